Context: an optimization exercise on an open-source flow, tuned for small area. The choices shown serve that exercise and are no tape-out recipe. The RTL was checked by simulation tests, not by an equivalence proof against the original design. Runs are listed by start time; runs that overlapped did not see each other's results, and the first one shown may already differ from the original design. Not every run is shown, and edits may drop behaviour that the tests do not exercise.

===== run.sh =====
#!/bin/bash
# synth_recipe.tcl (not shown) runs the flow's synth.tcl, then flattens the netlist and writes it again
# the make line also repeats each setting of config.mk as NAME=value (left out here)
make -C /OpenROAD-flow-scripts/flow DESIGN_CONFIG=/design/flow/config.mk WORK_HOME=/design/flow/orfs CLKGATE_MAP_FILE= SYNTH_SCRIPT=/design/flow/synth_recipe.tcl finish

===== config.mk =====
export PLATFORM = sky130hd
export DESIGN_NAME = intra_recon_top
export DESIGN_NICKNAME = intra_recon_top
export VERILOG_FILES = /design/flow/design.v
export SDC_FILE = /design/flow/constraint.sdc
export NUM_CORES = 4
export LEC_CHECK = 0
export CAP_MARGIN = 20
export CORE_MARGIN = 2
export CORE_UTILIZATION = 40
export SLEW_MARGIN = 20

===== constraint.sdc =====
create_clock -name core_clock -period 10.0 [get_ports {clk}]
set_input_delay 2.0000 -clock core_clock [delete_from_list [all_inputs] [get_ports {clk}]]
set_output_delay 2.0000 -clock core_clock [all_outputs]
set_load 0.01 [all_outputs]

===== design.v =====
package intra_pkg;
    localparam int QUEUE_DEPTH = 4;                          
    localparam int ENTRY_W     = 76;                         
endpackage
module intra_pred_4x4 (
    input  logic [107:0]      req,
    output logic [75:0]        entry
);
    logic [10:0] dc_sum;
    logic [7:0]  dc_val;
    logic [8:0][7:0] s;
    logic [8:0]  s_ab, s_cd, s_ij, s_kl;
    logic [9:0]  s_top, s_left;
    function automatic logic [10:0] radd(logic [9:0] x, logic [9:0] y, logic cin, int w);
        logic c;
        c = cin;
        radd = '0;
        for (int n = 0; n < 10; n++) begin
            if (n < w) begin
                radd[n] = x[n] ^ y[n] ^ c;
                c = (x[n] & y[n]) | (c & (x[n] ^ y[n]));
            end
        end
        radd[w] = c;
    endfunction
    assign s_ab   = 9'(radd(10'(req[103:96]), 10'(req[95:88]), 1'b1, 8));
    assign s_cd   = 9'(radd(10'(req[87:80]),  10'(req[79:72]), 1'b1, 8));
    assign s_ij   = 9'(radd(10'(req[39:32]),  10'(req[31:24]), 1'b1, 8));
    assign s_kl   = 9'(radd(10'(req[23:16]),  10'(req[15:8]),  1'b1, 8));
    assign s_top  = 10'(radd(10'(s_ab), 10'(s_cd), 1'b0, 9));
    assign s_left = 10'(radd(10'(s_ij), 10'(s_kl), 1'b0, 9));
    assign dc_sum = radd(s_top, s_left, 1'b0, 10);
    assign dc_val = dc_sum[10:3];
    always_comb begin
        case (req[107:104])
            4'd0: s[0] = req[95:88];
            4'd3, 4'd7: s[0] = req[103:96];
            default: s[0] = req[15:8];
        endcase
    end
    always_comb begin
        case (req[107:104])
            4'd0, 4'd5: s[1] = req[79:72];
            4'd3, 4'd7: s[1] = req[95:88];
            4'd4: s[1] = req[23:16];
            default: s[1] = req[15:8];
        endcase
    end
    always_comb begin
        case (req[107:104])
            4'd0, 4'd3, 4'd5, 4'd7: s[2] = req[87:80];
            4'd1, 4'd6, 4'd8: s[2] = req[23:16];
            4'd4: s[2] = req[31:24];
            default: s[2] = dc_val;
        endcase
    end
    always_comb begin
        case (req[107:104])
            4'd0, 4'd5: s[3] = req[95:88];
            4'd1, 4'd6, 4'd8: s[3] = req[31:24];
            4'd3, 4'd7: s[3] = req[79:72];
            4'd4: s[3] = req[39:32];
            default: s[3] = dc_val;
        endcase
    end
    always_comb begin
        case (req[107:104])
            4'd0, 4'd5: s[4] = req[103:96];
            4'd1, 4'd6, 4'd8: s[4] = req[39:32];
            4'd3, 4'd7: s[4] = req[71:64];
            4'd4: s[4] = req[7:0];
            default: s[4] = dc_val;
        endcase
    end
    always_comb begin
        case (req[107:104])
            4'd1: s[5] = req[39:32];
            4'd4: s[5] = req[103:96];
            4'd5, 4'd6: s[5] = req[7:0];
            default: s[5] = req[63:56];
        endcase
    end
    always_comb begin
        case (req[107:104])
            4'd3, 4'd7: s[6] = req[55:48];
            4'd4: s[6] = req[95:88];
            4'd6: s[6] = req[103:96];
            default: s[6] = req[39:32];
        endcase
    end
    always_comb begin
        case (req[107:104])
            4'd4: s[7] = req[87:80];
            4'd5: s[7] = req[31:24];
            4'd6: s[7] = req[95:88];
            default: s[7] = req[47:40];
        endcase
    end
    always_comb begin
        case (req[107:104])
            4'd4: s[8] = req[79:72];
            4'd5: s[8] = req[23:16];
            4'd6: s[8] = req[87:80];
            default: s[8] = req[47:40];
        endcase
    end
    assign entry = {req[107:104], s};
endmodule
module pred_queue (
    input  logic                            clk,
    input  logic                            rst_n,
    input  logic                            req_strobe,
    input  logic [intra_pkg::ENTRY_W-1:0]   entry,
    input  logic                            residue_strobe,
    output logic [intra_pkg::ENTRY_W-1:0]   head,
    output logic                            head_taken,
    output logic                            overflow_error,
    output logic                            order_error
);
    logic [intra_pkg::ENTRY_W-1:0] mem [intra_pkg::QUEUE_DEPTH];
    logic [1:0] wr_ptr;       
    logic [1:0] rd_ptr;       
    logic [2:0] count;        
    logic       pend;         
    logic       full;
    logic       empty;
    logic       push;
    logic       pop;
    logic [1:0] wr_ptr_next;
    logic [2:0] count_next;
    assign full  = count[2];
    assign empty = (count == 3'd0);
    assign push = pend && !full;
    assign pop  = residue_strobe && !empty;
    assign head           = mem[rd_ptr];
    assign head_taken     = pop;
    assign overflow_error = pend && full;
    assign order_error    = residue_strobe && empty;
    assign wr_ptr_next = wr_ptr + 2'(push);
    assign count_next  = count + 3'(push) - 3'(pop);
    always_ff @(posedge clk) begin
        if (!rst_n) begin
            wr_ptr <= '0;
            rd_ptr <= '0;
            count  <= '0;
            pend   <= 1'b0;
        end else begin
            wr_ptr <= wr_ptr_next;
            rd_ptr <= rd_ptr + 2'(pop);
            count  <= count_next;
            pend   <= req_strobe;
        end
    end
    always_ff @(posedge clk) begin
        if (req_strobe && !count_next[2]) begin
            mem[wr_ptr_next] <= entry;
        end
    end
endmodule
module recon_clip (
    input  logic                clk,
    input  logic                rst_n,
    input  logic                head_taken,
    input  logic [75:0]         head,
    input  logic [15:0][8:0]    residue,
    output logic                recon_valid,
    output logic [15:0][7:0]    recon
);
    logic [3:0]        mode;
    logic [8:0][7:0]   s;
    logic [7:0][7:0]   a2;     
    logic [7:0][7:0]   a3;     
    logic [15:0][7:0]  pred;
    logic [15:0][7:0]  sum_blk;
    assign mode = head[75:72];
    assign s    = head[71:0];
    function automatic logic [7:0] half_sum(logic [7:0] x, logic [7:0] y, logic cin);
        logic c;
        logic [8:0] t;
        c = cin;
        for (int n = 0; n < 8; n++) begin
            t[n] = x[n] ^ y[n] ^ c;
            c = (x[n] & y[n]) | (c & (x[n] ^ y[n]));
        end
        t[8] = c;
        half_sum = t[8:1];
    endfunction
    function automatic logic [7:0] avg3(logic [7:0] x, logic [7:0] y, logic [7:0] z);
        avg3 = half_sum(half_sum(x, z, 1'b0), y, 1'b1);
    endfunction
    assign a2[0] = half_sum(s[0], s[1], 1'b1);
    assign a2[1] = half_sum(s[1], s[2], 1'b1);
    assign a2[2] = half_sum(s[2], s[3], 1'b1);
    assign a2[3] = half_sum(s[3], s[4], 1'b1);
    assign a2[4] = half_sum(s[4], s[5], 1'b1);
    assign a3[1] = avg3(s[0], s[1], s[2]);
    assign a3[2] = avg3(s[1], s[2], s[3]);
    assign a3[3] = avg3(s[2], s[3], s[4]);
    assign a3[4] = avg3(s[3], s[4], s[5]);
    assign a3[5] = avg3(s[4], s[5], s[6]);
    assign a3[6] = avg3(s[5], s[6], s[7]);
    assign a3[7] = avg3(s[6], s[7], s[8]);
    assign a3[0] = 8'd0;
    assign a2[5] = 8'd0;
    assign a2[6] = 8'd0;
    assign a2[7] = 8'd0;
    always_comb begin
        case (mode)
            4'd0: pred[0] = s[4];
            4'd1, 4'd5, 4'd6: pred[0] = a2[4];
            4'd3: pred[0] = a3[1];
            4'd4: pred[0] = a3[4];
            4'd7: pred[0] = a2[0];
            default: pred[0] = a2[3];
        endcase
    end
    always_comb begin
        case (mode)
            4'd0: pred[1] = s[0];
            4'd1, 4'd4, 4'd6: pred[1] = a3[5];
            4'd3: pred[1] = a3[2];
            4'd7: pred[1] = a2[1];
            4'd8: pred[1] = a3[3];
            default: pred[1] = a2[3];
        endcase
    end
    always_comb begin
        case (mode)
            4'd0: pred[2] = s[2];
            4'd1: pred[2] = a2[4];
            4'd3: pred[2] = a3[3];
            4'd4, 4'd6: pred[2] = a3[6];
            default: pred[2] = a2[2];
        endcase
    end
    always_comb begin
        case (mode)
            4'd0: pred[3] = s[1];
            4'd1: pred[3] = a2[4];
            4'd3: pred[3] = a3[4];
            4'd4, 4'd6: pred[3] = a3[7];
            4'd5: pred[3] = a2[1];
            4'd8: pred[3] = a3[2];
            default: pred[3] = a2[3];
        endcase
    end
    always_comb begin
        case (mode)
            4'd0: pred[4] = s[4];
            4'd1: pred[4] = s[3];
            4'd3: pred[4] = a3[2];
            4'd4: pred[4] = a3[3];
            4'd5: pred[4] = a3[5];
            4'd6: pred[4] = a2[3];
            4'd7: pred[4] = a3[1];
            default: pred[4] = a2[2];
        endcase
    end
    always_comb begin
        case (mode)
            4'd0, 4'd1: pred[5] = s[3];
            4'd4, 4'd5, 4'd6: pred[5] = a3[4];
            4'd7, 4'd8: pred[5] = a3[2];
            default: pred[5] = a3[3];
        endcase
    end
    always_comb begin
        case (mode)
            4'd0: pred[6] = s[2];
            4'd1: pred[6] = s[3];
            4'd3: pred[6] = a3[4];
            4'd4: pred[6] = a3[5];
            4'd6: pred[6] = a2[4];
            4'd8: pred[6] = a2[1];
            default: pred[6] = a3[3];
        endcase
    end
    always_comb begin
        case (mode)
            4'd0: pred[7] = s[1];
            4'd3, 4'd6: pred[7] = a3[5];
            4'd4: pred[7] = a3[6];
            4'd5: pred[7] = a3[2];
            4'd7: pred[7] = a3[4];
            4'd8: pred[7] = a3[1];
            default: pred[7] = s[3];
        endcase
    end
    always_comb begin
        case (mode)
            4'd0: pred[8] = s[4];
            4'd1: pred[8] = s[2];
            4'd3: pred[8] = a3[3];
            4'd4: pred[8] = a3[2];
            4'd5: pred[8] = a3[6];
            4'd7, 4'd8: pred[8] = a2[1];
            default: pred[8] = a2[2];
        endcase
    end
    always_comb begin
        case (mode)
            4'd0: pred[9] = s[0];
            4'd1: pred[9] = s[2];
            4'd3: pred[9] = a3[4];
            4'd4, 4'd6: pred[9] = a3[3];
            4'd5: pred[9] = a2[4];
            4'd8: pred[9] = a3[1];
            default: pred[9] = a2[2];
        endcase
    end
    always_comb begin
        case (mode)
            4'd0, 4'd1: pred[10] = s[2];
            4'd3: pred[10] = a3[5];
            4'd4: pred[10] = a3[4];
            4'd8: pred[10] = a2[0];
            default: pred[10] = a2[3];
        endcase
    end
    always_comb begin
        case (mode)
            4'd0, 4'd8: pred[11] = s[1];
            4'd1: pred[11] = s[2];
            4'd3: pred[11] = a3[6];
            4'd4: pred[11] = a3[5];
            4'd6: pred[11] = a3[4];
            4'd7: pred[11] = a2[4];
            default: pred[11] = a2[2];
        endcase
    end
    always_comb begin
        case (mode)
            4'd1, 4'd8: pred[12] = a2[0];
            4'd3: pred[12] = a3[4];
            4'd4: pred[12] = a3[1];
            4'd5: pred[12] = a3[7];
            4'd6: pred[12] = a2[1];
            4'd7: pred[12] = a3[2];
            default: pred[12] = s[4];
        endcase
    end
    always_comb begin
        case (mode)
            4'd0, 4'd1, 4'd8: pred[13] = s[0];
            4'd3, 4'd5: pred[13] = a3[5];
            4'd4, 4'd6: pred[13] = a3[2];
            default: pred[13] = a3[3];
        endcase
    end
    always_comb begin
        case (mode)
            4'd0: pred[14] = s[2];
            4'd1, 4'd8: pred[14] = a2[0];
            4'd3: pred[14] = a3[6];
            4'd4: pred[14] = a3[3];
            4'd5, 4'd7: pred[14] = a3[4];
            default: pred[14] = a2[2];
        endcase
    end
    always_comb begin
        case (mode)
            4'd0, 4'd1, 4'd8: pred[15] = s[1];
            4'd3: pred[15] = a3[7];
            4'd4: pred[15] = a3[4];
            4'd7: pred[15] = a3[5];
            default: pred[15] = a3[3];
        endcase
    end
    function automatic logic [7:0] clip_add(logic [7:0] px, logic [8:0] r);
        logic c;
        logic [7:0] u;
        c = 1'b0;
        for (int n = 0; n < 8; n++) begin
            u[n] = px[n] ^ r[n] ^ c;
            c = (px[n] & r[n]) | (c & (px[n] ^ r[n]));
        end
        clip_add = (c ^ r[8]) ? {8{c}} : u;
    endfunction
    always_comb begin
        for (int n = 0; n < 16; n++) begin
            sum_blk[n] = clip_add(pred[n], residue[n]);
        end
    end
    always_ff @(posedge clk) begin
        if (!rst_n) begin
            recon_valid <= 1'b0;
        end else begin
            recon_valid <= head_taken;
        end
    end
    always_ff @(posedge clk) begin
        recon <= sum_blk;
    end
endmodule
module intra_recon_top (
    input  logic                 clk,
    input  logic                 rst_n,
    input  logic                 req_strobe,
    input  logic [107:0]         req,
    input  logic                 residue_strobe,
    input  logic [15:0][8:0]     residue,
    output logic                 recon_valid,
    output logic [15:0][7:0]     recon,
    output logic                 overflow_error,
    output logic                 order_error
);
    logic [intra_pkg::ENTRY_W-1:0] entry;
    logic [intra_pkg::ENTRY_W-1:0] head;
    logic                          head_taken;
    intra_pred_4x4 intra_pred_4x4_i (
        .req   (req),
        .entry (entry)
    );
    pred_queue pred_queue_i (
        .clk            (clk),
        .rst_n          (rst_n),
        .req_strobe     (req_strobe),
        .entry          (entry),
        .residue_strobe (residue_strobe),
        .head           (head),
        .head_taken     (head_taken),
        .overflow_error (overflow_error),
        .order_error    (order_error)
    );
    recon_clip recon_clip_i (
        .clk         (clk),
        .rst_n       (rst_n),
        .head_taken  (head_taken),
        .head        (head),
        .residue     (residue),
        .recon_valid (recon_valid),
        .recon       (recon)
    );
endmodule

==> run summary, run 1 <==
* Final worst-path cycle share at 0.8684
* Ports at between 300 and 400
* Worst-case clock buffer depth at 3
* Clock buffer count from CTS at 46
* CP endpoint kind: flop
* Required @ worst endpoint at 10,520 ps
* GRT overflow at 0
* Synth top area share at 0.2960
* Pins Over Slew Limit at 0
* Setup tns final at 0 ps
* CP max stage cell: fa_1
* Drt pass-1 iters at 9
* Core area at around 76,000 um2
* Postcts setup bufs at 0
* Worst Setup Path Type: flop to flop
* DR WL/cell at about 38 um
* Largest net degree at the start of global routing at 58
* Async set-reset flop share out of synthesis at 0
* Global Route Usage Sum at 0.3994
* Routed wire length at 159,400 um
* Max-Cap Viols at 0
* Worst Skew at between 30 and 40 ps
* Fin crit period at 8684 ps
* Post-synthesis register bit count at between 400 and 500
* DRC marker count from the first detailed-route iteration at 3,691
* Worst-Margin Slew at roughly 1200 ps
* Die H at 281.7 um
* Final ANT Viol Nets at 0
* Nets@finish at around 3,700
* Critical path buffers and inverters at 5
* HPWL Detailed at about 120,000 um
* Synth area leader: edfxtp_1
* Area Growth Syn to Fin at 22.22%
* CTS HTree Levels at 2
* Vias at 26,738
* DIE AREA at approximately 79,000 um2
* Relative slew slack at 0.1544
* CTS Sinks at 441
* Count of cell types in the netlist at 78
* Initial antenna violation count at 8
* Post-Syn Nets at 3,360
* Post-synthesis sequential area ratio at 0.3850
* Count leader, synth: inv_1
* Primary FF master, synth: edfxtp_1
* Hold_buf cts at 0
* Worst-skew pair later-pin latency at 640 ps
* Max frequency at around 120 MHz
* Pre-CTS setup slack at 1216 ps
* CTS tree: done
* Clock transition at the registers of the reported paths at roughly 60 ps
* EDFF count, synth at a little over 300
* # port buffers at 386
* Worst min path class: flop to flop
* Top cells by area, synth: edfxtp_1, fa_1, dfxtp_1, mux4_2, inv_1
* GPL Wtd Cong at 1.097
* First-pass GRT wire length at ~220,000 um
* Placed cell area at about 36,000 um2
* Final hold viol count at 0
* # rows at 101
* RSZ-0062 raised after global routing: false
* Syn_area_per_cell at 11.10 um2
* Ys Warns at 3
* Initial Utilization at 0.4053
* Root buf cell: clkbuf_16
* Vias in the first global route at 27,138
* Via density per instance at 6.347
* Post-Synthesis Cell Area at approximately 31,000 um2
* Setup-failing EPs final at 0
* DRC at 0
* Status: timing/DRC/antenna clean
* Max stage delay on crit path at 1220 ps
* Crit Path Max Fanout at 30
* Setup WS post-layout at about 1300 ps
* Finished Cell Area at around 38,000 um2
* Crit path cell chain: mux4_2, inv_1, fa_1, fa_1, inv_1, fa_1, fa_1, a31oi_1, o22a_1, a32o_1, fa_1, fa_1, fa_1, fa_1, inv_1, fa_1, inv_1, fa_1, inv_1, fa_1, maj3_1
* Startpoint types: flop
* Syn Inst Count at 2,779
* Layout cell share with drive strength beyond 1 at 0.09638
* WP data arrival at 9200 ps
* Die width at around 280 um
* CTS resizes at 0
* Commonest cells post-synth: inv_1, edfxtp_1, fa_1
* Most frequent CP cell: fa_1
* Cell family with most CP delay: adder cells
* Core Util, Final at 0.4954
layout by cell type (no fill, tap or decap), types with 12 or more instances in the layout:
| cell type | synthesis | layout |
|---|---|---|
| a211oi_1 | 21 | 21 |
| a22oi_1 | 93 | 93 |
| a32oi_1 | 12 | 12 |
| a222oi_1 | 33 | 33 |
| nor3_1 | 15 | 14 |
| ha_1 | 28 | 28 |
| nand2b_1 | 38 | 37 |
| and2_1 | 23 | 23 |
| nand2_1 | 270 | 270 |
| o221ai_1 | 14 | 14 |
| a22o_1 | 15 | 15 |
| maj3_1 | 50 | 50 |
| a221o_1 | 49 | 49 |
| mux4_2 | 78 | 76 |
| clkbuf_16 | 0 | 47 |
| inv_1 | 371 | 371 |
| o2bb2ai_1 | 12 | 12 |
| mux2i_1 | 42 | 41 |
| nand3_1 | 28 | 28 |
| o22ai_1 | 68 | 68 |
| a21oi_1 | 127 | 127 |
| o21ai_0 | 134 | 134 |
| fa_1 | 297 | 296 |
| o211ai_1 | 12 | 12 |
| clkdlybuf4s50_1 | 0 | 386 |
| nor2b_1 | 26 | 24 |
| edfxtp_1 | 304 | 304 |
| a221oi_1 | 29 | 29 |
| nor2_1 | 105 | 100 |
| a2bb2oi_1 | 17 | 17 |
| dfxtp_1 | 137 | 135 |
| buf_4 | 3 | 105 |
| a32o_1 | 13 | 13 |
per-stage QoR:
step                      hold slack [ps]  std cells
after detailed placement            605.6       4119
final                               631.1       4213
after floorplan                     556.4       2779
after global routing                649.3       4207
after CTS                           629.2       4205
after global placement              577.4       4119
cell type report:
class | instances | area, um2
fillers | 6683 | 38390
repair buffers | 492 | 4672
clock inverters | 25 | 314.1
flip-flops and latches | 441 | 11880
multi-input cells | 1785 | 16880
well taps | 1030 | 1289
diodes | 8 | 20.02
clock buffers | 61 | 1241
inverters | 371 | 1393
registers in the layout, summed over array words and instances, names as in the netlist:
signal / cells
pred_queue_i.pend: 1
recon_clip_i.recon: 128
pred_queue_i.count: 3
pred_queue_i.rd_ptr: 2
pred_queue_i.wr_ptr: 2
recon_clip_i.recon_valid: 1
pred_queue_i.mem: 304
worst register-to-register path: stages (launching register included):
cell and delay [ps]:
dfxtp_4 780, mux4_2 760, inv_1 280, fa_1 470
fa_1 500, inv_1 60, fa_1 430, fa_1 1220
a31oi_1 470, o22a_1 330, a32o_1 260, fa_1 410
fa_1 400, fa_1 400, fa_1 370, inv_1 70
fa_1 160, inv_1 50, fa_1 350, inv_1 70
fa_1 410, maj3_1 350
worst paths after layout:
check                                    startpoint                                end  slack [ps]  cells after the start
setup / recovery  pred_queue_i.rd_ptr[0]$_SDFF_PN0_     recon_clip_i.recon[39]$_DFF_P_        1320                     21
hold / removal    pred_queue_i.wr_ptr[1]$_SDFF_PN0_  pred_queue_i.wr_ptr[1]$_SDFF_PN0_         630                      2
setup reg to reg  pred_queue_i.rd_ptr[0]$_SDFF_PN0_     recon_clip_i.recon[39]$_DFF_P_        1320                     21
hold reg to reg   pred_queue_i.wr_ptr[1]$_SDFF_PN0_  pred_queue_i.wr_ptr[1]$_SDFF_PN0_         630                      2
kinds of logic (layout without fill, tap and decap cells):
logic type                 count (synthesis)  count (layout)  synth area share
muxes                                    131             131           0.07462
other                                      0               8                 0
AOI/OAI and AO/OA                        732             732            0.1672
DFF                                      441             441            0.3850
and+or+nand+nor                          540             540           0.07933
buffers and inverters                    553             949           0.07121
xor gates and xnor gates                   7               7          0.002232
adders and majority gates                375             375            0.2204
per-layer routing:
layer	wire length [um]	share of wire	vias up	track usage
met2	73580	0.46	1949	0.6419
met1	57190	0.36	13524	0.4751
li1	-	-	10741	-
met4	12750	0.080	2	0.2640
met3	15840	0.099	522	0.1027
met5	15	0.000094	-	0
Power of run 1 is left out: the tool's default activity adds up to more than one toggle a clock period on the data nets, which glitch-free logic cannot reach.
==> run 2: changes to the inputs <==
==> flow/run.sh (new file) <==
#!/bin/bash
# Standard ORFS layout, with smaller port buffers and a clock tree of smaller
# buffers without dummy loads. Every tool's output goes to a log here.
set -euo pipefail
export BUFFER_PORTS_ARGS="-buffer_cell sky130_fd_sc_hd__buf_1"
export CTS_ARGS="-sink_clustering_enable -repair_clock_nets -dont_use_dummy_load -buf_list sky130_fd_sc_hd__clkbuf_4 -root_buf sky130_fd_sc_hd__clkbuf_8"
bash standard.sh > flow_standard.log 2>&1
==> standard.sh (new file) <==
#!/bin/bash
# synth_recipe.tcl (not shown) runs the flow's synth.tcl, then flattens the netlist and writes it again
# the make line also repeats each setting of config.mk as NAME=value (left out here)
make -C /OpenROAD-flow-scripts/flow DESIGN_CONFIG=/design/flow/config.mk WORK_HOME=/design/flow/orfs CLKGATE_MAP_FILE= SYNTH_SCRIPT=/design/flow/synth_recipe.tcl "${@:-finish}"
removed: run.sh
==> run summary, run 2 <==
* Area Growth Syn to Fin at 11.33%
* Nets@finish at 3,746
* Synth top area share at 0.2960
* CTS resizes at 0
* Post-synthesis sequential area ratio at 0.3850
* Relative slew slack at 0.2146
* RSZ-0062 raised after global routing: false
* Simple-Gate Fraction of Synth Area at 0.07933
* Fillers at approximately 7,300
* Synth area leader: edfxtp_1
* Max-Cap Viols at 0
* GRT overflow at 0
* Die H at about 280 um
* Critical path buffers and inverters at 6
* Async set-reset flop share out of synthesis at 0
* GRT busiest layer: met2
* Final hold viol count at 0
* DR WL/cell at around 31 um
* GPL Wtd Cong at 1.106
* Core area at ~76,000 um2
* Register bank with the most flops: pred_queue_i.mem
* Most frequent cells in the layout: buf_1, inv_1, edfxtp_1, fa_1, nand2_1
* Crit Path Max Fanout at 30
* WP data arrival at 8880 ps
* Status: timing/DRC/antenna clean
* Finished Cell Area at roughly 34,000 um2
* Startpoint types: flop
* Vias in the first global route at approximately 26,000
* Layout cell share with drive strength beyond 1 at 0.09801
* Worst-Margin Slew at 1166 ps
* Max stage delay on crit path at 790 ps
* Post-Syn Nets at between 3,000 and 4,000
* CTS HTree Levels at 3
* Required @ worst endpoint at 10,540 ps
* Crit path cell chain: buf_4, mux4_2, inv_1, fa_1, fa_1, fa_1, fa_1, fa_1, inv_1, fa_1, fa_1, inv_1, fa_1, inv_1, fa_1, nand2_1, o211a_1, a311oi_1, o21ai_1, fa_1, inv_1, fa_1, maj3_1
* Worst min path class: flop to flop
* Drt pass-1 iters at 8
* Initial Utilization at 0.4053
* Syn_area_per_cell at 11.10 um2
* Root buf cell: clkbuf_8
* DIE AREA at 79,330 um2
* Vias at 26,219
* Largest net degree at the start of global routing at 73
* Pre-CTS setup slack at 1712 ps
* Ports at roughly 390
* Fin crit period at about 8300 ps
* CTS Sinks at 441
* Layout Cells excl Fill at 4,197
* Ys Warns at 3
* Main combinational cell family by area after synthesis: adder cells
* Fraction of synthesized area in multiplexers at 0.07462
* Count of cell types in the netlist at 78
* Commonest cells post-synth: inv_1, edfxtp_1, fa_1
* DRC at 0
* Postcts setup bufs at 0
* CTS tree: done
* Pins Over Slew Limit at 0
* Routed wire length at 132,200 um
* Most frequent CP cell: fa_1
* Via density per instance at around 6.2
* Commonest non-fill, non-tap cell in the layout: buf_1
* Setup-failing EPs final at 0
* Placed cell area at approximately 33,000 um2
* Worst Setup Path Type: flop to flop
* Fraction of the mapped netlist area in adder cells at 0.2204
* Clock buffer count from CTS at 107
* Met3 usage at 0.1166
* Setup tns final at 0 ps
* Grt met1 use at 0.4099
* Post-Synthesis Cell Area at 30,840 um2
* Global Route Usage Sum at 0.3316
* Count leader, synth: inv_1
* Post-synthesis register bit count at 441
* Die width at 281.7 um
* Worst Skew at 72.76 ps
* Top Registers: pred_queue_i.mem (304), recon_clip_i.recon (128), pred_queue_i.count (3)
* Max frequency at approximately 120 MHz
* First-pass GRT wire length at 185,500 um
* CP max stage cell: fa_1
* Primary FF master, synth: edfxtp_1
* R2R setup slack at around 1700 ps
* GR Util met2 at 0.4922
* Hold_buf cts at 0
* HPWL Detailed at 96,790 um
* CP endpoint kind: flop
* # port buffers at 386
* Final worst-path cycle share at 0.8337
* Cell family with most CP delay: adder cells
* Syn Inst Count at 2,779
* # rows at 101
* XOR/XNOR share of the synthesized area at 0.002232
* EDFF count, synth at about 300
* DRC marker count from the first detailed-route iteration at 3,896
* Top cells by area, synth: edfxtp_1, fa_1, dfxtp_1, mux4_2, inv_1
* Placed cell count at 4,085
* Final ANT Viol Nets at 0
* Initial antenna violation count at 7
* Max reg flops at 304
* Clock transition at the registers of the reported paths at 60 ps
* Worst-case clock buffer depth at 3
* Setup WS post-layout at approximately 1700 ps
* Complex-gate fraction of the synthesized area at 0.1672
* Worst-skew pair later-pin latency at 680 ps
==> run 2: changes by cell type in the layout (fill, tap and decap cells not counted), moves of 5 or more <==
cell and delta:
clkbuf_4 +98, buf_4 -35, clkbuf_8 +8, clkinvlp_4 -5
buf_1 +386, clkinv_2 -6, clkdlybuf4s50_1 -386, clkbuf_1 -11
clkbuf_16 -47, bufinv_16 -5, clkinv_1 -5
==> run 2: final cells by class <==
class	instances	area, um2	area share
diodes	4	10.01	0.0002916
clock buffers	107	859.6	0.02504
inverters	371	1393	0.04057
multi-input cells	1785	16880	0.4917
flip-flops and latches	441	11880	0.3460
well taps	1030	1289	0.03754
repair buffers	459	2019	0.05883
==> run 2: worst min-delay path: cells and delay by family (launching register included) <==
family        cells  cell delay (ps)
flops             1              370
xor+xnor          1              110
simple gates      1              100
==> run 2: path summary, 6_finish.rpt <==
kind         cells past startpoint                               from                          endpoint
max                             23  pred_queue_i.rd_ptr[1]$_SDFF_PN0_    recon_clip_i.recon[71]$_DFF_P_
min                              2   pred_queue_i.count[2]$_SDFF_PN0_  pred_queue_i.count[2]$_SDFF_PN0_
max reg2reg                     23  pred_queue_i.rd_ptr[1]$_SDFF_PN0_    recon_clip_i.recon[71]$_DFF_P_
min reg2reg                      2   pred_queue_i.count[2]$_SDFF_PN0_  pred_queue_i.count[2]$_SDFF_PN0_
==> run 2: kinds of logic (layout without fill, tap and decap cells) <==
kind of cell / after synthesis / after routing
AND/OR/NAND/NOR: 540 / 540
buffers and inverters: 553 / 937
XOR/XNOR: 7 / 7
other: 0 / 4
multiplexers: 131 / 131
flip-flops: 441 / 441
AO/OA/AOI/OAI: 732 / 732
adder cells (fa/ha/maj): 375 / 375
==> run 2: metrics by stage <==
stage                       util  hold slack, ps
after detailed placement  0.4397           598.4
after global placement    0.4397           589.4
final                     0.4513           607.9
after CTS                 0.4510           609.3
after floorplan                -           556.4
after global routing      0.4512           645.9
==> run 2: routing by layer <==
| layer | share of wire | wire [um] |
|---|---|---|
| met2 | 0.43 | 56880 |
| met1 | 0.36 | 47490 |
| met5 | 0.00017 | 23 |
| met4 | 0.080 | 10580 |
| met3 | 0.13 | 17210 |
Power of run 2 is left out for the same reason.
==> run 3: changes to the inputs <==
==> design.v (replaced) <==
package intra_pkg;
    localparam int QUEUE_DEPTH = 4;      
    localparam int ENTRY_W     = 73;     
endpackage
module intra_pred_4x4 (
    input  logic [107:0]                   req,
    output logic [intra_pkg::ENTRY_W-1:0]  entry
);
    logic [8:0]       s_ab, s_cd, s_ij, s_kl;
    logic [9:0]       s_top, s_left;
    logic [10:0]      dc_sum;
    logic [7:0]       dc_val;
    logic [15:0]      md;     
    logic [8:0]       mh;     
    logic [8:0][7:0]  s;
    function automatic logic [10:0] radd(logic [9:0] x, logic [9:0] y, logic cin, int w);
        logic c;
        c = cin;
        radd = '0;
        for (int n = 0; n < 10; n++) begin
            if (n < w) begin
                radd[n] = x[n] ^ y[n] ^ c;
                c = (x[n] & y[n]) | (c & (x[n] ^ y[n]));
            end
        end
        radd[w] = c;
    endfunction
    assign s_ab   = 9'(radd(10'(req[103:96]), 10'(req[95:88]), 1'b1, 8));
    assign s_cd   = 9'(radd(10'(req[87:80]),  10'(req[79:72]), 1'b1, 8));
    assign s_ij   = 9'(radd(10'(req[39:32]),  10'(req[31:24]), 1'b1, 8));
    assign s_kl   = 9'(radd(10'(req[23:16]),  10'(req[15:8]),  1'b1, 8));
    assign s_top  = 10'(radd(10'(s_ab), 10'(s_cd), 1'b0, 9));
    assign s_left = 10'(radd(10'(s_ij), 10'(s_kl), 1'b0, 9));
    assign dc_sum = radd(s_top, s_left, 1'b0, 10);
    assign dc_val = dc_sum[10:3];
    always_comb begin
        md = 16'd0;
        md[req[107:104]] = 1'b1;
    end
    assign mh = {md[8:3], md[2] | (|md[15:9]), md[1:0]};
    assign s[0] = ({8{mh[0] | mh[2] | mh[4] | mh[5]}} & req[79:72])
                | ({8{mh[1] | mh[6] | mh[8]}} & req[15:8])
                | ({8{mh[3] | mh[7]}} & req[103:96]);
    assign s[1] = ({8{mh[0] | mh[2] | mh[4] | mh[5]}} & req[87:80])
                | ({8{mh[1] | mh[6]}} & req[23:16])
                | ({8{mh[3] | mh[7]}} & req[95:88])
                | ({8{mh[8]}} & req[15:8]);
    assign s[2] = ({8{mh[0] | mh[2] | mh[4] | mh[5]}} & req[95:88])
                | ({8{mh[1] | mh[6]}} & req[31:24])
                | ({8{mh[3] | mh[7]}} & req[87:80])
                | ({8{mh[8]}} & req[23:16]);
    assign s[3] = ({8{mh[0] | mh[4] | mh[5]}} & req[103:96])
                | ({8{mh[1] | mh[6]}} & req[39:32])
                | ({8{mh[2]}} & dc_val)
                | ({8{mh[3] | mh[7]}} & req[79:72])
                | ({8{mh[8]}} & req[31:24]);
    assign s[4] = ({8{mh[0] | mh[1] | mh[4] | mh[5] | mh[6]}} & req[7:0])
                | ({8{mh[2]}} & dc_val)
                | ({8{mh[3] | mh[7]}} & req[71:64])
                | ({8{mh[8]}} & req[39:32]);
    assign s[5] = ({8{mh[0] | mh[1] | mh[3] | mh[7] | mh[8]}} & req[63:56])
                | ({8{mh[2]}} & dc_val)
                | ({8{mh[4] | mh[5]}} & req[39:32])
                | ({8{mh[6]}} & req[103:96]);
    assign s[6] = ({8{mh[0] | mh[1] | mh[2] | mh[3] | mh[7] | mh[8]}} & req[55:48])
                | ({8{mh[4] | mh[5]}} & req[31:24])
                | ({8{mh[6]}} & req[95:88]);
    assign s[7] = ({8{mh[0] | mh[1] | mh[2] | mh[4] | mh[5] | mh[7] | mh[8]}} & req[23:16])
                | ({8{mh[3]}} & req[47:40])
                | ({8{mh[6]}} & req[87:80]);
    assign s[8] = mh[4] ? req[15:8] : {4'd0, req[107:104]};
    assign entry = {mh[4], s};
endmodule
module pred_queue (
    input  logic                            clk,
    input  logic                            rst_n,
    input  logic                            req_strobe,
    input  logic [intra_pkg::ENTRY_W-1:0]   entry,
    input  logic                            residue_strobe,
    output logic [intra_pkg::ENTRY_W-1:0]   head,
    output logic                            head_taken,
    output logic                            overflow_error,
    output logic                            order_error
);
    logic [intra_pkg::ENTRY_W-1:0] mem [intra_pkg::QUEUE_DEPTH];
    logic [1:0] wr_ptr;       
    logic [1:0] rd_ptr;       
    logic [2:0] count;        
    logic       pend;         
    logic       full;
    logic       empty;
    logic       push;
    logic       pop;
    logic [1:0] wr_ptr_next;
    logic [2:0] count_next;
    assign full  = count[2];
    assign empty = (count == 3'd0);
    assign push = pend && !full;
    assign pop  = residue_strobe && !empty;
    assign head           = mem[rd_ptr];
    assign head_taken     = pop;
    assign overflow_error = pend && full;
    assign order_error    = residue_strobe && empty;
    assign wr_ptr_next = wr_ptr + 2'(push);
    assign count_next  = count + 3'(push) - 3'(pop);
    always_ff @(posedge clk) begin
        if (!rst_n) begin
            wr_ptr <= '0;
            rd_ptr <= '0;
            count  <= '0;
            pend   <= 1'b0;
        end else begin
            wr_ptr <= wr_ptr_next;
            rd_ptr <= rd_ptr + 2'(pop);
            count  <= count_next;
            pend   <= req_strobe;
        end
    end
    always_ff @(posedge clk) begin
        if (req_strobe && !count_next[2]) begin
            mem[wr_ptr_next] <= entry;
        end
    end
endmodule
module recon_clip (
    input  logic                           clk,
    input  logic                           rst_n,
    input  logic                           head_taken,
    input  logic [intra_pkg::ENTRY_W-1:0]  head,
    input  logic [15:0][8:0]               residue,
    output logic                           recon_valid,
    output logic [15:0][7:0]               recon
);
    logic [8:0][7:0]   s;      
    logic [7:0][7:0]   a2;     
    logic [7:0][7:0]   a3;     
    logic [15:0]       md;     
    logic [8:0]        mh;     
    logic [15:0][7:0]  pred;
    logic [15:0][7:0]  sum_blk;
    logic              ddr;    
    assign ddr = head[72];
    always_comb begin
        md = 16'd0;
        md[head[67:64]] = 1'b1;
    end
    assign mh = {md[8:5] & {4{!ddr}}, ddr, md[3] & !ddr, (md[2] | (|md[15:9])) & !ddr,
                 md[1:0] & {2{!ddr}}};
    assign s[7:0] = head[63:0];
    assign s[8]   = ddr ? head[71:64] : head[63:56];
    function automatic logic [7:0] half_sum(logic [7:0] x, logic [7:0] y, logic cin);
        logic c;
        logic [8:0] t;
        c = cin;
        for (int n = 0; n < 8; n++) begin
            t[n] = x[n] ^ y[n] ^ c;
            c = (x[n] & y[n]) | (c & (x[n] ^ y[n]));
        end
        t[8] = c;
        half_sum = t[8:1];
    endfunction
    function automatic logic [7:0] avg3(logic [7:0] x, logic [7:0] y, logic [7:0] z);
        avg3 = half_sum(half_sum(x, z, 1'b0), y, 1'b1);
    endfunction
    assign a2[0] = half_sum(s[0], s[1], 1'b1);
    assign a2[1] = half_sum(s[1], s[2], 1'b1);
    assign a2[2] = half_sum(s[2], s[3], 1'b1);
    assign a2[3] = half_sum(s[3], s[4], 1'b1);
    assign a2[4] = half_sum(s[4], s[5], 1'b1);
    assign a2[5] = 8'd0;    
    assign a2[6] = 8'd0;    
    assign a2[7] = 8'd0;    
    assign a3[0] = 8'd0;    
    assign a3[1] = avg3(s[0], s[1], s[2]);
    assign a3[2] = avg3(s[1], s[2], s[3]);
    assign a3[3] = avg3(s[2], s[3], s[4]);
    assign a3[4] = avg3(s[3], s[4], s[5]);
    assign a3[5] = avg3(s[4], s[5], s[6]);
    assign a3[6] = avg3(s[5], s[6], s[7]);
    assign a3[7] = avg3(s[6], s[7], s[8]);
    assign pred[0] = ({8{mh[0] | mh[1]}} & s[3])
                   | ({8{mh[2] | mh[5] | mh[6] | mh[8]}} & a2[3])
                   | ({8{mh[3]}} & a3[1])
                   | ({8{mh[4]}} & a3[4])
                   | ({8{mh[7]}} & a2[0]);
    assign pred[1] = ({8{mh[0]}} & s[2])
                   | ({8{mh[1]}} & s[3])
                   | ({8{mh[2] | mh[6]}} & a3[4])
                   | ({8{mh[3]}} & a3[2])
                   | ({8{mh[4] | mh[8]}} & a3[3])
                   | ({8{mh[5]}} & a2[2])
                   | ({8{mh[7]}} & a2[1]);
    assign pred[2] = ({8{mh[0]}} & s[1])
                   | ({8{mh[1] | mh[2]}} & s[3])
                   | ({8{mh[3]}} & a3[3])
                   | ({8{mh[4]}} & a3[2])
                   | ({8{mh[5]}} & a2[1])
                   | ({8{mh[6]}} & a3[5])
                   | ({8{mh[7] | mh[8]}} & a2[2]);
    assign pred[3] = ({8{mh[0]}} & s[0])
                   | ({8{mh[1]}} & s[3])
                   | ({8{mh[2] | mh[7]}} & a2[3])
                   | ({8{mh[3]}} & a3[4])
                   | ({8{mh[4]}} & a3[1])
                   | ({8{mh[5]}} & a2[0])
                   | ({8{mh[6]}} & a3[6])
                   | ({8{mh[8]}} & a3[2]);
    assign pred[4] = ({8{mh[0]}} & s[3])
                   | ({8{mh[1]}} & s[2])
                   | ({8{mh[2] | mh[5]}} & a3[4])
                   | ({8{mh[3]}} & a3[2])
                   | ({8{mh[4]}} & a3[5])
                   | ({8{mh[6] | mh[8]}} & a2[2])
                   | ({8{mh[7]}} & a3[1]);
    assign pred[5] = ({8{mh[0] | mh[1]}} & s[2])
                   | ({8{mh[2] | mh[4]}} & a3[4])
                   | ({8{mh[3] | mh[5] | mh[6]}} & a3[3])
                   | ({8{mh[7] | mh[8]}} & a3[2]);
    assign pred[6] = ({8{mh[0]}} & s[1])
                   | ({8{mh[1]}} & s[2])
                   | ({8{mh[2] | mh[6]}} & a2[3])
                   | ({8{mh[3]}} & a3[4])
                   | ({8{mh[4] | mh[7]}} & a3[3])
                   | ({8{mh[5]}} & a3[2])
                   | ({8{mh[8]}} & a2[1]);
    assign pred[7] = ({8{mh[0]}} & s[0])
                   | ({8{mh[1]}} & s[2])
                   | ({8{mh[2] | mh[6] | mh[7]}} & a3[4])
                   | ({8{mh[3]}} & a3[5])
                   | ({8{mh[4]}} & a3[2])
                   | ({8{mh[5] | mh[8]}} & a3[1]);
    assign pred[8] = ({8{mh[0] | mh[2]}} & s[3])
                   | ({8{mh[1]}} & s[1])
                   | ({8{mh[3]}} & a3[3])
                   | ({8{mh[4]}} & a3[6])
                   | ({8{mh[5]}} & a3[5])
                   | ({8{mh[6] | mh[7] | mh[8]}} & a2[1]);
    assign pred[9] = ({8{mh[0]}} & s[2])
                   | ({8{mh[1]}} & s[1])
                   | ({8{mh[2] | mh[5]}} & a2[3])
                   | ({8{mh[3]}} & a3[4])
                   | ({8{mh[4]}} & a3[5])
                   | ({8{mh[6]}} & a3[2])
                   | ({8{mh[7]}} & a2[2])
                   | ({8{mh[8]}} & a3[1]);
    assign pred[10] = ({8{mh[0] | mh[1] | mh[8]}} & s[1])
                   | ({8{mh[2] | mh[7]}} & a2[3])
                   | ({8{mh[3]}} & a3[5])
                   | ({8{mh[4]}} & a3[4])
                   | ({8{mh[5] | mh[6]}} & a2[2]);
    assign pred[11] = ({8{mh[0] | mh[8]}} & s[0])
                   | ({8{mh[1]}} & s[1])
                   | ({8{mh[2] | mh[7]}} & a2[4])
                   | ({8{mh[3]}} & a3[6])
                   | ({8{mh[4] | mh[6]}} & a3[3])
                   | ({8{mh[5]}} & a2[1]);
    assign pred[12] = ({8{mh[0]}} & s[3])
                   | ({8{mh[1]}} & s[0])
                   | ({8{mh[2] | mh[3]}} & a3[4])
                   | ({8{mh[4]}} & a3[7])
                   | ({8{mh[5]}} & a3[6])
                   | ({8{mh[6] | mh[8]}} & a2[0])
                   | ({8{mh[7]}} & a3[2]);
    assign pred[13] = ({8{mh[0]}} & s[2])
                   | ({8{mh[1] | mh[8]}} & s[0])
                   | ({8{mh[2] | mh[5]}} & a3[4])
                   | ({8{mh[3]}} & a3[5])
                   | ({8{mh[4]}} & a3[6])
                   | ({8{mh[6]}} & a3[1])
                   | ({8{mh[7]}} & a3[3]);
    assign pred[14] = ({8{mh[0]}} & s[1])
                   | ({8{mh[1] | mh[8]}} & s[0])
                   | ({8{mh[2] | mh[7]}} & a3[4])
                   | ({8{mh[3]}} & a3[6])
                   | ({8{mh[4]}} & a3[5])
                   | ({8{mh[5]}} & a3[3])
                   | ({8{mh[6]}} & a2[1]);
    assign pred[15] = ({8{mh[0] | mh[1] | mh[8]}} & s[0])
                   | ({8{mh[2] | mh[4]}} & a3[4])
                   | ({8{mh[3]}} & a3[7])
                   | ({8{mh[5] | mh[6]}} & a3[2])
                   | ({8{mh[7]}} & a3[5]);
    function automatic logic [7:0] clip_add(logic [7:0] px, logic [8:0] r);
        logic c;
        logic [7:0] u;
        c = 1'b0;
        for (int n = 0; n < 8; n++) begin
            u[n] = px[n] ^ r[n] ^ c;
            c = (px[n] & r[n]) | (c & (px[n] ^ r[n]));
        end
        clip_add = (c ^ r[8]) ? {8{c}} : u;
    endfunction
    always_comb begin
        for (int n = 0; n < 16; n++) begin
            sum_blk[n] = clip_add(pred[n], residue[n]);
        end
    end
    always_ff @(posedge clk) begin
        if (!rst_n) begin
            recon_valid <= 1'b0;
        end else begin
            recon_valid <= head_taken;
        end
    end
    always_ff @(posedge clk) begin
        recon <= sum_blk;
    end
endmodule
module intra_recon_top (
    input  logic                 clk,
    input  logic                 rst_n,
    input  logic                 req_strobe,
    input  logic [107:0]         req,
    input  logic                 residue_strobe,
    input  logic [15:0][8:0]     residue,
    output logic                 recon_valid,
    output logic [15:0][7:0]     recon,
    output logic                 overflow_error,
    output logic                 order_error
);
    logic [intra_pkg::ENTRY_W-1:0] entry;
    logic [intra_pkg::ENTRY_W-1:0] head;
    logic                          head_taken;
    intra_pred_4x4 intra_pred_4x4_i (
        .req   (req),
        .entry (entry)
    );
    pred_queue pred_queue_i (
        .clk            (clk),
        .rst_n          (rst_n),
        .req_strobe     (req_strobe),
        .entry          (entry),
        .residue_strobe (residue_strobe),
        .head           (head),
        .head_taken     (head_taken),
        .overflow_error (overflow_error),
        .order_error    (order_error)
    );
    recon_clip recon_clip_i (
        .clk         (clk),
        .rst_n       (rst_n),
        .head_taken  (head_taken),
        .head        (head),
        .residue     (residue),
        .recon_valid (recon_valid),
        .recon       (recon)
    );
endmodule
==> run summary, run 3 <==
* Worst-case clock buffer depth at 3
* Worst-Margin Slew at 1250 ps
* Primary FF master, synth: edfxtp_1
* Final hold viol count at 0
* First-pass GRT wire length at 167,000 um
* Count leader, synth: inv_1
* Post-synthesis sequential area ratio at 0.3948
* GRT overflow at 0
* Most frequent cells in the layout: inv_1, buf_1, nand2_1, fa_1, edfxtp_1
* Fillers at between 6,000 and 7,000
* Launch point of the worst reg-to-reg path: pred_queue_i.rd_ptr[0]$_SDFF_PN0_
* Largest net degree at the start of global routing at 55
* Clock transition at the registers of the reported paths at 60 ps
* Vias at between 20,000 and 25,000
* DR WL/cell at 30.01 um
* Cells on worst reg2reg path at 23
* Crit Path Max Fanout at 53
* Via density per instance at 6.032
* Syn Inst Count at approximately 2,600
* WP data arrival at 9410 ps
* Worst min path class: flop to flop
* Crit path cell chain: mux4_2, inv_1, ha_2, inv_1, or4_1, o32ai_4, a21oi_2, buf_4, nand3_1, a221o_1, ha_1, inv_1, fa_1, fa_1, fa_1, fa_1, inv_1, fa_1, inv_1, fa_1, inv_1, fa_1, maj3_1
* Vias in the first global route at between 20,000 and 25,000
* Crit path from: pred_queue_i.rd_ptr[0]$_SDFF_PN0_
* Status: timing/DRC/antenna clean
* Pins Over Slew Limit at 0
* Worst Setup Path Type: flop to flop
* Routed wire length at 118,300 um
* Register bank with the most flops: pred_queue_i.mem
* Async set-reset flop share out of synthesis at 0
* # rows at 98
* HPWL Detailed at 92,470 um
* CTS Sinks at between 400 and 500
* Initial Utilization at 0.4058
* CP endpoint kind: flop
* R2R setup slack at 1120 ps
* RSZ-0062 raised after global routing: false
* Nets@finish at around 3,600
* DRC marker count from the first detailed-route iteration at 2,586
* Relative slew slack at 0.1616
* Syn_area_per_cell at approximately 11 um2
* CTS HTree Levels at 3
* Max stage delay on crit path at 980 ps
* Synth top area share at 0.3007
* Final worst-path cycle share at 0.8880
* Worst reg2reg path endpoint: recon_clip_i.recon[7]$_DFF_P_
* Top Registers: pred_queue_i.mem (292), recon_clip_i.recon (128), pred_queue_i.count (3)
* Final ANT Viol Nets at 0
* Clock buffer count from CTS at 104
* Critical path buffers and inverters at 7
* Worst Skew at about 94 ps
* Fin crit period at 8880 ps
* # port buffers at 386
* Max frequency at between 100 and 150 MHz
* Post-synthesis register bit count at 429
* Critical path depth at 23
* Postcts setup bufs at 0
* CP max stage cell: dfxtp_4
* Register area at 11,520 um2
* Cell family with most CP delay: adder cells
* Required @ worst endpoint at 10,530 ps
* Die H at ~270 um
* Commonest non-fill, non-tap cell in the layout: inv_1
* CTS resizes at 0
* Ys Warns at 3
* Grt met1 use at 0.3818
* Multi-input logic area at 15,700 um2
* Top cells by area, synth: edfxtp_1, fa_1, dfxtp_1, mux4_2, inv_1
* Global Route Usage Sum at 0.3127
* GPL Wtd Cong at a little over 1
* Area Growth Syn to Fin at 12.13%
* Layout cell share with drive strength beyond 1 at 0.1054
* GRT busiest layer: met2
* DRC at 0
* Most frequent CP cell: fa_1
* Setup tns final at 0 ps
* Met3 usage at 0.06524
* Commonest cells post-synth: inv_1, nand2_1, fa_1
* GR Util met2 at 0.4975
* Critical Path Sink: recon_clip_i.recon[7]$_DFF_P_
* CTS tree: done
* DIE AREA at 75,070 um2
* Hold_buf cts at 0
* Max reg flops at 292
* Setup-failing EPs final at 0
* Initial antenna violation count at 2
* Startpoint types: flop
* Synth area leader: edfxtp_1
* Worst-skew pair later-pin latency at 670 ps
* EDFF count, synth at 292
* Post-Synthesis Cell Area at between 20,000 and 30,000 um2
* Die width at 274.0 um
* Root buf cell: clkbuf_8
* Ports at 387
* Max-Cap Viols at 0
* Drt pass-1 iters at 13
* Core area at 71,850 um2
* Count of cell types in the netlist at 86
* Post-Syn Nets at between 3,000 and 4,000
-- run 3: worst register-to-register path, delay by kind of cell (launching register included) --
kind                       cells  cell delay (ps)
and+or+nand+nor                2             1420
buffers and inverters          7              980
DFF                            1              980
adders and majority gates     10             3410
AOI/OAI and AO/OA              3             1170
muxes                          1              810
-- run 3: area by class of cell --
cell class	instances	area share
diodes	1	0.00007654
multi-input cells	1606	0.4803
inverters	400	0.04592
clock buffers	104	0.02560
flip-flops and latches	429	0.3522
repair buffers	451	0.05955
well taps	950	0.03636
-- run 3: cell families (layout without fill, tap and decap cells) --
family / Yosys count / in the layout / synth area share
flops: 429 / 429 / 0.3948
other cells: 0 / 1 / 0
buf+inv: 534 / 955 / 0.07106
fa+ha+maj: 379 / 379 / 0.2349
compound gates: 505 / 505 / 0.1333
xor+xnor: 8 / 8 / 0.002661
mux: 99 / 99 / 0.06600
simple gates: 615 / 615 / 0.09732
-- run 3: metrics by stage --
step | cell area (um2) | utilization | hold WS, ps | instances | setup slack [ps]
after floorplan | 29160 | - | 555.8 | 2569 | 538.5
after global placement | 31810 | 0.4428 | 595.0 | 3834 | 1132
after detailed placement | 31820 | 0.4429 | 599.3 | 3835 | 1091
after CTS | 32660 | 0.4545 | 618.3 | 3939 | 1075
after global routing | 32700 | 0.4550 | 671.4 | 3941 | 735.8
final | 32700 | 0.4550 | 614.1 | 3941 | 1120
-- run 3: worst min-delay path by stage --
stage / startpoint / end / slack (ps) / cells after the start
after global routing: pred_queue_i.count[2]$_SDFF_PN0_ / pred_queue_i.count[2]$_SDFF_PN0_ / 670 / 2
after floorplan: pred_queue_i.count[2]$_SDFF_PN0_ / pred_queue_i.count[2]$_SDFF_PN0_ / 560 / 2
final: pred_queue_i.count[2]$_SDFF_PN0_ / pred_queue_i.count[2]$_SDFF_PN0_ / 610 / 2
after global placement: pred_queue_i.count[2]$_SDFF_PN0_ / pred_queue_i.count[2]$_SDFF_PN0_ / 600 / 2
after CTS: pred_queue_i.count[2]$_SDFF_PN0_ / pred_queue_i.count[2]$_SDFF_PN0_ / 620 / 2
after detailed placement: pred_queue_i.count[2]$_SDFF_PN0_ / pred_queue_i.count[2]$_SDFF_PN0_ / 600 / 2
-- run 3: per-layer routing --
metal | vias to the layer above | wire length (um)
met4 | 2 | 9144
li1 | 10004 | -
met3 | 374 | 10270
met5 | - | 13
met1 | 11878 | 43990
met2 | 1515 | 54860
Power of run 3 is left out for the same reason.
==> run 4: changes to the inputs <==
--- a/design.v
+++ b/design.v
@@ -38,34 +38,40 @@
         md[req[107:104]] = 1'b1;
     end
     assign mh = {md[8:3], md[2] | (|md[15:9]), md[1:0]};
-    assign s[0] = ({8{mh[0] | mh[2] | mh[4] | mh[5]}} & req[79:72])
-                | ({8{mh[1] | mh[6] | mh[8]}} & req[15:8])
-                | ({8{mh[3] | mh[7]}} & req[103:96]);
-    assign s[1] = ({8{mh[0] | mh[2] | mh[4] | mh[5]}} & req[87:80])
-                | ({8{mh[1] | mh[6]}} & req[23:16])
-                | ({8{mh[3] | mh[7]}} & req[95:88])
-                | ({8{mh[8]}} & req[15:8]);
-    assign s[2] = ({8{mh[0] | mh[2] | mh[4] | mh[5]}} & req[95:88])
-                | ({8{mh[1] | mh[6]}} & req[31:24])
-                | ({8{mh[3] | mh[7]}} & req[87:80])
-                | ({8{mh[8]}} & req[23:16]);
-    assign s[3] = ({8{mh[0] | mh[4] | mh[5]}} & req[103:96])
-                | ({8{mh[1] | mh[6]}} & req[39:32])
+    assign s[0] = ({8{mh[0] | mh[2] | mh[3] | mh[7]}} & req[103:96])
+                | ({8{mh[1]}} & req[39:32])
+                | ({8{mh[4] | mh[5]}} & req[79:72])
+                | ({8{mh[6] | mh[8]}} & req[15:8]);
+    assign s[1] = ({8{mh[0] | mh[2] | mh[3] | mh[7]}} & req[95:88])
+                | ({8{mh[1] | mh[8]}} & req[39:32])
+                | ({8{mh[4] | mh[5]}} & req[87:80])
+                | ({8{mh[6]}} & req[23:16]);
+    assign s[2] = ({8{mh[0] | mh[2] | mh[3] | mh[7]}} & req[87:80])
+                | ({8{mh[1] | mh[6] | mh[8]}} & req[31:24])
+                | ({8{mh[4] | mh[5]}} & req[95:88]);
+    assign s[3] = ({8{mh[0] | mh[3] | mh[7]}} & req[79:72])
+                | ({8{mh[1] | mh[8]}} & req[23:16])
                 | ({8{mh[2]}} & dc_val)
-                | ({8{mh[3] | mh[7]}} & req[79:72])
-                | ({8{mh[8]}} & req[31:24]);
-    assign s[4] = ({8{mh[0] | mh[1] | mh[4] | mh[5] | mh[6]}} & req[7:0])
+                | ({8{mh[4] | mh[5]}} & req[103:96])
+                | ({8{mh[6]}} & req[39:32]);
+    assign s[4] = ({8{mh[0]}} & req[79:72])
+                | ({8{mh[1]}} & req[23:16])
                 | ({8{mh[2]}} & dc_val)
                 | ({8{mh[3] | mh[7]}} & req[71:64])
-                | ({8{mh[8]}} & req[39:32]);
-    assign s[5] = ({8{mh[0] | mh[1] | mh[3] | mh[7] | mh[8]}} & req[63:56])
+                | ({8{mh[4] | mh[5] | mh[6]}} & req[7:0])
+                | ({8{mh[8]}} & req[15:8]);
+    assign s[5] = ({8{mh[0]}} & req[79:72])
+                | ({8{mh[1] | mh[8]}} & req[15:8])
                 | ({8{mh[2]}} & dc_val)
+                | ({8{mh[3] | mh[7]}} & req[63:56])
                 | ({8{mh[4] | mh[5]}} & req[39:32])
                 | ({8{mh[6]}} & req[103:96]);
-    assign s[6] = ({8{mh[0] | mh[1] | mh[2] | mh[3] | mh[7] | mh[8]}} & req[55:48])
+    assign s[6] = ({8{mh[0] | mh[1] | mh[2] | mh[8]}} & req[15:8])
+                | ({8{mh[3] | mh[7]}} & req[55:48])
                 | ({8{mh[4] | mh[5]}} & req[31:24])
                 | ({8{mh[6]}} & req[95:88]);
-    assign s[7] = ({8{mh[0] | mh[1] | mh[2] | mh[4] | mh[5] | mh[7] | mh[8]}} & req[23:16])
+    assign s[7] = ({8{mh[0] | mh[2] | mh[4] | mh[5] | mh[7] | mh[8]}} & req[23:16])
+                | ({8{mh[1]}} & req[15:8])
                 | ({8{mh[3]}} & req[47:40])
                 | ({8{mh[6]}} & req[87:80]);
     assign s[8] = mh[4] ? req[15:8] : {4'd0, req[107:104]};
@@ -84,7 +90,7 @@
 );
     logic [intra_pkg::ENTRY_W-1:0] mem [intra_pkg::QUEUE_DEPTH];
     logic [1:0] wr_ptr;       
-    logic [1:0] rd_ptr;       
+    logic [3:0] rd_sel;       
     logic [2:0] count;        
     logic       pend;         
     logic       full;
@@ -97,7 +103,12 @@
     assign empty = (count == 3'd0);
     assign push = pend && !full;
     assign pop  = residue_strobe && !empty;
-    assign head           = mem[rd_ptr];
+    always_comb begin
+        head = '0;
+        for (int i = 0; i < intra_pkg::QUEUE_DEPTH; i++) begin
+            head = head | ({intra_pkg::ENTRY_W{rd_sel[i]}} & mem[i]);
+        end
+    end
     assign head_taken     = pop;
     assign overflow_error = pend && full;
     assign order_error    = residue_strobe && empty;
@@ -106,12 +117,14 @@
     always_ff @(posedge clk) begin
         if (!rst_n) begin
             wr_ptr <= '0;
-            rd_ptr <= '0;
+            rd_sel <= 4'b0001;
             count  <= '0;
             pend   <= 1'b0;
         end else begin
             wr_ptr <= wr_ptr_next;
-            rd_ptr <= rd_ptr + 2'(pop);
+            if (pop) begin
+                rd_sel <= {rd_sel[2:0], rd_sel[3]};
+            end
             count  <= count_next;
             pend   <= req_strobe;
         end
@@ -178,108 +191,98 @@
     assign a3[5] = avg3(s[4], s[5], s[6]);
     assign a3[6] = avg3(s[5], s[6], s[7]);
     assign a3[7] = avg3(s[6], s[7], s[8]);
-    assign pred[0] = ({8{mh[0] | mh[1]}} & s[3])
-                   | ({8{mh[2] | mh[5] | mh[6] | mh[8]}} & a2[3])
+    assign pred[0] = ({8{mh[0]}} & s[0])
+                   | ({8{mh[1] | mh[7]}} & a2[0])
+                   | ({8{mh[2] | mh[5] | mh[6]}} & a2[3])
                    | ({8{mh[3]}} & a3[1])
                    | ({8{mh[4]}} & a3[4])
-                   | ({8{mh[7]}} & a2[0]);
-    assign pred[1] = ({8{mh[0]}} & s[2])
-                   | ({8{mh[1]}} & s[3])
+                   | ({8{mh[8]}} & a2[1]);
+    assign pred[1] = ({8{mh[0] | mh[1]}} & s[1])
                    | ({8{mh[2] | mh[6]}} & a3[4])
-                   | ({8{mh[3]}} & a3[2])
-                   | ({8{mh[4] | mh[8]}} & a3[3])
+                   | ({8{mh[3] | mh[8]}} & a3[2])
+                   | ({8{mh[4]}} & a3[3])
                    | ({8{mh[5]}} & a2[2])
                    | ({8{mh[7]}} & a2[1]);
-    assign pred[2] = ({8{mh[0]}} & s[1])
-                   | ({8{mh[1] | mh[2]}} & s[3])
+    assign pred[2] = ({8{mh[0]}} & s[2])
+                   | ({8{mh[1]}} & a2[0])
+                   | ({8{mh[2]}} & a2[3])
                    | ({8{mh[3]}} & a3[3])
                    | ({8{mh[4]}} & a3[2])
                    | ({8{mh[5]}} & a2[1])
                    | ({8{mh[6]}} & a3[5])
                    | ({8{mh[7] | mh[8]}} & a2[2]);
-    assign pred[3] = ({8{mh[0]}} & s[0])
-                   | ({8{mh[1]}} & s[3])
-                   | ({8{mh[2] | mh[7]}} & a2[3])
+    assign pred[3] = ({8{mh[0] | mh[2] | mh[7]}} & a2[3])
+                   | ({8{mh[1] | mh[5]}} & a2[0])
                    | ({8{mh[3]}} & a3[4])
                    | ({8{mh[4]}} & a3[1])
-                   | ({8{mh[5]}} & a2[0])
                    | ({8{mh[6]}} & a3[6])
-                   | ({8{mh[8]}} & a3[2]);
-    assign pred[4] = ({8{mh[0]}} & s[3])
+                   | ({8{mh[8]}} & a3[3]);
+    assign pred[4] = ({8{mh[0]}} & s[0])
                    | ({8{mh[1]}} & s[2])
                    | ({8{mh[2] | mh[5]}} & a3[4])
                    | ({8{mh[3]}} & a3[2])
                    | ({8{mh[4]}} & a3[5])
                    | ({8{mh[6] | mh[8]}} & a2[2])
                    | ({8{mh[7]}} & a3[1]);
-    assign pred[5] = ({8{mh[0] | mh[1]}} & s[2])
-                   | ({8{mh[2] | mh[4]}} & a3[4])
-                   | ({8{mh[3] | mh[5] | mh[6]}} & a3[3])
-                   | ({8{mh[7] | mh[8]}} & a3[2]);
-    assign pred[6] = ({8{mh[0]}} & s[1])
+    assign pred[5] = ({8{mh[0]}} & s[1])
                    | ({8{mh[1]}} & s[2])
-                   | ({8{mh[2] | mh[6]}} & a2[3])
+                   | ({8{mh[2] | mh[4]}} & a3[4])
+                   | ({8{mh[3] | mh[5] | mh[6] | mh[8]}} & a3[3])
+                   | ({8{mh[7]}} & a3[2]);
+    assign pred[6] = ({8{mh[0] | mh[1]}} & s[2])
+                   | ({8{mh[2] | mh[6] | mh[8]}} & a2[3])
                    | ({8{mh[3]}} & a3[4])
                    | ({8{mh[4] | mh[7]}} & a3[3])
-                   | ({8{mh[5]}} & a3[2])
-                   | ({8{mh[8]}} & a2[1]);
-    assign pred[7] = ({8{mh[0]}} & s[0])
+                   | ({8{mh[5]}} & a3[2]);
+    assign pred[7] = ({8{mh[0] | mh[2] | mh[6] | mh[7] | mh[8]}} & a3[4])
                    | ({8{mh[1]}} & s[2])
-                   | ({8{mh[2] | mh[6] | mh[7]}} & a3[4])
                    | ({8{mh[3]}} & a3[5])
                    | ({8{mh[4]}} & a3[2])
-                   | ({8{mh[5] | mh[8]}} & a3[1]);
-    assign pred[8] = ({8{mh[0] | mh[2]}} & s[3])
-                   | ({8{mh[1]}} & s[1])
+                   | ({8{mh[5]}} & a3[1]);
+    assign pred[8] = ({8{mh[0]}} & s[0])
+                   | ({8{mh[1] | mh[2] | mh[8]}} & a2[3])
                    | ({8{mh[3]}} & a3[3])
                    | ({8{mh[4]}} & a3[6])
                    | ({8{mh[5]}} & a3[5])
-                   | ({8{mh[6] | mh[7] | mh[8]}} & a2[1]);
-    assign pred[9] = ({8{mh[0]}} & s[2])
-                   | ({8{mh[1]}} & s[1])
-                   | ({8{mh[2] | mh[5]}} & a2[3])
-                   | ({8{mh[3]}} & a3[4])
+                   | ({8{mh[6] | mh[7]}} & a2[1]);
+    assign pred[9] = ({8{mh[0]}} & s[1])
+                   | ({8{mh[1] | mh[2] | mh[5]}} & a2[3])
+                   | ({8{mh[3] | mh[8]}} & a3[4])
                    | ({8{mh[4]}} & a3[5])
                    | ({8{mh[6]}} & a3[2])
-                   | ({8{mh[7]}} & a2[2])
-                   | ({8{mh[8]}} & a3[1]);
-    assign pred[10] = ({8{mh[0] | mh[1] | mh[8]}} & s[1])
-                   | ({8{mh[2] | mh[7]}} & a2[3])
-                   | ({8{mh[3]}} & a3[5])
+                   | ({8{mh[7]}} & a2[2]);
+    assign pred[10] = ({8{mh[0]}} & s[2])
+                   | ({8{mh[1] | mh[2] | mh[7]}} & a2[3])
+                   | ({8{mh[3] | mh[8]}} & a3[5])
                    | ({8{mh[4]}} & a3[4])
                    | ({8{mh[5] | mh[6]}} & a2[2]);
-    assign pred[11] = ({8{mh[0] | mh[8]}} & s[0])
-                   | ({8{mh[1]}} & s[1])
-                   | ({8{mh[2] | mh[7]}} & a2[4])
+    assign pred[11] = ({8{mh[0] | mh[1] | mh[2]}} & a2[3])
                    | ({8{mh[3]}} & a3[6])
                    | ({8{mh[4] | mh[6]}} & a3[3])
-                   | ({8{mh[5]}} & a2[1]);
-    assign pred[12] = ({8{mh[0]}} & s[3])
-                   | ({8{mh[1]}} & s[0])
+                   | ({8{mh[5]}} & a2[1])
+                   | ({8{mh[7] | mh[8]}} & a2[4]);
+    assign pred[12] = ({8{mh[0] | mh[8]}} & s[0])
+                   | ({8{mh[1] | mh[5]}} & a3[6])
                    | ({8{mh[2] | mh[3]}} & a3[4])
                    | ({8{mh[4]}} & a3[7])
-                   | ({8{mh[5]}} & a3[6])
-                   | ({8{mh[6] | mh[8]}} & a2[0])
+                   | ({8{mh[6]}} & a2[0])
                    | ({8{mh[7]}} & a3[2]);
-    assign pred[13] = ({8{mh[0]}} & s[2])
-                   | ({8{mh[1] | mh[8]}} & s[0])
+    assign pred[13] = ({8{mh[0]}} & s[1])
+                   | ({8{mh[1] | mh[4]}} & a3[6])
                    | ({8{mh[2] | mh[5]}} & a3[4])
-                   | ({8{mh[3]}} & a3[5])
-                   | ({8{mh[4]}} & a3[6])
+                   | ({8{mh[3] | mh[8]}} & a3[5])
                    | ({8{mh[6]}} & a3[1])
                    | ({8{mh[7]}} & a3[3]);
-    assign pred[14] = ({8{mh[0]}} & s[1])
-                   | ({8{mh[1] | mh[8]}} & s[0])
+    assign pred[14] = ({8{mh[0]}} & s[2])
+                   | ({8{mh[1] | mh[3]}} & a3[6])
                    | ({8{mh[2] | mh[7]}} & a3[4])
-                   | ({8{mh[3]}} & a3[6])
-                   | ({8{mh[4]}} & a3[5])
+                   | ({8{mh[4] | mh[8]}} & a3[5])
                    | ({8{mh[5]}} & a3[3])
                    | ({8{mh[6]}} & a2[1]);
-    assign pred[15] = ({8{mh[0] | mh[1] | mh[8]}} & s[0])
-                   | ({8{mh[2] | mh[4]}} & a3[4])
-                   | ({8{mh[3]}} & a3[7])
+    assign pred[15] = ({8{mh[0] | mh[2] | mh[4]}} & a3[4])
+                   | ({8{mh[1] | mh[3]}} & a3[7])
                    | ({8{mh[5] | mh[6]}} & a3[2])
-                   | ({8{mh[7]}} & a3[5]);
+                   | ({8{mh[7] | mh[8]}} & a3[5]);
     function automatic logic [7:0] clip_add(logic [7:0] px, logic [8:0] r);
         logic c;
         logic [7:0] u;
==> flow/run.sh (replaced) <==
#!/bin/bash
# Standard ORFS layout, with smaller port buffers and a clock tree of smaller
# buffers without dummy loads. Every tool's output goes to a log here.
set -euo pipefail
export BUFFER_PORTS_ARGS="-buffer_cell sky130_fd_sc_hd__buf_1"
export CTS_ARGS="-sink_clustering_enable -repair_clock_nets -dont_use_dummy_load -buf_list sky130_fd_sc_hd__clkbuf_4 -root_buf sky130_fd_sc_hd__clkbuf_8 -sink_clustering_size 10 -sink_clustering_max_diameter 50 -sink_buffer_max_cap_derate 1.0"
bash standard.sh > flow_standard.log 2>&1
==> run summary, run 4 <==
* Status: timing/DRC/antenna clean
* Worst reg2reg path endpoint: recon_clip_i.recon[21]$_DFF_P_
* Crit path from: pred_queue_i.rd_sel[3]$_SDFFE_PN0P_
* # rows at 98
* Drt pass-1 iters at 9
* Top cells by area, synth: edfxtp_1, fa_1, dfxtp_1, inv_1, nand2_1
* # port buffers at approximately 390
* DIE AREA at between 70,000 and 80,000 um2
* Largest net degree at the start of global routing at 67
* Most frequent CP cell: fa_1
* Critical path depth at 22
* Ports at 387
* Worst Skew at 99.33 ps
* Setup-failing EPs final at 0
* Crit path cell chain: buf_4, a221oi_1, buf_4, fa_1, fa_1, fa_1, fa_1, fa_1, fa_1, inv_1, fa_1, fa_1, inv_1, nor2_1, a2111oi_0, o2111ai_1, fa_1, inv_1, fa_1, inv_1, fa_1, maj3_1
* Post-synthesis register bit count at 431
* GPL Wtd Cong at 1.046
* Critical Path Sink: recon_clip_i.recon[21]$_DFF_P_
* Worst Setup Path Type: flop to flop
* Syn Inst Count at 2,686
* Final worst-path cycle share at 0.8484
* Max-Cap Viols at 0
* CTS resizes at 0
* CP endpoint kind: flop
* Critical path buffers and inverters at 6
* Routed wire length at roughly 130,000 um
* Cell family with most CP delay: adder cells
* Clock buffer count from CTS at 54
* Pins Over Slew Limit at 0
* R2R setup slack at between 1500 and 2000 ps
* Worst-skew pair later-pin latency at 690 ps
* Commonest cells post-synth: inv_1, nand2_1, fa_1
* RSZ-0062 raised after global routing: false
* Relative slew slack at 0.1518
* Fin crit period at around 8500 ps
* Worst-Margin Slew at 1259 ps
* Ys Warns at 3
* Area Growth Syn to Fin at 11.36%
* Vias in the first global route at 25,018
* Global Route Usage Sum at 0.3370
* Fillers at 6,827
* Setup tns final at 0 ps
* Synth area leader: edfxtp_1
* Initial Utilization at 0.4026
* Startpoint types: flop
* GRT overflow at 0
* Vias at 24,576
* Worst-case clock buffer depth at 3
* Root buf cell: clkbuf_8
* Register bank with the most flops: pred_queue_i.mem
* CTS Sinks at 431
* Top Registers: pred_queue_i.mem (292), recon_clip_i.recon (128), pred_queue_i.rd_sel (4)
* Die H at 271.8 um
* DRC marker count from the first detailed-route iteration at 2,905
* Initial antenna violation count at 6
* DR WL/cell at about 31 um
* Post-synthesis sequential area ratio at 0.4028
* Postcts setup bufs at 0
* Async set-reset flop share out of synthesis at 0
* Layout cell share with drive strength beyond 1 at 0.07061
* Final ANT Viol Nets at 0
* Max stage delay on crit path at 880 ps
* Launch point of the worst reg-to-reg path: pred_queue_i.rd_sel[3]$_SDFFE_PN0P_
* Required @ worst endpoint at ~11,000 ps
* Hold_buf cts at 0
* Count leader, synth: inv_1
* Commonest non-fill, non-tap cell in the layout: buf_1
* Max reg flops at 292
* Final hold viol count at 0
* CP max stage cell: dfxtp_2
* Syn_area_per_cell at 10.68 um2
* WP data arrival at 9060 ps
* Most frequent cells in the layout: buf_1, inv_1, nand2_1, fa_1, edfxtp_1
* Die width at between 200 and 300 um
* Cells on worst reg2reg path at 22
* Nets@finish at 3,648
* Post-Syn Nets at 3,273
* CTS tree: done
* HPWL Detailed at 96,490 um
* Primary FF master, synth: edfxtp_1
* Via density per instance at 6.126
* EDFF count, synth at 292
* Clock transition at the registers of the reported paths at 100 ps
* Worst min path class: flop to flop
* DRC at 0
* Synth top area share at 0.3057
* Core area at 71,240 um2
* CTS HTree Levels at 2
* Max frequency at 117.9 MHz
* Count of cell types in the netlist at 78
* Post-Synthesis Cell Area at roughly 29,000 um2
* First-pass GRT wire length at about 180,000 um
* Crit Path Max Fanout at 35
run 4: cell type report:
cell class,count,area [um2],share of cell area
Antenna cell,3,7.507,0.0002351
Clock buffer,54,436.7,0.01367
Inverter,372,1396,0.04372
Multi-Input combinational cell,1716,15150,0.4745
Sequential cell,431,11560,0.3618
Tap cell,950,1189,0.03722
Timing Repair Buffer,486,2197,0.06880
run 4: kinds of logic after synthesis:
family / synth area share
AOI/OAI and AO/OA: 0.1884
and+or+nand+nor: 0.09044
buffers and inverters: 0.07290
DFF: 0.4028
adders and majority gates: 0.2393
xor gates and xnor gates: 0.003011
muxes: 0.003229
run 4: worst min-delay path by stage:
stage	slack (ps)	depth (start not counted)	start	end
finish	660	2	pred_queue_i.count[2]$_SDFF_PN0_	pred_queue_i.count[2]$_SDFF_PN0_
global route	710	2	pred_queue_i.wr_ptr[1]$_SDFF_PN0_	pred_queue_i.wr_ptr[1]$_SDFF_PN0_
CTS	670	2	pred_queue_i.count[2]$_SDFF_PN0_	pred_queue_i.count[2]$_SDFF_PN0_
detailed placement	640	2	pred_queue_i.count[2]$_SDFF_PN0_	pred_queue_i.count[2]$_SDFF_PN0_
global placement	610	2	pred_queue_i.wr_ptr[1]$_SDFF_PN0_	pred_queue_i.wr_ptr[1]$_SDFF_PN0_
floorplan	530	2	pred_queue_i.wr_ptr[1]$_SDFF_PN0_	pred_queue_i.wr_ptr[1]$_SDFF_PN0_
run 4: worst min-delay path, cell delays in order, from the launching register on:
cell,delay (ps)
dfxtp_1,360
xnor2_1,180
nor2_1,90
run 4: metal layers:
layer	global-route usage	vias up	wire, um	part of all wire
met1	0.4005	12277	46130	0.37
met3	0.07590	415	11080	0.088
li1	-	10387	-	-
met4	0.2046	4	9175	0.073
met5	0	-	28	0.00022
met2	0.5579	1493	59760	0.47
run 4: stage by stage:
step / hold slack (ps) / instance area (um2) / cells / setup slack, ps / utilization
floorplan: 532.9 / 28680 / 2686 / 790.0 / -
global placement: 614.1 / 31440 / 3948 / 1674 / 0.4413
detailed placement: 638.4 / 31470 / 3951 / 1464 / 0.4417
CTS: 667.5 / 31900 / 4005 / 1470 / 0.4478
global route: 710.9 / 31930 / 4010 / 949.8 / 0.4482
finish: 659.9 / 31940 / 4012 / 1516 / 0.4483
Power of run 4 is left out for the same reason.
==> run 5: changes to the inputs <==
--- a/config.mk
+++ b/config.mk
@@ -5,7 +5,7 @@
 export SDC_FILE = /design/flow/constraint.sdc
 export NUM_CORES = 4
 export LEC_CHECK = 0
-export CAP_MARGIN = 20
+export CAP_MARGIN = 0
 export CORE_MARGIN = 2
 export CORE_UTILIZATION = 40
-export SLEW_MARGIN = 20
+export SLEW_MARGIN = 0
==> run summary, run 5 <==
* Cell family with most CP delay: adder cells
* Post-Synthesis Cell Area at 28,680 um2
* Drt pass-1 iters at 10
* Synth area leader: edfxtp_1
* Clock buffer count from CTS at between 50 and 60
* Startpoint types: flop
* Pins Over Slew Limit at 0
* Initial antenna violation count at 5
* Post-synthesis register bit count at 431
* Top cells by area, synth: edfxtp_1, fa_1, dfxtp_1, inv_1, nand2_1
* CP endpoint kind: flop
* Required @ worst endpoint at 10,540 ps
* Final ANT Viol Nets at 0
* Worst min path class: flop to flop
* Commonest non-fill, non-tap cell in the layout: buf_1
* Postcts setup bufs at 0
* Register bank with the most flops: pred_queue_i.mem
* RSZ-0062 raised after global routing: false
* Commonest cells post-synth: inv_1, nand2_1, fa_1
* GRT overflow at 0
* Worst-case clock buffer depth at 3
* Layout cell share with drive strength beyond 1 at 0.06780
* DRC marker count from the first detailed-route iteration at 2,688
* Async set-reset flop share out of synthesis at 0
* Fin crit period at 8723 ps
* Top Registers: pred_queue_i.mem (292), recon_clip_i.recon (128), pred_queue_i.rd_sel (4)
* Root buf cell: clkbuf_8
* First-pass GRT wire length at 178,700 um
* HPWL Detailed at 96,480 um
* # port buffers at 386
* Fillers at between 6,000 and 7,000
* WP data arrival at 9260 ps
* Worst-Margin Slew at 1381 ps
* Clock transition at the registers of the reported paths at around 100 ps
* # rows at 98
* Crit Path Max Fanout at 34
* Hold_buf cts at 0
* Relative slew slack at 0.06956
* Most frequent cells in the layout: buf_1, inv_1, nand2_1, fa_1, edfxtp_1
* CTS Sinks at 431
* Synth top area share at 0.3057
* CTS tree: done
* DR WL/cell at 31.53 um
* Initial Utilization at 0.4026
* Largest net degree at the start of global routing at 67
* Worst Setup Path Type: flop to flop
* DIE AREA at 73,850 um2
* Pre-CTS setup slack at around 1400 ps
* Routed wire length at 126,200 um
* Die H at between 200 and 300 um
* CP max stage cell: a221oi_1
* Setup tns final at 0 ps
* Final worst-path cycle share at 0.8723
* Status: timing/DRC/antenna clean
* Vias in the first global route at 25,019
* Post-synthesis sequential area ratio at 0.4028
* Ports at 387
* Max reg flops at 292
* Nets@finish at 3,642
* # diodes at 0
* Die width at 271.8 um
* Syn Inst Count at 2,686
* Setup-failing EPs final at 0
* Final hold viol count at 0
* Most frequent CP cell: fa_1
* Max frequency at 114.6 MHz
* Count leader, synth: inv_1
* Worst-skew pair later-pin latency at 700 ps
* Vias at between 20,000 and 25,000
* Worst Skew at 86.07 ps
* Critical path buffers and inverters at 4
* Count of cell types in the netlist at 78
* Via density per instance at between 6 and 7
* CTS HTree Levels at 2
* Ys Warns at 3
* CTS resizes at 0
* Post-Syn Nets at 3,273
* Global Route Usage Sum at 0.3369
* Crit path cell chain: a22o_1, a221oi_1, or2_2, fa_1, and3_1, fa_1, fa_1, fa_1, fa_1, fa_1, inv_1, fa_1, inv_1, nor2_1, a2111oi_0, o2111ai_1, fa_1, inv_1, fa_1, inv_1, fa_1, maj3_1
* Setup WS post-layout at 1277 ps
* GPL Wtd Cong at 1.046
* Max stage delay on crit path at 1030 ps
* Area Growth Syn to Fin at 11.17%
* Syn_area_per_cell at 10.68 um2
* Primary FF master, synth: edfxtp_1
* EDFF count, synth at 292
* DRC at 0
* Core area at between 70,000 and 80,000 um2
* Max-Cap Viols at 0
-- run 5: stage by stage --
step,instances,cell area (um2),utilization,hold slack (ps)
after floorplan,2686,28680,-,532.9
after global routing,4003,31880,0.4475,726.3
after global placement,3948,31440,0.4413,614.1
after detailed placement,3948,31440,0.4413,634.4
after CTS,4003,31880,0.4475,660.4
final,4003,31880,0.4475,648.7
-- run 5: cell families (layout without fill, tap and decap cells) --
group / Yosys count / after routing / share of synthesized area
buf+inv: 539 / 906 / 0.07290
fa+ha+maj: 380 / 380 / 0.2393
flops: 431 / 431 / 0.4028
simple gates: 588 / 588 / 0.09044
xor+xnor: 9 / 9 / 0.003011
mux: 9 / 9 / 0.003229
compound gates: 730 / 730 / 0.1884
-- run 5: final timing paths --
check	slack [ps]	end	start	depth (start not counted)
setup / recovery	1280	recon_clip_i.recon[23]$_DFF_P_	pred_queue_i.rd_sel[0]$_SDFFE_PN1P_	22
hold / removal	650	pred_queue_i.count[2]$_SDFF_PN0_	pred_queue_i.count[2]$_SDFF_PN0_	2
setup reg to reg	1280	recon_clip_i.recon[23]$_DFF_P_	pred_queue_i.rd_sel[0]$_SDFFE_PN1P_	22
hold reg to reg	650	pred_queue_i.count[2]$_SDFF_PN0_	pred_queue_i.count[2]$_SDFF_PN0_	2
-- run 5: routing by layer --
| layer | wire length, um | global-route usage | vias up |
|---|---|---|---|
| met5 | 60 | 0 | - |
| met4 | 10060 | 0.2198 | 8 |
| met3 | 11000 | 0.07908 | 448 |
| met2 | 58670 | 0.5470 | 1481 |
| met1 | 46410 | 0.4015 | 12183 |
| li1 | - | - | 10375 |
-- run 5: tightest hold or removal path, stage by stage (launching register included) --
cell     delay (ps)
dfxtp_1         360
xnor2_1         180
nor2_1           90
-- run 5: cell type report --
type,instances,area [um2],area share
clock buffers,55,444.2,0.01393
inverters,372,1396,0.04380
multi-input cells,1716,15140,0.4748
flip-flops and latches,431,11560,0.3625
well taps,950,1189,0.03728
repair buffers,479,2160,0.06773
Power of run 5 is left out for the same reason.
==> run 6: changes to the inputs <==
--- a/design.v
+++ b/design.v
@@ -74,7 +74,7 @@
                 | ({8{mh[1]}} & req[15:8])
                 | ({8{mh[3]}} & req[47:40])
                 | ({8{mh[6]}} & req[87:80]);
-    assign s[8] = mh[4] ? req[15:8] : {4'd0, req[107:104]};
+    assign s[8] = mh[4] ? req[15:8] : {mh[8:5], mh[3:0]};    
     assign entry = {mh[4], s};
 endmodule
 module pred_queue (
@@ -147,18 +147,12 @@
     logic [8:0][7:0]   s;      
     logic [7:0][7:0]   a2;     
     logic [7:0][7:0]   a3;     
-    logic [15:0]       md;     
     logic [8:0]        mh;     
     logic [15:0][7:0]  pred;
     logic [15:0][7:0]  sum_blk;
     logic              ddr;    
     assign ddr = head[72];
-    always_comb begin
-        md = 16'd0;
-        md[head[67:64]] = 1'b1;
-    end
-    assign mh = {md[8:5] & {4{!ddr}}, ddr, md[3] & !ddr, (md[2] | (|md[15:9])) & !ddr,
-                 md[1:0] & {2{!ddr}}};
+    assign mh  = {head[71:68] & {4{!ddr}}, ddr, head[67:64] & {4{!ddr}}};
     assign s[7:0] = head[63:0];
     assign s[8]   = ddr ? head[71:64] : head[63:56];
     function automatic logic [7:0] half_sum(logic [7:0] x, logic [7:0] y, logic cin);
--- a/config.mk
+++ b/config.mk
@@ -5,7 +5,7 @@
 export SDC_FILE = /design/flow/constraint.sdc
 export NUM_CORES = 4
 export LEC_CHECK = 0
-export CAP_MARGIN = 0
+export CAP_MARGIN = 20
 export CORE_MARGIN = 2
 export CORE_UTILIZATION = 40
-export SLEW_MARGIN = 0
+export SLEW_MARGIN = 20
==> run summary, run 6 <==
* CTS HTree Levels at 2
* Commonest cells post-synth: inv_1, nand2_1, fa_1
* Top cells by area, synth: edfxtp_1, fa_1, dfxtp_1, inv_1, nand2_1
* GRT overflow at 0
* Required @ worst endpoint at between 10,000 and 15,000 ps
* Register bank with the most flops: pred_queue_i.mem
* Worst Skew at 84.90 ps
* Via density per instance at 6.164
* Worst hold path cell count at 2
* Launch point of the worst reg-to-reg path: pred_queue_i.rd_sel[0]$_SDFFE_PN1P_
* Worst reg2reg path endpoint: recon_clip_i.recon[79]$_DFF_P_
* Top Registers: pred_queue_i.mem (292), recon_clip_i.recon (128), pred_queue_i.rd_sel (4)
* Register area at about 12,000 um2
* EDFF count, synth at 292
* Worst-case clock buffer depth at 3
* CP endpoint kind: flop
* Post-Synthesis Cell Area at just under 30,000 um2
* DRC marker count from the first detailed-route iteration at ~3,000
* Max reg flops at 292
* Ports at 387
* Fin crit period at 8764 ps
* CTS Sinks at between 400 and 500
* Max-Cap Viols at 0
* Final hold viol count at 0
* WP data arrival at about 9300 ps
* CTS resizes at 0
* CP max stage cell: fa_1
* Initial antenna violation count at 4
* R2R setup slack at 1240 ps
* Startpoint types: flop
* # port buffers at 386
* Syn Inst Count at 2,713
* Clock buffer count from CTS at 54
* Layout cell share with drive strength beyond 1 at 0.06146
* Synth area leader: edfxtp_1
* Post-Syn Nets at 3,297
* Async set-reset flop share out of synthesis at 0
* HPWL Detailed at 104,500 um
* Root buf cell: clkbuf_8
* Crit Path Max Fanout at 35
* Die width at 272.5 um
* Most frequent cells in the layout: buf_1, inv_1, nand2_1, fa_1, edfxtp_1
* Worst hold path endpoint: pred_queue_i.count[2]$_SDFF_PN0_
* Core area at between 70,000 and 80,000 um2
* Post-synthesis register bit count at ~430
* DRC at 0
* Syn_area_per_cell at 10.63 um2
* Max frequency at roughly 110 MHz
* RSZ-0062 raised after global routing: false
* Primary FF master, synth: edfxtp_1
* Count leader, synth: inv_1
* Drt pass-1 iters at 9
* Most frequent CP cell: fa_1
* Hold_sp: pred_queue_i.count[2]$_SDFF_PN0_
* Clock transition at the registers of the reported paths at 100 ps
* Nets@finish at 3,645
* Max stage delay on crit path at approximately 1000 ps
* Final ANT Viol Nets at 0
* Post-synthesis sequential area ratio at 0.4006
* Area Growth Syn to Fin at 10.44%
* GPL Wtd Cong at 1.045
* Largest net degree at the start of global routing at 64
* Postcts setup bufs at 0
* Fillers at 6,920
* First-pass GRT wire length at between 150,000 and 200,000 um
* Initial Utilization at 0.4033
* Setup-failing EPs final at 0
* DR WL/cell at about 34 um
* Synth top area share at 0.3041
* Crit path cell chain: a221oi_1, inv_1, fa_1, inv_1, fa_1, fa_1, fa_1, fa_1, fa_1, fa_1, o22ai_1, a2111oi_0, fa_1, inv_1, fa_1, inv_1, fa_1, inv_1, fa_1, maj3_1
* Pins Over Slew Limit at 0
* Count of cell types in the netlist at 85
* Final worst-path cycle share at 0.8764
* Worst min path class: flop to flop
* Vias in the first global route at 25,407
* CTS tree: done
* Status: timing/DRC/antenna clean
* Setup tns final at 0 ps
* Routed wire length at 136,300 um
* DIE AREA at approximately 74,000 um2
* Multi-input logic area at 15,180 um2
* Worst-skew pair later-pin latency at 650 ps
* Relative slew slack at 0.2308
* Hold_buf cts at 0
* Vias at 24,724
* Commonest non-fill, non-tap cell in the layout: buf_1
* Worst-Margin Slew at 1154 ps
* Die H at ~270 um
* # rows at between 90 and 100
* Cells on worst reg2reg path at 20
* Worst Setup Path Type: flop to flop
* Ys Warns at 3
* Global Route Usage Sum at 0.3653
## run 6: changes by cell type in the layout (fill, tap and decap cells not counted), sizes merged, moves of 18 or more
cell    previous run  this run
nand2            312       330
a222oi            62        39
a21oi             85        59
a22oi            108       147
o221ai            47        21
o21ai            144       163
a22o              33        54
## run 6: worst max path at each step
stage / cells after the start / endpoint / from
6_report: 20 / recon_clip_i.recon[79]$_DFF_P_ / pred_queue_i.rd_sel[0]$_SDFFE_PN1P_
5_1_grt: 20 / recon_clip_i.recon[56]$_DFF_P_ / pred_queue_i.rd_sel[0]$_SDFFE_PN1P_
4_1_cts: 20 / recon_clip_i.recon[61]$_DFF_P_ / pred_queue_i.rd_sel[0]$_SDFFE_PN1P_
3_5_place_dp: 20 / recon_clip_i.recon[61]$_DFF_P_ / pred_queue_i.rd_sel[0]$_SDFFE_PN1P_
3_3_place_gp: 20 / recon_clip_i.recon[63]$_DFF_P_ / pred_queue_i.rd_sel[0]$_SDFFE_PN1P_
2_1_floorplan: 11 / pred_queue_i.mem[0][0]$_DFFE_PP_ / residue_strobe
## run 6: area by class of cell
type	count	area share
repair buffers	466	0.06428
multi-input cells	1727	0.4767
clock buffers	54	0.01371
well taps	950	0.03733
inverters	381	0.04491
flip-flops and latches	431	0.3629
diodes	2	0.0001572
## run 6: metal layers
layer | vias to the layer above | global-route usage | part of all wire
met2 | 1522 | 0.6047 | 0.47
li1 | 10337 | - | -
met5 | - | 0 | 0.00019
met1 | 12470 | 0.4453 | 0.38
met4 | 4 | 0.2127 | 0.070
met3 | 391 | 0.07062 | 0.080
## run 6: kinds of logic (layout without fill, tap and decap cells)
logic type / after synthesis / in the layout / synth area share
AOI/OAI and AO/OA: 757 / 757 / 0.1932
other: 0 / 2 / 0
and+or+nand+nor: 581 / 581 / 0.08796
xor gates and xnor gates: 7 / 7 / 0.002387
muxes: 5 / 5 / 0.001736
DFF: 431 / 431 / 0.4006
buffers and inverters: 555 / 901 / 0.07746
adders and majority gates: 377 / 377 / 0.2367
## run 6: worst max-delay path, delay by kind of cell (launching register included)
kind                       cells  cell delay (ps)
DFF                            1              610
AOI/OAI and AO/OA              3             1910
adders and majority gates     12             5350
buffers and inverters          5              720
## run 6: through the flow
| stage | instances | instance area [um2] | utilization | setup WS, ps | hold slack [ps] |
|---|---|---|---|---|---|
| 6_report | 4011 | 31840 | 0.4454 | 1236 | 646.4 |
| 5_1_grt | 4009 | 31840 | 0.4454 | 1046 | 696.9 |
| 4_1_cts | 4008 | 31820 | 0.4451 | 1307 | 652.0 |
| 3_5_place_dp | 3954 | 31390 | 0.4390 | 1298 | 622.8 |
| 3_3_place_gp | 3953 | 31380 | 0.4389 | 1144 | 595.5 |
| 2_1_floorplan | 2713 | 28830 | - | 363.0 | 553.7 |
Power of run 6 is left out for the same reason.
==> run 7: changes to the inputs <==
--- a/design.v
+++ b/design.v
@@ -6,33 +6,9 @@
     input  logic [107:0]                   req,
     output logic [intra_pkg::ENTRY_W-1:0]  entry
 );
-    logic [8:0]       s_ab, s_cd, s_ij, s_kl;
-    logic [9:0]       s_top, s_left;
-    logic [10:0]      dc_sum;
-    logic [7:0]       dc_val;
     logic [15:0]      md;     
     logic [8:0]       mh;     
     logic [8:0][7:0]  s;
-    function automatic logic [10:0] radd(logic [9:0] x, logic [9:0] y, logic cin, int w);
-        logic c;
-        c = cin;
-        radd = '0;
-        for (int n = 0; n < 10; n++) begin
-            if (n < w) begin
-                radd[n] = x[n] ^ y[n] ^ c;
-                c = (x[n] & y[n]) | (c & (x[n] ^ y[n]));
-            end
-        end
-        radd[w] = c;
-    endfunction
-    assign s_ab   = 9'(radd(10'(req[103:96]), 10'(req[95:88]), 1'b1, 8));
-    assign s_cd   = 9'(radd(10'(req[87:80]),  10'(req[79:72]), 1'b1, 8));
-    assign s_ij   = 9'(radd(10'(req[39:32]),  10'(req[31:24]), 1'b1, 8));
-    assign s_kl   = 9'(radd(10'(req[23:16]),  10'(req[15:8]),  1'b1, 8));
-    assign s_top  = 10'(radd(10'(s_ab), 10'(s_cd), 1'b0, 9));
-    assign s_left = 10'(radd(10'(s_ij), 10'(s_kl), 1'b0, 9));
-    assign dc_sum = radd(s_top, s_left, 1'b0, 10);
-    assign dc_val = dc_sum[10:3];
     always_comb begin
         md = 16'd0;
         md[req[107:104]] = 1'b1;
@@ -49,30 +25,27 @@
     assign s[2] = ({8{mh[0] | mh[2] | mh[3] | mh[7]}} & req[87:80])
                 | ({8{mh[1] | mh[6] | mh[8]}} & req[31:24])
                 | ({8{mh[4] | mh[5]}} & req[95:88]);
-    assign s[3] = ({8{mh[0] | mh[3] | mh[7]}} & req[79:72])
+    assign s[3] = ({8{mh[0] | mh[2] | mh[3] | mh[7]}} & req[79:72])
                 | ({8{mh[1] | mh[8]}} & req[23:16])
-                | ({8{mh[2]}} & dc_val)
                 | ({8{mh[4] | mh[5]}} & req[103:96])
                 | ({8{mh[6]}} & req[39:32]);
     assign s[4] = ({8{mh[0]}} & req[79:72])
-                | ({8{mh[1]}} & req[23:16])
-                | ({8{mh[2]}} & dc_val)
+                | ({8{mh[1] | mh[2]}} & req[23:16])
                 | ({8{mh[3] | mh[7]}} & req[71:64])
                 | ({8{mh[4] | mh[5] | mh[6]}} & req[7:0])
                 | ({8{mh[8]}} & req[15:8]);
     assign s[5] = ({8{mh[0]}} & req[79:72])
                 | ({8{mh[1] | mh[8]}} & req[15:8])
-                | ({8{mh[2]}} & dc_val)
+                | ({8{mh[2] | mh[4] | mh[5]}} & req[39:32])
                 | ({8{mh[3] | mh[7]}} & req[63:56])
-                | ({8{mh[4] | mh[5]}} & req[39:32])
                 | ({8{mh[6]}} & req[103:96]);
-    assign s[6] = ({8{mh[0] | mh[1] | mh[2] | mh[8]}} & req[15:8])
+    assign s[6] = ({8{mh[0] | mh[2] | mh[4] | mh[5]}} & req[31:24])
+                | ({8{mh[1] | mh[8]}} & req[15:8])
                 | ({8{mh[3] | mh[7]}} & req[55:48])
-                | ({8{mh[4] | mh[5]}} & req[31:24])
                 | ({8{mh[6]}} & req[95:88]);
-    assign s[7] = ({8{mh[0] | mh[2] | mh[4] | mh[5] | mh[7] | mh[8]}} & req[23:16])
-                | ({8{mh[1]}} & req[15:8])
+    assign s[7] = ({8{mh[0] | mh[1] | mh[2] | mh[7] | mh[8]}} & req[15:8])
                 | ({8{mh[3]}} & req[47:40])
+                | ({8{mh[4] | mh[5]}} & req[23:16])
                 | ({8{mh[6]}} & req[87:80]);
     assign s[8] = mh[4] ? req[15:8] : {mh[8:5], mh[3:0]};    
     assign entry = {mh[4], s};
@@ -184,97 +157,135 @@
     assign a3[4] = avg3(s[3], s[4], s[5]);
     assign a3[5] = avg3(s[4], s[5], s[6]);
     assign a3[6] = avg3(s[5], s[6], s[7]);
-    assign a3[7] = avg3(s[6], s[7], s[8]);
+    logic [7:0] inner7;
+    logic [3:0] pb;        
+    logic       dc_c0, dc_c1;
+    logic [8:0] dc_s0, dc_s1;
+    logic [9:0] dc_t;
+    logic [7:0] dc_val;
+    function automatic logic [9:0] radd9(logic [8:0] x, logic [8:0] y, logic cin);
+        logic c;
+        c = cin;
+        for (int n = 0; n < 9; n++) begin
+            radd9[n] = x[n] ^ y[n] ^ c;
+            c = (x[n] & y[n]) | (c & (x[n] ^ y[n]));
+        end
+        radd9[9] = c;
+    endfunction
+    assign inner7 = half_sum(s[6], s[8], 1'b0);
+    assign a3[7]  = half_sum(inner7, s[7], 1'b1);
+    assign pb     = {s[6][0] ^ s[7][0], s[4][0] ^ s[5][0], s[2][0] ^ s[3][0], s[0][0] ^ s[1][0]};
+    assign dc_c0  = !(pb[0] & pb[1] & pb[2] & !pb[3]);
+    assign dc_c1  = (pb[2:0] == 3'b000) | (pb[3] & (pb[0] ^ pb[1] ^ pb[2]) & !(pb[0] & pb[1] & pb[2]));
+    assign dc_s0  = 9'(radd9(9'(a2[0]), 9'(a2[2]), dc_c0));
+    assign dc_s1  = 9'(radd9(9'(a2[4]), 9'(inner7), dc_c1));
+    assign dc_t   = radd9(dc_s0, dc_s1, 1'b0);
+    assign dc_val = dc_t[9:2];
     assign pred[0] = ({8{mh[0]}} & s[0])
                    | ({8{mh[1] | mh[7]}} & a2[0])
-                   | ({8{mh[2] | mh[5] | mh[6]}} & a2[3])
+                   | ({8{mh[2]}} & dc_val)
                    | ({8{mh[3]}} & a3[1])
                    | ({8{mh[4]}} & a3[4])
+                   | ({8{mh[5] | mh[6]}} & a2[3])
                    | ({8{mh[8]}} & a2[1]);
     assign pred[1] = ({8{mh[0] | mh[1]}} & s[1])
-                   | ({8{mh[2] | mh[6]}} & a3[4])
+                   | ({8{mh[2]}} & dc_val)
                    | ({8{mh[3] | mh[8]}} & a3[2])
                    | ({8{mh[4]}} & a3[3])
                    | ({8{mh[5]}} & a2[2])
+                   | ({8{mh[6]}} & a3[4])
                    | ({8{mh[7]}} & a2[1]);
     assign pred[2] = ({8{mh[0]}} & s[2])
                    | ({8{mh[1]}} & a2[0])
-                   | ({8{mh[2]}} & a2[3])
+                   | ({8{mh[2]}} & dc_val)
                    | ({8{mh[3]}} & a3[3])
                    | ({8{mh[4]}} & a3[2])
                    | ({8{mh[5]}} & a2[1])
                    | ({8{mh[6]}} & a3[5])
                    | ({8{mh[7] | mh[8]}} & a2[2]);
-    assign pred[3] = ({8{mh[0] | mh[2] | mh[7]}} & a2[3])
+    assign pred[3] = ({8{mh[0] | mh[7]}} & a2[3])
                    | ({8{mh[1] | mh[5]}} & a2[0])
+                   | ({8{mh[2]}} & dc_val)
                    | ({8{mh[3]}} & a3[4])
                    | ({8{mh[4]}} & a3[1])
                    | ({8{mh[6]}} & a3[6])
                    | ({8{mh[8]}} & a3[3]);
     assign pred[4] = ({8{mh[0]}} & s[0])
                    | ({8{mh[1]}} & s[2])
-                   | ({8{mh[2] | mh[5]}} & a3[4])
+                   | ({8{mh[2]}} & dc_val)
                    | ({8{mh[3]}} & a3[2])
                    | ({8{mh[4]}} & a3[5])
+                   | ({8{mh[5]}} & a3[4])
                    | ({8{mh[6] | mh[8]}} & a2[2])
                    | ({8{mh[7]}} & a3[1]);
     assign pred[5] = ({8{mh[0]}} & s[1])
                    | ({8{mh[1]}} & s[2])
-                   | ({8{mh[2] | mh[4]}} & a3[4])
+                   | ({8{mh[2]}} & dc_val)
                    | ({8{mh[3] | mh[5] | mh[6] | mh[8]}} & a3[3])
+                   | ({8{mh[4]}} & a3[4])
                    | ({8{mh[7]}} & a3[2]);
     assign pred[6] = ({8{mh[0] | mh[1]}} & s[2])
-                   | ({8{mh[2] | mh[6] | mh[8]}} & a2[3])
+                   | ({8{mh[2]}} & dc_val)
                    | ({8{mh[3]}} & a3[4])
                    | ({8{mh[4] | mh[7]}} & a3[3])
-                   | ({8{mh[5]}} & a3[2]);
-    assign pred[7] = ({8{mh[0] | mh[2] | mh[6] | mh[7] | mh[8]}} & a3[4])
+                   | ({8{mh[5]}} & a3[2])
+                   | ({8{mh[6] | mh[8]}} & a2[3]);
+    assign pred[7] = ({8{mh[0] | mh[6] | mh[7] | mh[8]}} & a3[4])
                    | ({8{mh[1]}} & s[2])
+                   | ({8{mh[2]}} & dc_val)
                    | ({8{mh[3]}} & a3[5])
                    | ({8{mh[4]}} & a3[2])
                    | ({8{mh[5]}} & a3[1]);
     assign pred[8] = ({8{mh[0]}} & s[0])
-                   | ({8{mh[1] | mh[2] | mh[8]}} & a2[3])
+                   | ({8{mh[1] | mh[8]}} & a2[3])
+                   | ({8{mh[2]}} & dc_val)
                    | ({8{mh[3]}} & a3[3])
                    | ({8{mh[4]}} & a3[6])
                    | ({8{mh[5]}} & a3[5])
                    | ({8{mh[6] | mh[7]}} & a2[1]);
     assign pred[9] = ({8{mh[0]}} & s[1])
-                   | ({8{mh[1] | mh[2] | mh[5]}} & a2[3])
+                   | ({8{mh[1] | mh[5]}} & a2[3])
+                   | ({8{mh[2]}} & dc_val)
                    | ({8{mh[3] | mh[8]}} & a3[4])
                    | ({8{mh[4]}} & a3[5])
                    | ({8{mh[6]}} & a3[2])
                    | ({8{mh[7]}} & a2[2]);
     assign pred[10] = ({8{mh[0]}} & s[2])
-                   | ({8{mh[1] | mh[2] | mh[7]}} & a2[3])
+                   | ({8{mh[1] | mh[7]}} & a2[3])
+                   | ({8{mh[2]}} & dc_val)
                    | ({8{mh[3] | mh[8]}} & a3[5])
                    | ({8{mh[4]}} & a3[4])
                    | ({8{mh[5] | mh[6]}} & a2[2]);
-    assign pred[11] = ({8{mh[0] | mh[1] | mh[2]}} & a2[3])
+    assign pred[11] = ({8{mh[0] | mh[1]}} & a2[3])
+                   | ({8{mh[2]}} & dc_val)
                    | ({8{mh[3]}} & a3[6])
                    | ({8{mh[4] | mh[6]}} & a3[3])
                    | ({8{mh[5]}} & a2[1])
                    | ({8{mh[7] | mh[8]}} & a2[4]);
     assign pred[12] = ({8{mh[0] | mh[8]}} & s[0])
                    | ({8{mh[1] | mh[5]}} & a3[6])
-                   | ({8{mh[2] | mh[3]}} & a3[4])
+                   | ({8{mh[2]}} & dc_val)
+                   | ({8{mh[3]}} & a3[4])
                    | ({8{mh[4]}} & a3[7])
                    | ({8{mh[6]}} & a2[0])
                    | ({8{mh[7]}} & a3[2]);
     assign pred[13] = ({8{mh[0]}} & s[1])
                    | ({8{mh[1] | mh[4]}} & a3[6])
-                   | ({8{mh[2] | mh[5]}} & a3[4])
+                   | ({8{mh[2]}} & dc_val)
                    | ({8{mh[3] | mh[8]}} & a3[5])
+                   | ({8{mh[5]}} & a3[4])
                    | ({8{mh[6]}} & a3[1])
                    | ({8{mh[7]}} & a3[3]);
     assign pred[14] = ({8{mh[0]}} & s[2])
                    | ({8{mh[1] | mh[3]}} & a3[6])
-                   | ({8{mh[2] | mh[7]}} & a3[4])
+                   | ({8{mh[2]}} & dc_val)
                    | ({8{mh[4] | mh[8]}} & a3[5])
                    | ({8{mh[5]}} & a3[3])
-                   | ({8{mh[6]}} & a2[1]);
-    assign pred[15] = ({8{mh[0] | mh[2] | mh[4]}} & a3[4])
+                   | ({8{mh[6]}} & a2[1])
+                   | ({8{mh[7]}} & a3[4]);
+    assign pred[15] = ({8{mh[0] | mh[4]}} & a3[4])
                    | ({8{mh[1] | mh[3]}} & a3[7])
+                   | ({8{mh[2]}} & dc_val)
                    | ({8{mh[5] | mh[6]}} & a3[2])
                    | ({8{mh[7] | mh[8]}} & a3[5]);
     function automatic logic [7:0] clip_add(logic [7:0] px, logic [8:0] r);
==> run summary, run 7 <==
* Pre-CTS setup slack at 565.9 ps
* Die H at 265.5 um
* Pins Over Slew Limit at 0
* DRC at 0
* Launch point of the worst reg-to-reg path: pred_queue_i.rd_sel[3]$_SDFFE_PN0P_
* Largest net degree at the start of global routing at 74
* Worst-case clock buffer depth at 3
* Crit path from: pred_queue_i.rd_sel[3]$_SDFFE_PN0P_
* Worst Skew at 67.66 ps
* Startpoint types: flop
* WP data arrival at a little over 10,000 ps
* CTS resizes at 0
* Routed wire length at around 110,000 um
* GPL Wtd Cong at about 1
* # port buffers at 386
* RSZ-0062 raised after global routing: false
* DR WL/cell at 29.00 um
* Commonest non-fill, non-tap cell in the layout: buf_1
* Postcts setup bufs at 0
* CTS Sinks at approximately 430
* Commonest cells post-synth: inv_1, edfxtp_1, nand2_1
* Area Growth Syn to Fin at 12.64%
* Post-Syn Nets at slightly above 3,000
* Via density per instance at about 6.1
* Fin crit period at just under 10,000 ps
* Root buf cell: clkbuf_8
* Worst min path class: flop to flop
* Worst-skew pair later-pin latency at 640 ps
* Finished Cell Area at roughly 31,000 um2
* DRC marker count from the first detailed-route iteration at around 2,700
* R2R setup slack at 330 ps
* Clock transition at the registers of the reported paths at 100 ps
* Max frequency at 103.4 MHz
* Post-synthesis register bit count at 431
* Hold Slack at around 650 ps
* Placed cell area at a little over 30,000 um2
* EDFF count, synth at between 200 and 300
* Syn Inst Count at 2,532
* Cells on worst reg2reg path at 24
* Crit Path Max Fanout at 22
* Worst reg2reg path endpoint: recon_clip_i.recon[87]$_DFF_P_
* Die width at between 200 and 300 um
* Top cells by area, synth: edfxtp_1, fa_1, dfxtp_1, inv_1, nand2_1
* Initial antenna violation count at 1
* Relative slew slack at 0.2675
* Primary FF master, synth: edfxtp_1
* Setup WS post-layout at 325.0 ps
* Top Registers: pred_queue_i.mem (292), recon_clip_i.recon (128), pred_queue_i.rd_sel (4)
* Max reg flops at 292
* HPWL Detailed at 85,730 um
* Setup-failing EPs final at 0
* Drt pass-1 iters at 9
* Final ANT Viol Nets at 0
* Count of cell types in the netlist at 72
* Worst-Margin Slew at ~1100 ps
* Register bank with the most flops: pred_queue_i.mem
* Vias in the first global route at about 23,000
* GRT overflow at 0
* Hold_buf cts at 0
* Final hold viol count at 0
* CTS tree: done
* Synth area leader: edfxtp_1
* Global Route Usage Sum at 0.3107
* Post-synthesis sequential area ratio at 0.4223
* Worst Setup Path Type: flop to flop
* Clock buffer count from CTS at 53
* Vias at 23,210
* Ports at just under 400
* Final worst-path cycle share at 0.9675
* Nets@finish at about 3,500
* Core area at 67,400 um2
* CTS HTree Levels at 2
* First-pass GRT wire length at approximately 160,000 um
* Count leader, synth: inv_1
* Syn_area_per_cell at 10.80 um2
* Initial Utilization at 0.4059
* Synth top area share at 0.3205
* DIE AREA at between 70,000 and 80,000 um2
* CP endpoint kind: flop
* Critical Path Sink: recon_clip_i.recon[87]$_DFF_P_
* Max-Cap Viols at 0
* # rows at 95
* Post-Synthesis Cell Area at 27,350 um2
* Required @ worst endpoint at 10,510 ps
* Layout cell share with drive strength beyond 1 at 0.07771
* Status: timing/DRC/antenna clean
* Most frequent cells in the layout: buf_1, inv_1, edfxtp_1, nand2_1, fa_1
* Async set-reset flop share out of synthesis at 0
* Setup tns final at 0 ps
* Ys Warns at 3
## run 7: area by class of cell
cell class | instances | area (um2)
Fill cell | 6410 | 36580
Multi-Input combinational cell | 1652 | 14160
Sequential cell | 431 | 11560
Timing Repair Buffer | 516 | 2467
Inverter | 295 | 1107
Tap cell | 873 | 1092
Clock buffer | 53 | 429.2
Antenna cell | 1 | 2.502
## run 7: cells by family after synthesis
family,after synthesis,synth area share
compound gates,729,0.1915
simple gates,563,0.08979
buf+inv,449,0.06394
flops,431,0.4223
fa+ha+maj,348,0.2284
xor+xnor,7,0.002241
mux,5,0.001875
## run 7: worst max-delay path, stage by stage, from the launching register on
cell and delay, ps:
dfxtp_2 500, a22o_1 270, a221oi_1 760, ha_1 280, inv_1 60, fa_1 410, fa_1 440, fa_1 430
fa_1 440, fa_1 430, fa_1 560, fa_1 480, fa_1 400, fa_1 500, inv_1 60, fa_1 440
fa_1 500, or3_1 190, o21ai_0 170, a2111oi_0 870, buf_4 260, fa_1 160, inv_1 50, fa_1 490
maj3_1 400
## run 7: per-layer routing
metal / GRT usage / vias to the layer above / routed length [um]
met5: 0 / - / 0
met4: 0.1733 / 0 / 7544
met3: 0.04777 / 271 / 8584
met2: 0.4967 / 1434 / 50800
met1: 0.4054 / 11511 / 43890
li1: - / 9994 / -
## run 7: worst min-delay path by stage
stage	startpoint	endpoint	slack, ps	cells past startpoint
3_5_place_dp	pred_queue_i.count[2]$_SDFF_PN0_	pred_queue_i.count[2]$_SDFF_PN0_	640	2
4_1_cts	pred_queue_i.count[2]$_SDFF_PN0_	pred_queue_i.count[2]$_SDFF_PN0_	670	2
5_1_grt	pred_queue_i.count[2]$_SDFF_PN0_	pred_queue_i.count[2]$_SDFF_PN0_	680	2
3_3_place_gp	pred_queue_i.count[2]$_SDFF_PN0_	pred_queue_i.count[2]$_SDFF_PN0_	600	2
2_1_floorplan	pred_queue_i.count[2]$_SDFF_PN0_	pred_queue_i.count[2]$_SDFF_PN0_	580	2
6_report	pred_queue_i.count[2]$_SDFF_PN0_	pred_queue_i.count[2]$_SDFF_PN0_	650	2
## run 7: through the flow
step	util	cells
2_1_floorplan	-	2532
3_3_place_gp	0.4503	3765
3_5_place_dp	0.4503	3765
4_1_cts	0.4567	3818
5_1_grt	0.4571	3820
6_report	0.4572	3821
Power of run 7 is left out for the same reason.
==> run 8: changes to the inputs <==
--- a/design.v
+++ b/design.v
@@ -128,36 +128,51 @@
     assign mh  = {head[71:68] & {4{!ddr}}, ddr, head[67:64] & {4{!ddr}}};
     assign s[7:0] = head[63:0];
     assign s[8]   = ddr ? head[71:64] : head[63:56];
-    function automatic logic [7:0] half_sum(logic [7:0] x, logic [7:0] y, logic cin);
+    logic [7:0][8:0]   pp;     
+    function automatic logic [8:0] pair_sum1(logic [7:0] x, logic [7:0] y);
         logic c;
-        logic [8:0] t;
-        c = cin;
+        c = 1'b1;
         for (int n = 0; n < 8; n++) begin
-            t[n] = x[n] ^ y[n] ^ c;
+            pair_sum1[n] = x[n] ^ y[n] ^ c;
             c = (x[n] & y[n]) | (c & (x[n] ^ y[n]));
         end
-        t[8] = c;
-        half_sum = t[8:1];
+        pair_sum1[8] = c;
     endfunction
-    function automatic logic [7:0] avg3(logic [7:0] x, logic [7:0] y, logic [7:0] z);
-        avg3 = half_sum(half_sum(x, z, 1'b0), y, 1'b1);
+    function automatic logic [7:0] quarter_sum(logic [8:0] u, logic [8:0] v);
+        logic c;
+        logic [9:0] t;
+        c = 1'b0;
+        for (int n = 0; n < 9; n++) begin
+            t[n] = u[n] ^ v[n] ^ c;
+            c = (u[n] & v[n]) | (c & (u[n] ^ v[n]));
+        end
+        t[9] = c;
+        quarter_sum = t[9:2];
     endfunction
-    assign a2[0] = half_sum(s[0], s[1], 1'b1);
-    assign a2[1] = half_sum(s[1], s[2], 1'b1);
-    assign a2[2] = half_sum(s[2], s[3], 1'b1);
-    assign a2[3] = half_sum(s[3], s[4], 1'b1);
-    assign a2[4] = half_sum(s[4], s[5], 1'b1);
-    assign a2[5] = 8'd0;    
-    assign a2[6] = 8'd0;    
-    assign a2[7] = 8'd0;    
+    assign pp[0] = pair_sum1(s[0], s[1]);
+    assign pp[1] = pair_sum1(s[1], s[2]);
+    assign pp[2] = pair_sum1(s[2], s[3]);
+    assign pp[3] = pair_sum1(s[3], s[4]);
+    assign pp[4] = pair_sum1(s[4], s[5]);
+    assign pp[5] = pair_sum1(s[5], s[6]);
+    assign pp[6] = pair_sum1(s[6], s[7]);
+    assign pp[7] = pair_sum1(s[7], s[8]);
+    assign a2[0] = pp[0][8:1];
+    assign a2[1] = pp[1][8:1];
+    assign a2[2] = pp[2][8:1];
+    assign a2[3] = pp[3][8:1];
+    assign a2[4] = pp[4][8:1];
+    assign a2[5] = pp[5][8:1];
+    assign a2[6] = pp[6][8:1];
+    assign a2[7] = pp[7][8:1];
     assign a3[0] = 8'd0;    
-    assign a3[1] = avg3(s[0], s[1], s[2]);
-    assign a3[2] = avg3(s[1], s[2], s[3]);
-    assign a3[3] = avg3(s[2], s[3], s[4]);
-    assign a3[4] = avg3(s[3], s[4], s[5]);
-    assign a3[5] = avg3(s[4], s[5], s[6]);
-    assign a3[6] = avg3(s[5], s[6], s[7]);
-    logic [7:0] inner7;
+    assign a3[1] = quarter_sum(pp[0], pp[1]);
+    assign a3[2] = quarter_sum(pp[1], pp[2]);
+    assign a3[3] = quarter_sum(pp[2], pp[3]);
+    assign a3[4] = quarter_sum(pp[3], pp[4]);
+    assign a3[5] = quarter_sum(pp[4], pp[5]);
+    assign a3[6] = quarter_sum(pp[5], pp[6]);
+    assign a3[7] = quarter_sum(pp[6], pp[7]);
     logic [3:0] pb;        
     logic       dc_c0, dc_c1;
     logic [8:0] dc_s0, dc_s1;
@@ -172,13 +187,11 @@
         end
         radd9[9] = c;
     endfunction
-    assign inner7 = half_sum(s[6], s[8], 1'b0);
-    assign a3[7]  = half_sum(inner7, s[7], 1'b1);
     assign pb     = {s[6][0] ^ s[7][0], s[4][0] ^ s[5][0], s[2][0] ^ s[3][0], s[0][0] ^ s[1][0]};
-    assign dc_c0  = !(pb[0] & pb[1] & pb[2] & !pb[3]);
-    assign dc_c1  = (pb[2:0] == 3'b000) | (pb[3] & (pb[0] ^ pb[1] ^ pb[2]) & !(pb[0] & pb[1] & pb[2]));
+    assign dc_c0  = !((pb[0] & pb[1] & (pb[2] | pb[3])) | (pb[2] & pb[3] & (pb[0] | pb[1])));
+    assign dc_c1  = (pb == 4'b0000);
     assign dc_s0  = 9'(radd9(9'(a2[0]), 9'(a2[2]), dc_c0));
-    assign dc_s1  = 9'(radd9(9'(a2[4]), 9'(inner7), dc_c1));
+    assign dc_s1  = 9'(radd9(9'(a2[4]), 9'(a2[6]), dc_c1));
     assign dc_t   = radd9(dc_s0, dc_s1, 1'b0);
     assign dc_val = dc_t[9:2];
     assign pred[0] = ({8{mh[0]}} & s[0])
==> run summary, run 8 <==
* Most frequent cells in the layout: buf_1, inv_1, edfxtp_1, nand2_1, fa_1
* Via density per instance at 6.159
* Setup tns final at 0 ps
* Worst min path class: flop to flop
* Layout Cells excl Fill at 3,806
* Count of cell types in the netlist at 84
* Max reg flops at 292
* Syn Inst Count at 2,527
* DR WL met3 at 9670 um
* Initial antenna violation count at 3
* Fillers at 6,569
* Critical path buffers and inverters at 5
* Max-Cap Viols at 0
* Primary FF master, synth: edfxtp_1
* Worst-skew pair later-pin latency at around 670 ps
* Final ANT Viol Nets at 0
* R2R setup slack at 450 ps
* Core Util, Final at 0.4507
* CTS tree: done
* Layout cell share with drive strength beyond 1 at 0.08042
* Core area at 68,230 um2
* WP data arrival at 10,080 ps
* Area Growth Syn to Fin at 12.02%
* Setup-failing EPs final at 0
* Async set-reset flop share out of synthesis at 0
* Worst-case clock buffer depth at 3
* Required @ worst endpoint at 10,530 ps
* EDFF count, synth at approximately 290
* Postcts setup bufs at 0
* Cell family with most CP delay: adder cells
* CP max stage cell: a2111oi_0
* Worst hold path cell count at 2
* Post-Syn Nets at 3,061
* Final worst-path cycle share at 0.9551
* Worst Skew at between 70 and 80 ps
* Vias at 23,441
* Pins Over Slew Limit at 0
* CTS HTree Levels at 2
* # port buffers at ~390
* Pre-CTS setup slack at 482.0 ps
* Hold_sp: pred_queue_i.count[2]$_SDFF_PN0_
* Max frequency at 104.7 MHz
* Worst-Margin Slew at 1173 ps
* Worst reg2reg path endpoint: recon_clip_i.recon[105]$_DFF_P_
* Placed cell count at 3,747
* Post-synthesis sequential area ratio at 0.4208
* Hold_buf cts at 0
* Root buf cell: clkbuf_8
* GRT overflow at 0
* Status: timing/DRC/antenna clean
* CTS resizes at 0
* Launch point of the worst reg-to-reg path: pred_queue_i.rd_sel[3]$_SDFFE_PN0P_
* DR WL met2 at between 50,000 and 60,000 um
* Syn_area_per_cell at 10.86 um2
* DRC at 0
* Max stage delay on crit path at between 900 and 1000 ps
* Multi-input logic area at around 14,000 um2
* Top Registers: pred_queue_i.mem (292), recon_clip_i.recon (128), pred_queue_i.rd_sel (4)
* Met1 Wirelength at 46,110 um
* GPL Wtd Cong at 1.053
* Vias in the first global route at 23,862
* DIE AREA at 70,740 um2
* Routed wire length at 120,400 um
* Count leader, synth: inv_1
* Final hold viol count at 0
* Post-Synthesis Cell Area at around 27,000 um2
* Synth area leader: edfxtp_1
* Crit Path Max Fanout at 34
* DR WL/cell at between 30 and 40 um
* Startpoint types: flop
* Clock buffer count from CTS at 54
* Register bank with the most flops: pred_queue_i.mem
* DRC marker count from the first detailed-route iteration at 2,717
* Initial Utilization at 0.4024
* HPWL Detailed at about 93,000 um
* Ports at between 300 and 400
* Worst hold path endpoint: pred_queue_i.count[2]$_SDFF_PN0_
* Die width at 266.0 um
* Post-synthesis register bit count at 431
* Top cells by area, synth: edfxtp_1, fa_1, dfxtp_1, inv_1, nand2_1
* Clock transition at the registers of the reported paths at 100 ps
* Register area at 11,560 um2
* # rows at 96
* Cells on worst reg2reg path at 25
* RSZ-0062 raised after global routing: false
* Worst Setup Path Type: flop to flop
* Largest net degree at the start of global routing at 74
* Synth top area share at 0.3194
* Nets@finish at 3,458
* Ys Warns at 3
* CP endpoint kind: flop
* Most frequent CP cell: fa_1
* First-pass GRT wire length at around 170,000 um
* Die H at between 200 and 300 um
* Setup WS post-layout at 449.4 ps
* Fin crit period at between 9000 and 10,000 ps
* CTS Sinks at around 430
* Relative slew slack at 0.2182
* Drt pass-1 iters at 10
* Top layer in use: met5
* Global Route Usage Sum at 0.3381
* Commonest non-fill, non-tap cell in the layout: buf_1
* Commonest cells post-synth: inv_1, edfxtp_1, nand2_1
## run 8: cell count changes in the layout (fill, tap and decap cells not counted), moves of 13 or more
cell,delta
a21oi_1,-19
a221o_1,+24
a222oi_1,-13
a22oi_1,-16
and2_1,+20
buf_4,-16
fa_1,-28
inv_1,+29
nand2_1,-20
nor2_1,-47
nor4_1,-15
o211ai_1,+19
o21ai_0,+18
o22ai_1,-39
## run 8: per-layer routing
layer  global-route usage  vias up
met5                    0        -
met4               0.2142        2
met3              0.07560      338
met2               0.5434     1328
met1               0.4127    11743
li1                     -    10030
## run 8: worst max path at each step
stage / endpoint / slack (ps) / from / cells past startpoint
global route: recon_clip_i.recon[105]$_DFF_P_ / 50 / pred_queue_i.rd_sel[3]$_SDFFE_PN0P_ / 25
CTS: recon_clip_i.recon[105]$_DFF_P_ / 420 / pred_queue_i.rd_sel[3]$_SDFFE_PN0P_ / 25
global placement: recon_clip_i.recon[63]$_DFF_P_ / 610 / pred_queue_i.rd_sel[3]$_SDFFE_PN0P_ / 25
finish: recon_clip_i.recon[105]$_DFF_P_ / 450 / pred_queue_i.rd_sel[3]$_SDFFE_PN0P_ / 25
detailed placement: recon_clip_i.recon[105]$_DFF_P_ / 480 / pred_queue_i.rd_sel[3]$_SDFFE_PN0P_ / 25
floorplan: pred_queue_i.mem[0][0]$_DFFE_PP_ / 370 / residue_strobe / 11
## run 8: cell type report
class                      instances  share of cell area
multi-input combinational       1615              0.4596
timing repair buffer             498             0.07479
antenna                            2           0.0001628
sequential                       431              0.3758
clock buffer                      54             0.01420
inverter                         324             0.03955
tap                              882             0.03589
## run 8: cells by family (layout without fill, tap and decap cells)
logic type	Yosys count	count (layout)	share of synthesized area
XOR/XNOR	5	5	0.001596
AND/OR/NAND/NOR	501	501	0.08409
multiplexers	5	5	0.001823
other	0	2	0
adder cells (fa/ha/maj)	327	327	0.2105
flip-flops	431	431	0.4208
buffers and inverters	481	876	0.06969
AO/OA/AOI/OAI	777	777	0.2115
## run 8: through the flow
step | hold WS [ps] | area [um2]
final | 643.0 | 30750
after global routing | 709.4 | 30750
after CTS | 653.7 | 30730
after detailed placement | 625.4 | 30290
after global placement | 583.1 | 30290
after floorplan | 553.7 | 27450
## run 8: worst reg2reg max path: cells and delay by family, from the launching register on
family,cells,cell delay [ps]
buffers and inverters,5,680
DFF,1,850
and+or+nand+nor,1,330
adders and majority gates,14,5760
AOI/OAI and AO/OA,5,1790
Power of run 8 is left out for the same reason.

==> what the ideal ports hide <==
The flow's constraints put no driver on any port. The routed layouts listed below were extracted and timed again, unchanged, in two steps.
Step 1 (the two cells are an assumption about what drives the block):
set clk [get_ports {clk}]
set_driving_cell -lib_cell sky130_fd_sc_hd__clkbuf_16 $clk
set_driving_cell -lib_cell sky130_fd_sc_hd__buf_2 [delete_from_list [all_inputs] $clk]
Step 2 moves the port delays by t, midway between the first and last clock arrival at a register: inputs arrive t later, outputs are due t later. That takes back most of the time a late clock gives input paths.
Slacks: ideal ports / drivers / drivers and shift; pairs: ideal ports / drivers.
run	shift t [ns]	setup slack, ns	worst setup path at the end	clock arrival spread, ns	worst register clock-pin slew, ns
run 1	0.684	1.316 / 1.316 / 1.180	input to register	0.040 / 0.040	0.07 / 0.07
run 2	0.708	1.663 / 1.663 / 1.626	input to register	0.073 / 0.073	0.07 / 0.07
run 3	0.689	1.120 / 1.120 / 1.120	register to register	0.094 / 0.094	0.07 / 0.07
run 4	0.712	1.516 / 1.516 / 1.516	register to register	0.103 / 0.103	0.11 / 0.11
run 5	0.723	1.277 / 1.277 / 1.277	register to register	0.086 / 0.086	0.11 / 0.11
run 6	0.694	1.236 / 1.236 / 1.236	register to register	0.112 / 0.112	0.11 / 0.11
run 7	0.669	0.325 / 0.325 / 0.325	register to register	0.067 / 0.067	0.11 / 0.11
run 8	0.700	0.449 / 0.449 / 0.449	register to register	0.074 / 0.074	0.11 / 0.11
After both steps setup and hold are still met in every run listed. The setup slack of run 1, which loses most, moves by 0.000 ns with the drivers and by -0.136 ns with both steps.
